What follows belongs to an exercise in optimizing a design on an open flow for small area; a production flow would make more cautious choices. In this exercise RTL edits were held to simulation tests only and were not proved equivalent to the original. Runs are listed by start time; runs that overlapped did not see each other's results, and the first one shown may already differ from the original design. Not every run is shown, and edits may drop behaviour that the tests do not exercise.

$ cat design/flow/config.mk
export PLATFORM = sky130hd
export DESIGN_NAME = pong_top
export DESIGN_NICKNAME = pong_top
export VERILOG_FILES = /design/flow/design.v
export SDC_FILE = /design/flow/constraint.sdc
export NUM_CORES = 4
export LEC_CHECK = 0
export CAP_MARGIN = 20
export CORE_MARGIN = 2
export CORE_UTILIZATION = 40
export SLEW_MARGIN = 20
$ cat design/flow/run.sh
#!/bin/bash
# synth_recipe.tcl (not shown) runs the flow's synth.tcl, then flattens the netlist and writes it again
# the make line also repeats each setting of config.mk as NAME=value (left out here)
make -C /OpenROAD-flow-scripts/flow DESIGN_CONFIG=/design/flow/config.mk WORK_HOME=/design/flow/orfs CLKGATE_MAP_FILE= SYNTH_SCRIPT=/design/flow/synth_recipe.tcl finish
$ cat design/flow/constraint.sdc
create_clock -name core_clock -period 15.0 [get_ports {pixel_clk}]
set_input_delay 3.0000 -clock core_clock [delete_from_list [all_inputs] [get_ports {pixel_clk}]]
set_output_delay 3.0000 -clock core_clock [all_outputs]
set_load 0.01 [all_outputs]
$ cat design/flow/design.v
package pong_pkg;
	typedef logic [7:0] pixel_t;
	typedef logic [10:0] hcount_t;
	typedef logic [9:0] vcount_t;
	typedef logic [2:0] sync_t;
	typedef logic [1:0] mode_t;
	localparam mode_t mode_game = 2'd0;
	localparam mode_t mode_border = 2'd1;
	localparam mode_t mode_bars = 2'd2;
	localparam mode_t mode_game_alt = 2'd3;
	typedef logic [1:0] speed_t;
	localparam int PUCK_SIZE = 64;
	localparam int PADDLE_W = 16;
	localparam int PADDLE_H = 128;
	localparam int PADDLE_STEP = 8;
	localparam int PADDLE_MARGIN = 20;
	localparam int PUCK_MIN_X = 5;
	localparam int PUCK_MIN_Y = 1;
	localparam pixel_t PUCK0_COLOR = 8'b111_000_11;
	localparam pixel_t PUCK1_COLOR = 8'b111_111_00;
	localparam pixel_t PADDLE_COLOR = 8'b000_111_00;
	localparam sync_t SYNC_IDLE = 3'b110;
	localparam int RENDER_DELAY = 2;
endpackage
import pong_pkg::*;
module video_timing #(
	parameter int H_ACTIVE = 1024,
	parameter int H_FP = 24,
	parameter int H_SYNC = 136,
	parameter int H_BP = 160,
	parameter int V_ACTIVE = 768,
	parameter int V_FP = 3,
	parameter int V_SYNC = 6,
	parameter int V_BP = 29
) (
	input logic pixel_clk,
	input logic reset,
	output logic [10:0] hcount,
	output logic [9:0] vcount,
	output logic hsync,
	output logic vsync,
	output logic video_on,
	output logic frame_pulse
);
	localparam int H_TOTAL = H_ACTIVE + H_FP + H_SYNC + H_BP;
	localparam int V_TOTAL = V_ACTIVE + V_FP + V_SYNC + V_BP;
	localparam int H_SYNC_START = H_ACTIVE + H_FP;
	localparam int V_SYNC_START = V_ACTIVE + V_FP;
	logic h_end;
	logic v_end;
	logic vsync_prev;
	assign h_end = (hcount == 11'(H_TOTAL - 1));
	assign v_end = (vcount == 10'(V_TOTAL - 1));
	always_ff @(posedge pixel_clk or posedge reset) begin
		if (reset) begin
			hcount <= '0;
			vcount <= '0;
			vsync_prev <= 1'b1;
		end else begin
			hcount <= h_end ? '0 : hcount + 1'b1;
			if (h_end) begin
				vcount <= v_end ? '0 : vcount + 1'b1;
			end
			vsync_prev <= vsync;
		end
	end
	assign hsync = !((hcount >= 11'(H_SYNC_START)) &&
		(hcount < 11'(H_SYNC_START + H_SYNC)));
	assign vsync = !((vcount >= 10'(V_SYNC_START)) &&
		(vcount < 10'(V_SYNC_START + V_SYNC)));
	assign video_on = (hcount < 11'(H_ACTIVE)) && (vcount < 10'(V_ACTIVE));
	assign frame_pulse = vsync_prev && !vsync;
endmodule
import pong_pkg::*;
module pong_regs (
	input logic pixel_clk,
	input logic reset,
	input logic wb_cyc,
	input logic wb_stb,
	input logic wb_we,
	input logic wb_adr,
	input logic [7:0] wb_dat_w,
	output logic [7:0] wb_dat_r,
	output logic wb_ack,
	output logic [1:0] mode,
	output logic [1:0] speed_x,
	output logic [1:0] speed_y
);
	logic req;
	logic [7:0] rd_data;
	assign req = wb_cyc && wb_stb && !wb_ack;
	assign rd_data = wb_adr ? {4'b0000, speed_x, speed_y} : {6'b000000, mode};
	always_ff @(posedge pixel_clk or posedge reset) begin
		if (reset) begin
			wb_ack <= 1'b0;
			mode <= mode_game;
			speed_x <= 2'd1;
			speed_y <= 2'd1;
		end else begin
			wb_ack <= req;
			if (req && wb_we) begin
				if (wb_adr) begin
					speed_x <= wb_dat_w[3:2];
					speed_y <= wb_dat_w[1:0];
				end else begin
					mode <= wb_dat_w[1:0];
				end
			end
		end
	end
	always_ff @(posedge pixel_clk) begin
		if (req) begin
			wb_dat_r <= rd_data;
		end
	end
endmodule
import pong_pkg::*;
module puck_motion #(
	parameter int H_ACTIVE = 1024,
	parameter int V_ACTIVE = 768,
	parameter int START_X = 256,
	parameter int START_Y = 192,
	parameter bit START_RIGHT = 1'b1,
	parameter bit START_DOWN = 1'b1
) (
	input logic pixel_clk,
	input logic reset,
	input logic frame_pulse,
	input logic [1:0] speed_x,
	input logic [1:0] speed_y,
	output logic [10:0] puck_x,
	output logic [9:0] puck_y
);
	localparam int MAX_X = H_ACTIVE - PUCK_SIZE;
	localparam int MAX_Y = V_ACTIVE - PUCK_SIZE;
	logic moving_right;
	logic moving_down;
	logic signed [31:0] next_x;
	logic signed [31:0] next_y;
	always_comb begin
		next_x = moving_right ? $signed({21'b0, puck_x}) + $signed({29'b0, speed_x, 1'b0})
			: $signed({21'b0, puck_x}) - $signed({29'b0, speed_x, 1'b0});
		next_y = moving_down ? $signed({22'b0, puck_y}) + $signed({29'b0, speed_y, 1'b0})
			: $signed({22'b0, puck_y}) - $signed({29'b0, speed_y, 1'b0});
	end
	always_ff @(posedge pixel_clk or posedge reset) begin
		if (reset) begin
			puck_x <= 11'(START_X);
			puck_y <= 10'(START_Y);
			moving_right <= START_RIGHT;
			moving_down <= START_DOWN;
		end else if (frame_pulse) begin
			if (next_x < PUCK_MIN_X) begin
				puck_x <= 11'(PUCK_MIN_X);
				moving_right <= 1'b1;
			end else if (next_x > MAX_X) begin
				puck_x <= 11'(MAX_X);
				moving_right <= 1'b0;
			end else begin
				puck_x <= next_x[10:0];
			end
			if (next_y < PUCK_MIN_Y) begin
				puck_y <= 10'(PUCK_MIN_Y);
				moving_down <= 1'b1;
			end else if (next_y > MAX_Y) begin
				puck_y <= 10'(MAX_Y);
				moving_down <= 1'b0;
			end else begin
				puck_y <= next_y[9:0];
			end
		end
	end
endmodule
import pong_pkg::*;
module paddle_motion #(
	parameter int H_ACTIVE = 1024,
	parameter int V_ACTIVE = 768
) (
	input logic pixel_clk,
	input logic reset,
	input logic frame_pulse,
	input logic btn_up,
	input logic btn_down,
	input logic btn_left,
	input logic btn_right,
	output logic [10:0] paddle_x,
	output logic [9:0] paddle_y
);
	localparam int X_MAX = H_ACTIVE - PADDLE_MARGIN - PADDLE_W;
	localparam int Y_MAX = V_ACTIVE - PADDLE_MARGIN - PADDLE_H;
	logic signed [31:0] up_y;
	logic signed [31:0] down_y;
	logic signed [31:0] left_x;
	logic signed [31:0] right_x;
	always_comb begin
		up_y = $signed({22'b0, paddle_y}) - PADDLE_STEP;
		down_y = $signed({22'b0, paddle_y}) + PADDLE_STEP;
		left_x = $signed({21'b0, paddle_x}) - PADDLE_STEP;
		right_x = $signed({21'b0, paddle_x}) + PADDLE_STEP;
	end
	always_ff @(posedge pixel_clk or posedge reset) begin
		if (reset) begin
			paddle_x <= 11'(PADDLE_MARGIN);
			paddle_y <= 10'(PADDLE_MARGIN);
		end else if (frame_pulse) begin
			if (btn_up) begin
				if (up_y >= PADDLE_MARGIN) begin
					paddle_y <= up_y[9:0];
				end
			end else if (btn_down && (down_y <= Y_MAX)) begin
				paddle_y <= down_y[9:0];
			end
			if (btn_left) begin
				if (left_x >= PADDLE_MARGIN) begin
					paddle_x <= left_x[10:0];
				end
			end else if (btn_right && (right_x <= X_MAX)) begin
				paddle_x <= right_x[10:0];
			end
		end
	end
endmodule
import pong_pkg::*;
module round_puck #(
	parameter logic [7:0] COLOR = 8'b111_000_00
) (
	input logic pixel_clk,
	input logic [10:0] hcount,
	input logic [9:0] vcount,
	input logic [10:0] puck_x,
	input logic [9:0] puck_y,
	output logic [7:0] rpixel
);
	localparam int RADIUS = PUCK_SIZE / 2;
	localparam logic [22:0] R_SQ = 23'(RADIUS * RADIUS);
	logic signed [31:0] off_x;
	logic signed [31:0] off_y;
	logic [10:0] dx;
	logic [9:0] dy;
	logic [22:0] dist_sq;
	always_comb begin
		off_x = $signed({21'b0, hcount}) - ($signed({21'b0, puck_x}) + RADIUS);
		off_y = $signed({22'b0, vcount}) - ($signed({22'b0, puck_y}) + RADIUS);
	end
	always_ff @(posedge pixel_clk) begin
		dx <= 11'(off_x < 0 ? -off_x : off_x);
		dy <= 10'(off_y < 0 ? -off_y : off_y);
	end
	assign dist_sq = ({12'b0, dx} * {12'b0, dx}) + ({13'b0, dy} * {13'b0, dy});
	always_ff @(posedge pixel_clk) begin
		rpixel <= (dist_sq <= R_SQ) ? COLOR : '0;
	end
endmodule
module delay_line #(
	parameter int WIDTH = 8,
	parameter int DEPTH = 2,
	parameter logic [WIDTH-1:0] RESET_VALUE = '0
) (
	input logic pixel_clk,
	input logic reset,
	input logic [WIDTH-1:0] din,
	output logic [WIDTH-1:0] dout
);
	logic [WIDTH-1:0] stages [DEPTH];
	always_ff @(posedge pixel_clk or posedge reset) begin
		if (reset) begin
			for (int i = 0; i < DEPTH; i++) begin
				stages[i] <= RESET_VALUE;
			end
		end else begin
			stages[0] <= din;
			for (int i = 1; i < DEPTH; i++) begin
				stages[i] <= stages[i - 1];
			end
		end
	end
	assign dout = stages[DEPTH - 1];
endmodule
import pong_pkg::*;
module pixel_mux #(
	parameter int H_ACTIVE = 1024,
	parameter int V_ACTIVE = 768
) (
	input logic pixel_clk,
	input logic reset,
	input logic [1:0] mode,
	input logic [10:0] hcount,
	input logic [9:0] vcount,
	input logic [2:0] game_sync,
	input logic [7:0] game_pixel,
	output logic [2:0] out_sync,
	output logic [7:0] out_pixel
);
	localparam logic [7:0] WHITE = 8'hff;
	logic on_border;
	logic [7:0] border_now;
	logic [7:0] bars_now;
	logic [7:0] border_pipe [2];
	logic [7:0] bars_pipe [2];
	logic [7:0] selected;
	assign on_border = (hcount == '0) || (hcount == 11'(H_ACTIVE - 1)) ||
		(vcount == '0) || (vcount == 10'(V_ACTIVE - 1));
	assign border_now = on_border ? WHITE : '0;
	assign bars_now = {{3{hcount[8]}}, {3{hcount[7]}}, {2{hcount[6]}}};
	always_ff @(posedge pixel_clk) begin
		border_pipe[0] <= border_now;
		border_pipe[1] <= border_pipe[0];
		bars_pipe[0] <= bars_now;
		bars_pipe[1] <= bars_pipe[0];
	end
	always_comb begin
		case (mode)
			mode_border: selected = border_pipe[1];
			mode_bars: selected = bars_pipe[1];
			mode_game, mode_game_alt: selected = game_pixel;
			default: selected = game_pixel;
		endcase
	end
	always_ff @(posedge pixel_clk or posedge reset) begin
		if (reset) begin
			out_sync <= SYNC_IDLE;
			out_pixel <= '0;
		end else begin
			out_sync <= game_sync;
			out_pixel <= game_sync[0] ? selected : '0;
		end
	end
endmodule
import pong_pkg::*;
module pong_top #(
	parameter int H_ACTIVE = 1024,
	parameter int H_FP = 24,
	parameter int H_SYNC = 136,
	parameter int H_BP = 160,
	parameter int V_ACTIVE = 768,
	parameter int V_FP = 3,
	parameter int V_SYNC = 6,
	parameter int V_BP = 29
) (
	input logic pixel_clk,
	input logic reset,
	input logic btn_up,
	input logic btn_down,
	input logic btn_left,
	input logic btn_right,
	input logic wb_cyc,
	input logic wb_stb,
	input logic wb_we,
	input logic wb_adr,
	input logic [7:0] wb_dat_w,
	output logic [7:0] wb_dat_r,
	output logic wb_ack,
	output logic hsync,
	output logic vsync,
	output logic video_on,
	output logic [2:0] vga_red,
	output logic [2:0] vga_green,
	output logic [1:0] vga_blue
);
	logic [10:0] hcount;
	logic [9:0] vcount;
	logic raw_hsync;
	logic raw_vsync;
	logic raw_video_on;
	logic frame_pulse;
	logic [1:0] mode;
	logic [1:0] speed_x;
	logic [1:0] speed_y;
	logic [10:0] puck0_x;
	logic [9:0] puck0_y;
	logic [10:0] puck1_x;
	logic [9:0] puck1_y;
	logic [10:0] paddle_x;
	logic [9:0] paddle_y;
	logic [7:0] puck0_pix;
	logic [7:0] puck1_pix;
	logic [7:0] paddle_pix;
	logic [7:0] paddle_pix_d;
	logic [7:0] game_pixel;
	logic [7:0] out_pixel;
	logic [2:0] raw_sync;
	logic [2:0] game_sync;
	logic [2:0] out_sync;
	video_timing #(
		.H_ACTIVE(H_ACTIVE), .H_FP(H_FP), .H_SYNC(H_SYNC), .H_BP(H_BP),
		.V_ACTIVE(V_ACTIVE), .V_FP(V_FP), .V_SYNC(V_SYNC), .V_BP(V_BP)
	) i_video_timing (
		.pixel_clk(pixel_clk),
		.reset(reset),
		.hcount(hcount),
		.vcount(vcount),
		.hsync(raw_hsync),
		.vsync(raw_vsync),
		.video_on(raw_video_on),
		.frame_pulse(frame_pulse)
	);
	pong_regs i_pong_regs (
		.pixel_clk(pixel_clk),
		.reset(reset),
		.wb_cyc(wb_cyc),
		.wb_stb(wb_stb),
		.wb_we(wb_we),
		.wb_adr(wb_adr),
		.wb_dat_w(wb_dat_w),
		.wb_dat_r(wb_dat_r),
		.wb_ack(wb_ack),
		.mode(mode),
		.speed_x(speed_x),
		.speed_y(speed_y)
	);
	puck_motion #(
		.H_ACTIVE(H_ACTIVE), .V_ACTIVE(V_ACTIVE),
		.START_X(H_ACTIVE / 4), .START_Y(V_ACTIVE / 4),
		.START_RIGHT(1'b1), .START_DOWN(1'b1)
	) i_puck0_motion (
		.pixel_clk(pixel_clk),
		.reset(reset),
		.frame_pulse(frame_pulse),
		.speed_x(speed_x),
		.speed_y(speed_y),
		.puck_x(puck0_x),
		.puck_y(puck0_y)
	);
	puck_motion #(
		.H_ACTIVE(H_ACTIVE), .V_ACTIVE(V_ACTIVE),
		.START_X(H_ACTIVE / 2), .START_Y(V_ACTIVE / 2),
		.START_RIGHT(1'b0), .START_DOWN(1'b0)
	) i_puck1_motion (
		.pixel_clk(pixel_clk),
		.reset(reset),
		.frame_pulse(frame_pulse),
		.speed_x(speed_x),
		.speed_y(speed_y),
		.puck_x(puck1_x),
		.puck_y(puck1_y)
	);
	paddle_motion #(
		.H_ACTIVE(H_ACTIVE), .V_ACTIVE(V_ACTIVE)
	) i_paddle_motion (
		.pixel_clk(pixel_clk),
		.reset(reset),
		.frame_pulse(frame_pulse),
		.btn_up(btn_up),
		.btn_down(btn_down),
		.btn_left(btn_left),
		.btn_right(btn_right),
		.paddle_x(paddle_x),
		.paddle_y(paddle_y)
	);
	round_puck #(.COLOR(PUCK0_COLOR)) i_puck0_render (
		.pixel_clk(pixel_clk),
		.hcount(hcount),
		.vcount(vcount),
		.puck_x(puck0_x),
		.puck_y(puck0_y),
		.rpixel(puck0_pix)
	);
	round_puck #(.COLOR(PUCK1_COLOR)) i_puck1_render (
		.pixel_clk(pixel_clk),
		.hcount(hcount),
		.vcount(vcount),
		.puck_x(puck1_x),
		.puck_y(puck1_y),
		.rpixel(puck1_pix)
	);
	assign paddle_pix = ((hcount >= paddle_x) && (hcount < paddle_x + PADDLE_W) &&
		(vcount >= paddle_y) && (vcount < paddle_y + PADDLE_H)) ? PADDLE_COLOR : '0;
	delay_line #(.WIDTH(8), .DEPTH(RENDER_DELAY)) i_paddle_delay (
		.pixel_clk(pixel_clk),
		.reset(reset),
		.din(paddle_pix),
		.dout(paddle_pix_d)
	);
	assign raw_sync = {raw_hsync, raw_vsync, raw_video_on};
	delay_line #(
		.WIDTH(3), .DEPTH(RENDER_DELAY), .RESET_VALUE(SYNC_IDLE)
	) i_sync_delay (
		.pixel_clk(pixel_clk),
		.reset(reset),
		.din(raw_sync),
		.dout(game_sync)
	);
	assign game_pixel = puck0_pix | puck1_pix | paddle_pix_d;
	pixel_mux #(
		.H_ACTIVE(H_ACTIVE), .V_ACTIVE(V_ACTIVE)
	) i_pixel_mux (
		.pixel_clk(pixel_clk),
		.reset(reset),
		.mode(mode),
		.hcount(hcount),
		.vcount(vcount),
		.game_sync(game_sync),
		.game_pixel(game_pixel),
		.out_sync(out_sync),
		.out_pixel(out_pixel)
	);
	assign hsync = out_sync[2];
	assign vsync = out_sync[1];
	assign video_on = out_sync[0];
	assign vga_red = out_pixel[7:5];
	assign vga_green = out_pixel[4:2];
	assign vga_blue = out_pixel[1:0];
endmodule
==> impl_metrics.csv, run 1 <==
group,metric,value,unit
run_status,status,"complete, no violations",
clock_tree,cts_resized,0,
floorplanning,die_y,258.1,µm
floorplanning,core,64120,µm²
yosys,ys.flop_type,"dfrtp_1",
layout,final_cell_mix,"505 x inv_1, 375 x ha_1, 243 x nand2_1",
layout,areaGrowthSynthToFinish,5.944,%
clock_tree,root_buffer,"clkbuf_16",
yosys,synthXorXnorAreaFrac,6.884,%
clock_tree,clk_pin_slew,0.08,ns
routing,drt_iter0_drc,953,
setup_path,critPathMaxFanout,12,
floorplanning,fp-row-count,93,
sta,maxSlewViolCount,0,
sta,hold_violations,0,
routing,wl_per_cell,13.98,µm
yosys,yosysSeqAreaShare,14.37,%
yosys,synth-edff-count,4,
yosys,syn_avg_cell_area,8.448,µm²
sta,slew_headroom,42.48,%
clock_tree,clockBufferDepth,2,
sta,skew,0.01619,ns
sta,rsz0062_at_grt,"no",
yosys,synth_cells,3057,
global_routing,grt_pass1_wl,95.01,mm
yosys,synthAdderAreaFrac,36.54,%
layout,antennaDiodeCount,0,
sta,setup_ws,6.618,ns
setup_path,slowest_delay,0.70,ns
sta,holdWs,0.3297,ns
sta,layout_min_cycle_time,8.382,ns
yosys,synthMuxAreaShare,1.478,%
routing,first_pass_iters,8,
setup_path,cp-end-kind,"flop",
global_routing,grt_max_degree,58,
yosys,synth_compound_area_share,13.99,%
clock_tree,cts_tree,"built",
routing,avgViaCountPerCell,5.127,
layout,design_area,27360,µm²
routing,routed_wl,54.09,mm
yosys,synthArstFlopShare,64.33,%
sta,worstMarginPinSlew,0.8515,ns
clock_tree,insertion_delay,0.45,ns
placed_design,routabilityCongestion,0.8444,
sta,timing.final.crit_share,55.88,%
placed_design,post-dp-hpwl,43.78,mm
setup_path,start_kind,"flop",
clock_tree,ctsHoldBuffers,0,
layout,nNetsFinal,3630,
setup_path,path_delay_family,"adder cells",
routing,vias,19830,
global_routing,grt_usage,16.85,%
routing,antenna_left,0,
yosys,synthSimpleGateAreaFrac,17.56,%
setup_path,cp_num_buf_inv,5,
hold_path,hold_class,"flop to flop",
setup_path,cpMaxStageDelayCell,"o41ai_1",
placed_design,post-place-ws,6.647,ns
placed_design,placed_area,26760,µm²
floorplanning,die_area,66610,µm²
yosys,ys_types,85,
yosys,ys_ff_latch,157,
layout,drive_gt1_share,3.319,%
sta,setup_viol,0,
clock_tree,post_cts_buffers,0,
clock_tree,htreeDepth,4,
yosys,synth_comb_area_leader,"adder cells",
clock_tree,clkSinkCount,157,
floorplanning,die_x,258.1,µm
routing,drc,0,
setup_path,required,15.31,ns
placed_design,portBuffers,29,
clock_tree,cts_buffers,17,
global_routing,antenna_found_initial,0,
floorplanning,ioPinCount,38,
setup_path,critPathArrivalTime,8.69,ns
global_routing,grt_pass1_vias,19640,
setup_path,criticalPathCategory,"flop to flop",
layout,layout_commonest_cell,"inv_1",
global_routing,grt_overflow,0,
yosys,syn_area,25830,µm²
run,max-cap-violations,0,
floorplanning,start_util,40.28,%
sta,final.setup.tns,0,ns
sta,fmax,119.3,MHz
yosys,yosys_warnings,14,
[worst paths after layout]
kind	start	endpoint	slack [ns]	cells past startpoint
max in group asynchronous	reset	i_pong_regs.speed_y[1]	10.84	3
max	i_puck0_render.dx[4]	i_puck0_render.rpixel[6]	6.62	28
min in group asynchronous	reset	i_paddle_motion.paddle_x[8]	3.05	2
max reg2reg	i_puck0_render.dx[4]	i_puck0_render.rpixel[6]	6.62	28
min	i_pixel_mux.bars_pipe[0][1]	i_pixel_mux.bars_pipe[1][1]	0.33	0
min reg2reg	i_pixel_mux.bars_pipe[0][1]	i_pixel_mux.bars_pipe[1][1]	0.33	0
[cell families (layout without fill, tap and decap cells)]
logic type | count (synthesis) | after routing
AO/OA/AOI/OAI | 543 | 543
XOR/XNOR | 203 | 203
adder cells (fa/ha/maj) | 612 | 612
buffers and inverters | 618 | 571
flip-flops | 157 | 157
multiplexers | 36 | 36
other | 1 | 4
AND/OR/NAND/NOR | 887 | 887
[area by class of cell]
cell class                      instances  area, µm²
Fill cell                            6455      36750
Multi-Input combinational cell       2285      19760
Sequential cell                       157       3711
Inverter                              506       1902
Tap cell                              855       1070
Clock buffer                           17      425.4
Timing Repair Buffer                   33      320.3
Clock inverter                         15      172.7
[per-stage QoR]
step / util (%) / std cells
global placement: 41.74 / 3836
finish: 42.68 / 3868
CTS: 42.68 / 3868
detailed placement: 41.74 / 3836
global route: 42.68 / 3868
floorplan: - / 3060
[synthesized netlist by cell type, types with 10 or more instances]
| library cell | n | area, µm² |
|---|---|---|
| inv_1 | 506 | 1899 |
| ha_1 | 375 | 4692 |
| nand2_1 | 244 | 915.9 |
| fa_1 | 237 | 4745 |
| xnor2_1 | 165 | 1445 |
| nor2_1 | 146 | 548.0 |
| a21oi_1 | 130 | 650.6 |
| and2_1 | 128 | 800.8 |
| o21ai_0 | 101 | 505.5 |
| clkbuf_1 | 92 | 345.3 |
| dfrtp_1 | 83 | 2077 |
| nand3_1 | 67 | 335.3 |
| nor3_1 | 64 | 320.3 |
| dfxtp_1 | 52 | 1041 |
| nor2b_1 | 45 | 281.5 |
| a21o_1 | 43 | 322.8 |
| xor2_1 | 38 | 332.8 |
| or3_1 | 30 | 187.7 |
| a211oi_1 | 29 | 217.7 |
| nand2b_1 | 26 | 162.7 |
| and3_1 | 25 | 156.4 |
| o21a_1 | 24 | 180.2 |
| a31oi_1 | 22 | 137.6 |
| nand4_1 | 22 | 137.6 |
| o211ai_1 | 20 | 150.1 |
| mux2i_1 | 19 | 190.2 |
| nor4_1 | 19 | 118.9 |
| dfstp_2 | 18 | 473.0 |
| mux2_2 | 17 | 191.4 |
| o31ai_1 | 17 | 127.6 |
| or2_2 | 17 | 106.4 |
| o22ai_1 | 14 | 87.58 |
| o21ai_1 | 13 | 65.06 |
| nand3b_1 | 12 | 90.09 |
| o41ai_1 | 12 | 105.1 |
| a211o_1 | 10 | 87.58 |
| a41oi_1 | 10 | 87.58 |
| or4_1 | 10 | 75.07 |
[flip-flops by register name, summed over array words and instances (netlist names), 3 cells and up]
signal / cells
i_puck1_motion.puck_y: 10
i_paddle_motion.paddle_y: 7
i_video_timing.vcount: 10
i_video_timing.hcount: 11
i_puck1_motion.puck_x: 10
i_puck0_motion.puck_y: 10
i_puck0_render.dy: 10
i_pong_regs.wb_dat_r: 4
i_pixel_mux.out_pixel: 3
i_puck1_render.dy: 10
i_pixel_mux.bars_pipe: 6
i_puck0_motion.puck_x: 11
i_puck0_render.dx: 11
i_sync_delay.stages: 6
i_pixel_mux.out_sync: 3
i_paddle_motion.paddle_x: 8
i_puck1_render.dx: 11
[routing by layer]
layer / vias to the layer above / track usage [%] / wire [µm]
met3: 41 / 1.335 / 1189
li1: 10140 / - / -
met4: 0 / 3.548 / 756
met1: 9404 / 24.31 / 27710
met2: 251 / 27.56 / 24440
met5: - / 0 / 0
Power of run 1 is not shown: the default activity estimate is doubtful for this run.
==> run 2, diff against run 1 <==
==> design/flow/design.v (replaced) <==
package pong_pkg;
	typedef logic [7:0] pixel_t;
	typedef logic [10:0] hcount_t;
	typedef logic [9:0] vcount_t;
	typedef logic [2:0] sync_t;
	typedef logic [1:0] mode_t;
	localparam mode_t mode_game = 2'd0;
	localparam mode_t mode_border = 2'd1;
	localparam mode_t mode_bars = 2'd2;
	localparam mode_t mode_game_alt = 2'd3;
	typedef logic [1:0] speed_t;
	localparam int PUCK_SIZE = 64;
	localparam int PADDLE_W = 16;
	localparam int PADDLE_H = 128;
	localparam int PADDLE_STEP = 8;
	localparam int PADDLE_MARGIN = 20;
	localparam int PUCK_MIN_X = 5;
	localparam int PUCK_MIN_Y = 1;
	localparam pixel_t PUCK0_COLOR = 8'b111_000_11;
	localparam pixel_t PUCK1_COLOR = 8'b111_111_00;
	localparam pixel_t PADDLE_COLOR = 8'b000_111_00;
	localparam sync_t SYNC_IDLE = 3'b110;
	localparam int RENDER_DELAY = 2;
endpackage
import pong_pkg::*;
module puck_hit (
	input logic [10:0] dx,
	input logic [10:0] dy,
	output logic hit
);
	logic in_x;
	logic in_y;
	logic [5:0] w;
	logic [4:0] m;
	assign in_x = (dx[10:6] == 5'd0) || (dx == 11'd64);
	assign in_y = (dy[10:6] == 5'd0) || (dy == 11'd64);
	always_comb begin
		case (dy[5:0])
			6'd0: w = 6'd0;
			6'd1: w = 6'd7;
			6'd2: w = 6'd11;
			6'd3: w = 6'd13;
			6'd4: w = 6'd15;
			6'd5: w = 6'd17;
			6'd6: w = 6'd18;
			6'd7: w = 6'd19;
			6'd8: w = 6'd21;
			6'd9: w = 6'd22;
			6'd10: w = 6'd23;
			6'd11: w = 6'd24;
			6'd12: w = 6'd24;
			6'd13: w = 6'd25;
			6'd14: w = 6'd26;
			6'd15: w = 6'd27;
			6'd16: w = 6'd27;
			6'd17: w = 6'd28;
			6'd18: w = 6'd28;
			6'd19: w = 6'd29;
			6'd20: w = 6'd29;
			6'd21: w = 6'd30;
			6'd22: w = 6'd30;
			6'd23: w = 6'd30;
			6'd24: w = 6'd30;
			6'd25: w = 6'd31;
			6'd26: w = 6'd31;
			6'd27: w = 6'd31;
			6'd28: w = 6'd31;
			6'd29: w = 6'd31;
			6'd30: w = 6'd31;
			6'd31: w = 6'd31;
			6'd32: w = 6'd32;
			6'd33: w = 6'd31;
			6'd34: w = 6'd31;
			6'd35: w = 6'd31;
			6'd36: w = 6'd31;
			6'd37: w = 6'd31;
			6'd38: w = 6'd31;
			6'd39: w = 6'd31;
			6'd40: w = 6'd30;
			6'd41: w = 6'd30;
			6'd42: w = 6'd30;
			6'd43: w = 6'd30;
			6'd44: w = 6'd29;
			6'd45: w = 6'd29;
			6'd46: w = 6'd28;
			6'd47: w = 6'd28;
			6'd48: w = 6'd27;
			6'd49: w = 6'd27;
			6'd50: w = 6'd26;
			6'd51: w = 6'd25;
			6'd52: w = 6'd24;
			6'd53: w = 6'd24;
			6'd54: w = 6'd23;
			6'd55: w = 6'd22;
			6'd56: w = 6'd21;
			6'd57: w = 6'd19;
			6'd58: w = 6'd18;
			6'd59: w = 6'd17;
			6'd60: w = 6'd15;
			6'd61: w = 6'd13;
			6'd62: w = 6'd11;
			6'd63: w = 6'd7;
			default: w = 6'd0;
		endcase
	end
	assign m = dx[4:0] ^ {5{~dx[5]}};
	assign hit = in_x && in_y && ({1'b0, m, ~dx[5]} < {w, 1'b1});
endmodule
module puck_move #(
	parameter logic [9:0] START_X = 10'd256,
	parameter logic [9:0] START_Y = 10'd192,
	parameter bit START_RIGHT = 1'b1,
	parameter bit START_DOWN = 1'b1
) (
	input logic pixel_clk,
	input logic reset,
	input logic frame_pulse,
	input logic [1:0] speed_x,
	input logic [1:0] speed_y,
	output logic [9:0] puck_x,
	output logic [9:0] puck_y
);
	logic right;
	logic down;
	logic [10:0] nx;
	logic [10:0] ny;
	assign nx = right ? {1'b0, puck_x} + {8'd0, speed_x, 1'b0}
		: {1'b0, puck_x} - {8'd0, speed_x, 1'b0};
	assign ny = down ? {1'b0, puck_y} + {8'd0, speed_y, 1'b0}
		: {1'b0, puck_y} - {8'd0, speed_y, 1'b0};
	always_ff @(posedge pixel_clk or posedge reset) begin
		if (reset) begin
			puck_x <= START_X;
			puck_y <= START_Y;
			right <= START_RIGHT;
			down <= START_DOWN;
		end else if (frame_pulse) begin
			if (right) begin
				if (nx > 11'd960) begin
					puck_x <= 10'd960;
					right <= 1'b0;
				end else begin
					puck_x <= nx[9:0];
				end
			end else begin
				if (nx[10] || nx < 11'd5) begin
					puck_x <= 10'd5;
					right <= 1'b1;
				end else begin
					puck_x <= nx[9:0];
				end
			end
			if (down) begin
				if (ny > 11'd704) begin
					puck_y <= 10'd704;
					down <= 1'b0;
				end else begin
					puck_y <= ny[9:0];
				end
			end else begin
				if (ny[10] || ny < 11'd1) begin
					puck_y <= 10'd1;
					down <= 1'b1;
				end else begin
					puck_y <= ny[9:0];
				end
			end
		end
	end
endmodule
module pong_top #(
	parameter int H_ACTIVE = 1024,
	parameter int H_FP = 24,
	parameter int H_SYNC = 136,
	parameter int H_BP = 160,
	parameter int V_ACTIVE = 768,
	parameter int V_FP = 3,
	parameter int V_SYNC = 6,
	parameter int V_BP = 29
) (
	input logic pixel_clk,
	input logic reset,
	input logic btn_up,
	input logic btn_down,
	input logic btn_left,
	input logic btn_right,
	input logic wb_cyc,
	input logic wb_stb,
	input logic wb_we,
	input logic wb_adr,
	input logic [7:0] wb_dat_w,
	output logic [7:0] wb_dat_r,
	output logic wb_ack,
	output logic hsync,
	output logic vsync,
	output logic video_on,
	output logic [2:0] vga_red,
	output logic [2:0] vga_green,
	output logic [1:0] vga_blue
);
	logic [10:0] hc;
	logic [9:0] vc;
	logic h_end;
	logic v_end;
	logic frame_pulse;
	assign h_end = hc[10] && hc[8] && (&hc[5:0]);
	assign v_end = vc[9] && vc[8] && vc[5] && vc[2] && vc[0];
	assign frame_pulse = hc[10] && hc[8] && (hc[5:0] == 6'b111101) &&
		vc[9] && vc[8] && (vc[5:0] == 6'b000010);
	always_ff @(posedge pixel_clk or posedge reset) begin
		if (reset) begin
			hc <= 11'd1341;
			vc <= 10'd805;
		end else begin
			hc <= h_end ? 11'd0 : hc + 11'd1;
			if (h_end) begin
				vc <= v_end ? 10'd0 : vc + 10'd1;
			end
		end
	end
	logic req;
	logic [1:0] mode;
	logic [1:0] mode_d;
	logic [1:0] speed_x;
	logic [1:0] speed_y;
	logic [3:0] dat_r;
	assign req = wb_cyc && wb_stb && !wb_ack;
	always_ff @(posedge pixel_clk or posedge reset) begin
		if (reset) begin
			wb_ack <= 1'b0;
			mode <= 2'd0;
			speed_x <= 2'd1;
			speed_y <= 2'd1;
		end else begin
			wb_ack <= req;
			if (req && wb_we) begin
				if (wb_adr) begin
					speed_x <= wb_dat_w[3:2];
					speed_y <= wb_dat_w[1:0];
				end else begin
					mode <= wb_dat_w[1:0];
				end
			end
		end
	end
	always_ff @(posedge pixel_clk) begin
		dat_r <= wb_adr ? {speed_x, speed_y} : {2'b00, mode};
		mode_d <= mode;
	end
	assign wb_dat_r = {4'b0000, dat_r};
	logic [9:0] p0x, p0y, p1x, p1y;
	puck_move #(.START_X(10'd256), .START_Y(10'd192), .START_RIGHT(1'b1), .START_DOWN(1'b1))
	i_puck0 (
		.pixel_clk(pixel_clk), .reset(reset), .frame_pulse(frame_pulse),
		.speed_x(speed_x), .speed_y(speed_y), .puck_x(p0x), .puck_y(p0y)
	);
	puck_move #(.START_X(10'd512), .START_Y(10'd384), .START_RIGHT(1'b0), .START_DOWN(1'b0))
	i_puck1 (
		.pixel_clk(pixel_clk), .reset(reset), .frame_pulse(frame_pulse),
		.speed_x(speed_x), .speed_y(speed_y), .puck_x(p1x), .puck_y(p1y)
	);
	logic [6:0] kx;
	logic [6:0] ky;
	always_ff @(posedge pixel_clk or posedge reset) begin
		if (reset) begin
			kx <= 7'd3;
			ky <= 7'd3;
		end else if (frame_pulse) begin
			if (btn_up) begin
				if (ky != 7'd3) ky <= ky - 7'd1;
			end else if (btn_down && ky != 7'd78) begin
				ky <= ky + 7'd1;
			end
			if (btn_left) begin
				if (kx != 7'd3) kx <= kx - 7'd1;
			end else if (btn_right && kx != 7'd124) begin
				kx <= kx + 7'd1;
			end
		end
	end
	logic hit0;
	logic hit1;
	logic pad;
	logic [7:0] pdx;
	logic [7:0] pdy;
	logic on;
	logic border;
	logic red;
	logic green;
	logic blue;
	puck_hit i_hit0 (
		.dx({1'b0, hc[9:0]} - {1'b0, p0x}),
		.dy({1'b0, vc} - {1'b0, p0y}),
		.hit(hit0)
	);
	puck_hit i_hit1 (
		.dx({1'b0, hc[9:0]} - {1'b0, p1x}),
		.dy({1'b0, vc} - {1'b0, p1y}),
		.hit(hit1)
	);
	assign pdx = {1'b0, hc[9:3]} + {7'd0, hc[2]} - {1'b0, kx};
	assign pdy = {1'b0, vc[9:3]} + {7'd0, vc[2]} - {1'b0, ky};
	assign pad = (pdx[7:1] == 7'd0) && (pdy[7:4] == 4'd0);
	assign on = !hc[10] && !(vc[9] && vc[8]);
	assign border = (hc[9:0] == 10'd0) || (&hc[9:0]) || (vc == 10'd0) ||
		(vc[9] && (&vc[7:0]));
	always_comb begin
		case (mode_d)
			2'd1: {red, green, blue} = {3{border}};
			2'd2: {red, green, blue} = {hc[8], hc[7], hc[6]};
			default: {red, green, blue} = {hit0 | hit1, hit1 | pad, hit0};
		endcase
	end
	assign hsync = !((hc >= 11'd1048) && (hc < 11'd1184));
	assign vsync = !((vc >= 10'd771) && (vc < 10'd777));
	assign video_on = on;
	assign vga_red = {3{on & red}};
	assign vga_green = {3{on & green}};
	assign vga_blue = {2{on & blue}};
endmodule
==> impl_metrics.csv, run 2 <==
group,metric,value,unit
clock_tree,htreeDepth,3,
routing,drc,0,
sta,rsz0062_at_grt,"no",
sta,setup_viol,0,
placed_design,portBuffers,29,
layout,nNetsFinal,1426,
yosys,synth.most_common_cell,"ha_1",
setup_path,slowest_delay,0.78,ns
layout,drive_gt1_share,6.411,%
layout,final_cell_mix,"123 x ha_1, 118 x inv_1, 116 x nand2_1",
layout,layout_commonest_cell,"ha_1",
floorplanning,core,25110,µm²
layout,regMostFlops,"hc",
layout,areaGrowthSynthToFinish,7.618,%
setup_path,critPathMaxFanout,14,
clock_tree,insertion_delay,0.36,ns
yosys,synthTopCellsByCount,"123 x ha_1, 119 x inv_1, 116 x nand2_1",
setup_path,cpMaxStageDelayCell,"xor2_1",
floorplanning,die_area,26750,µm²
global_routing,grt_usage,20.05,%
floorplanning,start_util,40.55,%
yosys,synthArstFlopShare,93.48,%
sta,skew,0.01164,ns
global_routing,grt_pass1_wl,43.37,mm
yosys,syn_avg_cell_area,7.912,µm²
run_status,status,"complete, no violations",
yosys,syn_area,10180,µm²
clock_tree,root_buffer,"clkbuf_16",
floorplanning,die_y,163.6,µm
setup_path,start_kind,"flop",
clock_tree,cts_resized,0,
routing,wl_per_cell,16.21,µm
sta,worstMarginPinSlew,1.075,ns
clock_tree,clkSinkCount,92,
sta,slew_headroom,27.84,%
setup_path,path_cells,"ha_1 -> or2_2 -> o31a_1 -> xor2_1 -> nor2_1 -> o31ai_1 -> o211ai_1 -> o21a_1 -> ha_1 -> a2111oi_0 -> o211ai_1 -> a221oi_1 -> nand4_1 -> a221oi_1 -> clkdlybuf4s50_1",
sta,layout_min_cycle_time,9.001,ns
clock_tree,ctsHoldBuffers,0,
setup_path,path_delay_family,"compound AO/OA/AOI/OAI gates",
sta,maxSlewViolCount,0,
global_routing,grt_max_degree,47,
hold_path,hold_class,"flop to flop",
layout,multiInputGateArea,7157,µm²
setup_path,required,12.00,ns
routing,routed_wl,26.08,mm
routing,vias,9222,
yosys,synthTopCellsByArea,"ha_1 15%, dfrtp_1 15%, dfstp_2 6.7%",
routing,antenna_left,0,
clock_tree,cts_tree,"built",
sta,fmax,111.1,MHz
sta,hold_violations,0,
yosys,ys_ff_latch,92,
routing,first_pass_iters,5,
floorplanning,fp-row-count,58,
setup_path,ff2ff_setup_slack,11.16,ns
yosys,synth-edff-count,0,
layout,fillers,2577,
yosys,ys.flop_type,"dfrtp_1",
clock_tree,clockBufferDepth,2,
global_routing,antenna_found_initial,0,
routing,drt_iter0_drc,641,
clock_tree,cts_buffers,9,
setup_path,cp-end-kind,"primary output",
layout,antennaDiodeCount,0,
setup_path,critPathArrivalTime,6.00,ns
clock_tree,post_cts_buffers,0,
layout,largest_reg_flops,11,
sta,final.setup.tns,0,ns
layout,register_area,2305,µm²
floorplanning,ioPinCount,38,
routing,avgViaCountPerCell,5.732,
yosys,yosysTopAreaCell,"ha_1",
yosys,yosys_warnings,4,
yosys,synth_cells,1287,
yosys,yosysTopAreaCellShare,15.11,%
placed_design,post-dp-hpwl,20.05,mm
global_routing,grt_overflow,0,
yosys,ys_types,87,
clock_tree,clk_pin_slew,0.07,ns
setup_path,cp_num_buf_inv,1,
placed_design,routabilityCongestion,0.8844,
sta,timing.final.crit_share,60.01,%
yosys,yosysSeqAreaShare,22.63,%
floorplanning,die_x,163.6,µm
global_routing,grt_pass1_vias,8511,
run,max-cap-violations,0,
setup_path,criticalPathCategory,"flop to primary output",
==> run 2: cell types whose count changed after synthesis, sizes merged, moves of 46 or more <==
cell   before  now
a21oi     130   73
and2      128    5
dfxtp      52    6
fa        237   11
ha        375  123
inv       506  121
nand2     244  116
nor2      146   82
xnor2     165   55
==> run 2: metal layers <==
layer / track usage [%] / wire length (µm) / vias to the layer above
met4: 5.542 / 502 / 0
met2: 32.89 / 12070 / 180
met1: 27.74 / 12580 / 4354
met5: 0 / 0 / -
met3: 2.539 / 931 / 25
li1: - / - / 4663
==> run 2: worst register-to-register path, stage by stage, from the launching register on <==
cell and delay (ns):
dfstp_2 0.61, inv_1 0.06, ha_1 0.31, mux2_2 0.17, inv_1 0.05, fa_1 0.49
nand4b_1 0.25, o41ai_1 0.27, o21ai_1 0.18, xnor2_1 0.18, or3_1 0.43, nor3_1 0.40
a2bb2oi_1 0.21, o31ai_1 0.09
==> run 2: worst paths after layout <==
path,from,endpoint,cells after the start
max in group asynchronous,reset,i_puck1.puck_y[2],3
worst min-delay path,mode[0],mode_d[0],0
worst max-delay path,vc[2],vga_red[2],15
worst max register to register,speed_x[0],i_puck0.puck_x[3],13
min in group asynchronous,reset,kx[2],2
worst min register to register,mode[0],mode_d[0],0
==> run 2: logic make-up after synthesis <==
kind of cell	after synthesis	share of synthesized area, %
XOR/XNOR	77	6.623
adder cells (fa/ha/maj)	135	17.38
AND/OR/NAND/NOR	408	19.71
flip-flops	92	22.63
buffers and inverters	185	7.311
multiplexers	22	2.556
AO/OA/AOI/OAI	367	23.75
other	1	0.03683
==> run 2: cell type report <==
cell class / count / area share [%]
clock buffers: 10 / 2.090
well taps: 330 / 3.768
flip-flops and latches: 92 / 21.03
clock inverters: 6 / 0.4339
repair buffers: 36 / 3.129
inverters: 122 / 4.236
multi-input cells: 1013 / 65.31
==> run 2: through the flow <==
| stage | setup WS (ns) | instances | area, µm² | util (%) | hold slack, ns |
|---|---|---|---|---|---|
| global placement | 6.519 | 1593 | 10680 | 42.54 | 0.3805 |
| global route | 5.573 | 1609 | 10960 | 43.64 | 0.4018 |
| detailed placement | 6.473 | 1593 | 10680 | 42.54 | 0.3805 |
| floorplan | 7.711 | 1290 | 10190 | - | 0.3601 |
| finish | 5.999 | 1609 | 10960 | 43.64 | 0.3842 |
| CTS | 6.092 | 1609 | 10960 | 43.64 | 0.3932 |
Power of run 2 is not shown: the default activity estimate is doubtful for this run.
==> run 3, diff against run 2 <==
==> design/flow/design.v (replaced) <==
package pong_pkg;
	typedef logic [7:0] pixel_t;
	typedef logic [10:0] hcount_t;
	typedef logic [9:0] vcount_t;
	typedef logic [2:0] sync_t;
	typedef logic [1:0] mode_t;
	localparam mode_t mode_game = 2'd0;
	localparam mode_t mode_border = 2'd1;
	localparam mode_t mode_bars = 2'd2;
	localparam mode_t mode_game_alt = 2'd3;
	typedef logic [1:0] speed_t;
	localparam int PUCK_SIZE = 64;
	localparam int PADDLE_W = 16;
	localparam int PADDLE_H = 128;
	localparam int PADDLE_STEP = 8;
	localparam int PADDLE_MARGIN = 20;
	localparam int PUCK_MIN_X = 5;
	localparam int PUCK_MIN_Y = 1;
	localparam pixel_t PUCK0_COLOR = 8'b111_000_11;
	localparam pixel_t PUCK1_COLOR = 8'b111_111_00;
	localparam pixel_t PADDLE_COLOR = 8'b000_111_00;
	localparam sync_t SYNC_IDLE = 3'b110;
	localparam int RENDER_DELAY = 2;
endpackage
import pong_pkg::*;
module puck_hit (
	input logic [10:0] zx,
	input logic [10:0] zy,
	output logic hit
);
	logic in_x;
	logic in_y;
	logic [5:0] w;
	logic [4:0] m;
	logic lt;
	assign in_x = zx[10] & (zx[9:7] == 3'd0) & (~zx[6] | (zx[5:0] == 6'd0));
	assign in_y = zy[10] & (zy[9:7] == 3'd0) & (~zy[6] | (zy[5:0] == 6'd0));
	always_comb begin
		case (zy[5:0])
			6'd0: w = 6'd0;
			6'd1: w = 6'd7;
			6'd2: w = 6'd11;
			6'd3: w = 6'd13;
			6'd4: w = 6'd15;
			6'd5: w = 6'd17;
			6'd6: w = 6'd18;
			6'd7: w = 6'd19;
			6'd8: w = 6'd21;
			6'd9: w = 6'd22;
			6'd10: w = 6'd23;
			6'd11: w = 6'd24;
			6'd12: w = 6'd24;
			6'd13: w = 6'd25;
			6'd14: w = 6'd26;
			6'd15: w = 6'd27;
			6'd16: w = 6'd27;
			6'd17: w = 6'd28;
			6'd18: w = 6'd28;
			6'd19: w = 6'd29;
			6'd20: w = 6'd29;
			6'd21: w = 6'd30;
			6'd22: w = 6'd30;
			6'd23: w = 6'd30;
			6'd24: w = 6'd30;
			6'd25: w = 6'd31;
			6'd26: w = 6'd31;
			6'd27: w = 6'd31;
			6'd28: w = 6'd31;
			6'd29: w = 6'd31;
			6'd30: w = 6'd31;
			6'd31: w = 6'd31;
			6'd32: w = 6'd32;
			6'd33: w = 6'd31;
			6'd34: w = 6'd31;
			6'd35: w = 6'd31;
			6'd36: w = 6'd31;
			6'd37: w = 6'd31;
			6'd38: w = 6'd31;
			6'd39: w = 6'd31;
			6'd40: w = 6'd30;
			6'd41: w = 6'd30;
			6'd42: w = 6'd30;
			6'd43: w = 6'd30;
			6'd44: w = 6'd29;
			6'd45: w = 6'd29;
			6'd46: w = 6'd28;
			6'd47: w = 6'd28;
			6'd48: w = 6'd27;
			6'd49: w = 6'd27;
			6'd50: w = 6'd26;
			6'd51: w = 6'd25;
			6'd52: w = 6'd24;
			6'd53: w = 6'd24;
			6'd54: w = 6'd23;
			6'd55: w = 6'd22;
			6'd56: w = 6'd21;
			6'd57: w = 6'd19;
			6'd58: w = 6'd18;
			6'd59: w = 6'd17;
			6'd60: w = 6'd15;
			6'd61: w = 6'd13;
			6'd62: w = 6'd11;
			6'd63: w = 6'd7;
			default: w = 6'd0;
		endcase
	end
	assign m = zx[4:0] ^ {5{~zx[5]}};
	always_comb begin
		lt = zx[5];
		for (int i = 0; i < 5; i++) begin
			lt = (~m[i] & w[i]) | (~(m[i] ^ w[i]) & lt);
		end
		lt = w[5] | lt;
	end
	assign hit = in_x & in_y & lt;
endmodule
module puck_axis #(
	parameter logic [9:0] START = 10'd255,
	parameter bit START_UP = 1'b1,
	parameter bit IS_X = 1'b1
) (
	input logic pixel_clk,
	input logic reset,
	input logic frame_pulse,
	input logic [1:0] speed,
	input logic [9:0] raster,
	output logic [10:0] z
);
	logic up;
	logic [9:0] e;
	logic [1:0] d;
	logic [10:0] c;
	logic [9:0] r;
	logic bounce;
	logic [9:0] nxt;
	logic [9:0] b;
	logic [10:0] cz;
	assign d = speed & {2{frame_pulse}};
	always_comb begin
		r[0] = e[0];
		r[1] = e[1] ^ d[0];
		c[2] = e[1] & d[0];
		r[2] = e[2] ^ d[1] ^ c[2];
		c[3] = (e[2] & d[1]) | (e[2] & c[2]) | (d[1] & c[2]);
		for (int i = 3; i < 10; i++) begin
			r[i] = e[i] ^ c[i];
			c[i + 1] = e[i] & c[i];
		end
		c[1:0] = 2'b00;
	end
	generate
		if (IS_X) begin : g_x
			assign bounce = up ? (r[9] & r[8] & r[7] & r[6]) : (c[10] | (&r[9:2]));
			assign nxt = bounce ? {3'b000, up, 3'b000, ~up, 2'b00} : r;
		end else begin : g_y
			assign bounce = up ? (r[9] & r[7] & r[6]) : c[10];
			assign nxt = bounce ? {1'b0, up, 1'b0, up, 6'd0} : r;
		end
	endgenerate
	always_ff @(posedge pixel_clk or posedge reset) begin
		if (reset) begin
			e <= START;
			up <= START_UP;
		end else begin
			e <= nxt;
			up <= up ^ bounce;
		end
	end
	assign b = e ^ {10{up}};
	always_comb begin
		cz[0] = 1'b0;
		for (int i = 0; i < 10; i++) begin
			z[i] = raster[i] ^ b[i] ^ cz[i];
			cz[i + 1] = (raster[i] & b[i]) | (raster[i] & cz[i]) | (b[i] & cz[i]);
		end
		z[10] = cz[10];
	end
endmodule
module paddle_axis #(
	parameter bit IS_X = 1'b1
) (
	input logic pixel_clk,
	input logic reset,
	input logic frame_pulse,
	input logic dec,
	input logic inc,
	output logic [6:0] k
);
	logic at_lo;
	logic at_hi;
	logic move;
	logic [7:0] c;
	logic [6:0] nxt;
	assign at_lo = (k[6:2] == 5'd0) & ~k[0];
	generate
		if (IS_X) begin : g_x
			assign at_hi = k[6] & k[5] & k[4] & k[3] & k[1] & k[0];
		end else begin : g_y
			assign at_hi = k[6] & k[3] & k[2] & k[0];
		end
	endgenerate
	assign move = frame_pulse & (dec ? ~at_lo : (inc & ~at_hi));
	always_comb begin
		c[0] = move;
		for (int i = 0; i < 7; i++) begin
			nxt[i] = k[i] ^ c[i];
			c[i + 1] = (k[i] ^ dec) & c[i];
		end
	end
	always_ff @(posedge pixel_clk or posedge reset) begin
		if (reset) begin
			k <= 7'd2;
		end else begin
			k <= nxt;
		end
	end
endmodule
module pong_top #(
	parameter int H_ACTIVE = 1024,
	parameter int H_FP = 24,
	parameter int H_SYNC = 136,
	parameter int H_BP = 160,
	parameter int V_ACTIVE = 768,
	parameter int V_FP = 3,
	parameter int V_SYNC = 6,
	parameter int V_BP = 29
) (
	input logic pixel_clk,
	input logic reset,
	input logic btn_up,
	input logic btn_down,
	input logic btn_left,
	input logic btn_right,
	input logic wb_cyc,
	input logic wb_stb,
	input logic wb_we,
	input logic wb_adr,
	input logic [7:0] wb_dat_w,
	output logic [7:0] wb_dat_r,
	output logic wb_ack,
	output logic hsync,
	output logic vsync,
	output logic video_on,
	output logic [2:0] vga_red,
	output logic [2:0] vga_green,
	output logic [1:0] vga_blue
);
	logic [10:0] hc;
	logic [9:0] vc;
	logic [11:0] hcy;
	logic [10:0] vcy;
	logic [10:0] hinc;
	logic [9:0] vinc;
	logic h_end;
	logic v_end;
	logic frame_pulse;
	logic f_end;
	assign h_end = hc[10] & hc[8] & (&hc[5:0]);
	assign v_end = vc[9] & vc[8] & vc[5] & vc[2] & vc[0];
	assign f_end = h_end & v_end;
	assign frame_pulse = hc[10] & hc[8] & (hc[5:0] == 6'b111101) &
		vc[9] & vc[8] & (vc[5:0] == 6'b000010);
	always_comb begin
		hcy[0] = 1'b1;
		for (int i = 0; i < 11; i++) begin
			hinc[i] = hc[i] ^ hcy[i];
			hcy[i + 1] = hc[i] & hcy[i];
		end
		vcy[0] = h_end;
		for (int i = 0; i < 10; i++) begin
			vinc[i] = vc[i] ^ vcy[i];
			vcy[i + 1] = vc[i] & vcy[i];
		end
	end
	always_ff @(posedge pixel_clk or posedge reset) begin
		if (reset) begin
			hc <= 11'd1341;
			vc <= 10'd805;
		end else begin
			hc <= {hinc[10] & ~h_end, hinc[9], hinc[8] & ~h_end, hinc[7],
				hinc[6] & ~h_end, hinc[5:0]};
			vc <= {vinc[9] & ~f_end, vinc[8] & ~f_end, vinc[7:6], vinc[5] & ~f_end,
				vinc[4:3], vinc[2] & ~f_end, vinc[1] & ~f_end, vinc[0]};
		end
	end
	logic req;
	logic [1:0] mode;
	logic [1:0] mode_d;
	logic [1:0] speed_x;
	logic [1:0] speed_y;
	logic [3:0] dat_r;
	assign req = wb_cyc & wb_stb & ~wb_ack;
	always_ff @(posedge pixel_clk or posedge reset) begin
		if (reset) begin
			wb_ack <= 1'b0;
			mode <= 2'd0;
			speed_x <= 2'd1;
			speed_y <= 2'd1;
		end else begin
			wb_ack <= req;
			if (req && wb_we) begin
				if (wb_adr) begin
					speed_x <= wb_dat_w[3:2];
					speed_y <= wb_dat_w[1:0];
				end else begin
					mode <= wb_dat_w[1:0];
				end
			end
		end
	end
	always_ff @(posedge pixel_clk) begin
		dat_r <= wb_adr ? {speed_x, speed_y} : {2'b00, mode};
		mode_d <= mode;
	end
	assign wb_dat_r = {4'b0000, dat_r};
	logic [10:0] z0x, z0y, z1x, z1y;
	puck_axis #(.START(10'd255), .START_UP(1'b1), .IS_X(1'b1)) i_p0x (
		.pixel_clk(pixel_clk), .reset(reset), .frame_pulse(frame_pulse),
		.speed(speed_x), .raster(hc[9:0]), .z(z0x));
	puck_axis #(.START(10'd191), .START_UP(1'b1), .IS_X(1'b0)) i_p0y (
		.pixel_clk(pixel_clk), .reset(reset), .frame_pulse(frame_pulse),
		.speed(speed_y), .raster(vc), .z(z0y));
	puck_axis #(.START(10'd512), .START_UP(1'b0), .IS_X(1'b1)) i_p1x (
		.pixel_clk(pixel_clk), .reset(reset), .frame_pulse(frame_pulse),
		.speed(speed_x), .raster(hc[9:0]), .z(z1x));
	puck_axis #(.START(10'd640), .START_UP(1'b0), .IS_X(1'b0)) i_p1y (
		.pixel_clk(pixel_clk), .reset(reset), .frame_pulse(frame_pulse),
		.speed(speed_y), .raster(vc), .z(z1y));
	logic [6:0] kx;
	logic [6:0] ky;
	paddle_axis #(.IS_X(1'b1)) i_padx (
		.pixel_clk(pixel_clk), .reset(reset), .frame_pulse(frame_pulse),
		.dec(btn_left), .inc(btn_right), .k(kx));
	paddle_axis #(.IS_X(1'b0)) i_pady (
		.pixel_clk(pixel_clk), .reset(reset), .frame_pulse(frame_pulse),
		.dec(btn_up), .inc(btn_down), .k(ky));
	logic hit0;
	logic hit1;
	logic pad;
	logic pad_x;
	logic pad_y;
	logic [7:0] gx;
	logic [7:0] gy;
	logic [8:0] bx;
	logic [8:0] by;
	logic on;
	logic border;
	logic red;
	logic green;
	logic blue;
	puck_hit i_hit0 (.zx(z0x), .zy(z0y), .hit(hit0));
	puck_hit i_hit1 (.zx(z1x), .zy(z1y), .hit(hit1));
	always_comb begin
		gx[0] = ~hc[2];
		bx[1] = hc[2];
		gy[0] = ~vc[2];
		by[1] = vc[2];
		for (int i = 1; i < 8; i++) begin
			gx[i] = hc[i + 2] ^ ~kx[i - 1] ^ bx[i];
			bx[i + 1] = (hc[i + 2] & ~kx[i - 1]) | (hc[i + 2] & bx[i]) | (~kx[i - 1] & bx[i]);
			gy[i] = vc[i + 2] ^ ~ky[i - 1] ^ by[i];
			by[i + 1] = (vc[i + 2] & ~ky[i - 1]) | (vc[i + 2] & by[i]) | (~ky[i - 1] & by[i]);
		end
		bx[0] = 1'b0;
		by[0] = 1'b0;
	end
	assign pad_x = bx[8] & (gx[7:2] == 6'd0);
	assign pad_y = by[8] & (gy[7:5] == 3'd0);
	assign pad = pad_x & pad_y;
	assign on = ~hc[10] & ~(vc[9] & vc[8]);
	assign border = (hc[9:0] == 10'd0) | (&hc[9:0]) | (vc == 10'd0) |
		(vc[9] & (&vc[7:0]));
	always_comb begin
		case (mode_d)
			2'd1: {red, green, blue} = {3{border}};
			2'd2: {red, green, blue} = {hc[8], hc[7], hc[6]};
			default: {red, green, blue} = {hit0 | hit1, hit1 | pad, hit0};
		endcase
	end
	assign hsync = ~(hc[10] & ~hc[8] & ~(hc[7] & (hc[6] | hc[5])) &
		(hc[7] | hc[6] | hc[5] | (hc[4] & hc[3])));
	assign vsync = ~(vc[9] & vc[8] & ~vc[5] & ~vc[4] &
		((~vc[3] & (vc[2] | (vc[1] & vc[0]))) | (vc[3] & ~vc[2] & ~vc[1] & ~vc[0])));
	assign video_on = on;
	assign vga_red = {3{on & red}};
	assign vga_green = {3{on & green}};
	assign vga_blue = {2{on & blue}};
endmodule
--- a/design/flow/config.mk
+++ b/design/flow/config.mk
@@ -8,4 +8,4 @@
 export CAP_MARGIN = 20
 export CORE_MARGIN = 2
-export CORE_UTILIZATION = 40
+export CORE_UTILIZATION = 70
 export SLEW_MARGIN = 20
==> impl_metrics.csv, run 3 <==
group,metric,value,unit
clock_tree,insertion_delay,0.37,ns
layout,nNetsFinal,851,
floorplanning,core,10180,µm²
clock_tree,htreeDepth,3,
hold_path,worstHoldStart,"mode[1]",
setup_path,required,12.00,ns
sta,skew,0.01466,ns
layout,final_cell_mix,"80 x ha_1, 53 x inv_1, 49 x fa_1",
routing,vias,5103,
floorplanning,die_y,105.6,µm
sta,setup_viol,0,
global_routing,grt_max_degree,85,
global_routing,antenna_found_initial,0,
yosys,synthTopCellsByCount,"80 x ha_1, 54 x inv_1, 49 x fa_1",
routing,drc,0,
floorplanning,die_x,105.6,µm
layout,regMostFlops,"hc",
sta,layout_min_cycle_time,10.27,ns
yosys,synth-edff-count,0,
setup_path,crit_start,"i_p0x.up",
routing,avgViaCountPerCell,6.039,
global_routing,grt_pass1_wl,25.06,mm
yosys,ys_ff_latch,90,
clock_tree,cts_resized,0,
placed_design,portBuffers,29,
clock_tree,ctsHoldBuffers,0,
global_routing,grt_overflow,0,
sta,hold_violations,0,
layout,final_util,75.82,%
clock_tree,cts_tree,"built",
placed_design,placed_area,7551,µm²
placed_design,routabilityCongestion,0.8861,
global_routing,grt_pass1_vias,5197,
clock_tree,clk_pin_slew,0.09,ns
yosys,synthTopCellsByArea,"dfrtp_1 17%, ha_1 14%, fa_1 14%",
sta,slew_headroom,48.65,%
layout,design_area,7722,µm²
global_routing,grt_usage,28.87,%
routing,wl_per_cell,17.64,µm
floorplanning,ioPinCount,38,
clock_tree,clkSinkCount,90,
clock_tree,post_cts_buffers,0,
yosys,synthArstFlopShare,93.33,%
sta,worstMarginPinSlew,0.7702,ns
layout,register_area,2267,µm²
routing,antenna_left,0,
setup_path,criticalPathCategory,"flop to primary output",
yosys,synth_cells,690,
floorplanning,die_area,11150,µm²
sta,fmax,97.38,MHz
yosys,synth.most_common_cell,"ha_1",
routing,first_pass_iters,5,
run,max-cap-violations,0,
sta,timing.final.crit_share,68.46,%
layout,areaGrowthSynthToFinish,6.893,%
setup_path,critPathArrivalTime,7.27,ns
yosys,yosysSeqAreaShare,31.38,%
routing,drt_iter0_drc,384,
run_status,status,"complete, no violations",
clock_tree,clockBufferDepth,2,
layout,antennaDiodeCount,0,
sta,holdWs,0.4035,ns
routing,routed_wl,14.91,mm
layout,layout_commonest_cell,"ha_1",
layout,fillers,691,
hold_path,hold_class,"flop to flop",
layout,multiInputGateArea,4604,µm²
yosys,yosysTopAreaCell,"dfrtp_1",
sta,rsz0062_at_grt,"no",
yosys,ys_types,70,
sta,final.setup.tns,0,ns
clock_tree,cts_buffers,9,
layout,drive_gt1_share,10.72,%
yosys,ys.flop_type,"dfrtp_1",
setup_path,cp-end-kind,"primary output",
sta,maxSlewViolCount,0,
yosys,yosys_warnings,8,
yosys,syn_avg_cell_area,10.47,µm²
yosys,syn_area,7224,µm²
placed_design,post-dp-hpwl,11.62,mm
yosys,yosysTopAreaCellShare,16.63,%
clock_tree,root_buffer,"clkbuf_8",
floorplanning,fp-row-count,37,
setup_path,start_kind,"flop",
setup_path,critPathMaxFanout,13,
setup_path,r2r_start,"vc[5]",
layout,largest_reg_flops,11,
floorplanning,start_util,70.93,%
run 3: worst max-delay path, stage by stage (launching register included):
cell             delay [ns]
dfstp_2                0.74
xor2_1                 0.20
ha_1                   0.16
inv_1                  0.05
fa_1                   0.42
fa_1                   0.43
fa_1                   0.43
fa_1                   0.41
inv_1                  0.08
fa_1                   0.17
inv_1                  0.05
fa_1                   0.42
fa_1                   0.43
fa_1                   0.43
fa_1                   0.44
nor2_1                 0.12
nand3_1                0.12
o41ai_1                0.37
o221ai_1               0.21
a221oi_1               0.57
clkdlybuf4s50_1        0.65
run 3: worst paths after layout:
path | end | slack, ns | depth (start not counted)
min in group asynchronous | i_p1y.e[3] | 3.14 | 3
max in group asynchronous | i_padx.k[0] | 11.32 | 3
worst max-delay path | vga_red[0] | 4.73 | 20
worst min register to register | mode_d[1] | 0.40 | 0
worst min-delay path | mode_d[1] | 0.40 | 0
worst max register to register | i_p1x.e[7] | 10.61 | 16
run 3: through the flow:
stage               setup WS, ns  cells
floorplan                  5.666    693
global placement           5.361    829
detailed placement         5.223    829
CTS                        4.738    845
global route               4.426    845
finish                     4.731    845
run 3: final cells by class:
class,count,share of cell area (%)
Inverter,56,2.738
Timing Repair Buffer,30,3.905
Sequential cell,90,29.36
Clock buffer,13,1.928
Clock inverter,3,0.2430
Tap cell,136,2.203
Multi-Input combinational cell,517,59.62
run 3: cell families after synthesis:
kind of cell    synth area share [%]
simple gates                   15.48
fa+ha+maj                      27.99
compound gates                 9.543
flops                          31.38
buf+inv                        5.040
xor+xnor                       7.638
mux                            2.875
other cells                  0.05191
run 3: per-layer routing:
layer,share of wire (%),track usage (%)
met1,44,38.88
met2,49,47.14
met3,4.6,5.257
met4,2.7,10.62
met5,0,0
Power of run 3 is not shown: the default activity estimate is doubtful for this run.
==> run 4, diff against run 3 <==
==> design/flow/design.v (replaced) <==
package pong_pkg;
	typedef logic [7:0] pixel_t;
	typedef logic [10:0] hcount_t;
	typedef logic [9:0] vcount_t;
	typedef logic [2:0] sync_t;
	typedef logic [1:0] mode_t;
	localparam mode_t mode_game = 2'd0;
	localparam mode_t mode_border = 2'd1;
	localparam mode_t mode_bars = 2'd2;
	localparam mode_t mode_game_alt = 2'd3;
	typedef logic [1:0] speed_t;
	localparam int PUCK_SIZE = 64;
	localparam int PADDLE_W = 16;
	localparam int PADDLE_H = 128;
	localparam int PADDLE_STEP = 8;
	localparam int PADDLE_MARGIN = 20;
	localparam int PUCK_MIN_X = 5;
	localparam int PUCK_MIN_Y = 1;
	localparam pixel_t PUCK0_COLOR = 8'b111_000_11;
	localparam pixel_t PUCK1_COLOR = 8'b111_111_00;
	localparam pixel_t PADDLE_COLOR = 8'b000_111_00;
	localparam sync_t SYNC_IDLE = 3'b110;
	localparam int RENDER_DELAY = 2;
endpackage
import pong_pkg::*;
module puck_hit (
	input logic [9:0] zx,
	input logic [9:0] zy,
	input logic h_nz,
	output logic hit
);
	logic in_x;
	logic in_y;
	logic [4:0] q;
	logic [4:0] qc;
	logic [4:0] rm;
	logic [4:0] k;
	logic [5:0] cc;
	assign in_x = (zx[9:7] == 3'd0) & (~zx[6] | ((zx[5:0] == 6'd0) & h_nz));
	assign in_y = (zy[9:7] == 3'd0) & (~zy[6] | (zy[5:0] == 6'd0));
	always_comb begin
		qc[0] = ~zy[5];
		for (int i = 0; i < 5; i++) begin
			q[i] = zy[i] ^ ~zy[5] ^ qc[i];
			if (i < 4) qc[i + 1] = (zy[i] ^ ~zy[5]) & qc[i];
		end
	end
	always_comb begin
		case (q)
			5'd0: rm = 5'd31;
			5'd1: rm = 5'd0;
			5'd2: rm = 5'd0;
			5'd3: rm = 5'd0;
			5'd4: rm = 5'd0;
			5'd5: rm = 5'd0;
			5'd6: rm = 5'd0;
			5'd7: rm = 5'd0;
			5'd8: rm = 5'd1;
			5'd9: rm = 5'd1;
			5'd10: rm = 5'd1;
			5'd11: rm = 5'd1;
			5'd12: rm = 5'd2;
			5'd13: rm = 5'd2;
			5'd14: rm = 5'd3;
			5'd15: rm = 5'd3;
			5'd16: rm = 5'd4;
			5'd17: rm = 5'd4;
			5'd18: rm = 5'd5;
			5'd19: rm = 5'd6;
			5'd20: rm = 5'd7;
			5'd21: rm = 5'd7;
			5'd22: rm = 5'd8;
			5'd23: rm = 5'd9;
			5'd24: rm = 5'd10;
			5'd25: rm = 5'd12;
			5'd26: rm = 5'd13;
			5'd27: rm = 5'd14;
			5'd28: rm = 5'd16;
			5'd29: rm = 5'd18;
			5'd30: rm = 5'd20;
			5'd31: rm = 5'd24;
			default: rm = 5'd0;
		endcase
	end
	assign k = zx[4:0] ^ {5{zx[5]}};
	always_comb begin
		cc[0] = zx[5];
		for (int i = 0; i < 5; i++) begin
			cc[i + 1] = (k[i] & ~rm[i]) | (k[i] & cc[i]) | (~rm[i] & cc[i]);
		end
	end
	assign hit = in_x & in_y & (cc[5] | (zy[5] & (zy[4:0] == 5'd0)));
endmodule
module puck_axis #(
	parameter logic [9:0] START = 10'd61,
	parameter bit START_UP = 1'b1,
	parameter bit IS_X = 1'b1
) (
	input logic pixel_clk,
	input logic reset,
	input logic frame_pulse,
	input logic h_end,
	input logic f_end,
	input logic [1:0] speed,
	output logic [9:0] z
);
	logic up;
	logic nz;
	logic cin;
	logic [9:0] d;
	logic [10:0] c;
	logic [9:0] r;
	logic bounce;
	logic [9:0] nxt;
	assign nz = frame_pulse & (speed != 2'd0) & up;
	generate
		if (IS_X) begin : g_x
			assign d[0] = 1'b0;
			assign d[1] = frame_pulse & speed[0];
			assign d[2] = frame_pulse & (speed[1] ^ (up & speed[0]));
			assign d[5:3] = {3{nz}};
			assign d[6] = nz | h_end;
			assign d[7] = nz | h_end;
			assign d[8] = nz;
			assign d[9] = nz | h_end;
			assign cin = 1'b1;
		end else begin : g_y
			assign d[0] = h_end;
			assign d[1] = f_end | (frame_pulse & speed[0]);
			assign d[2] = frame_pulse & (speed[1] ^ (up & speed[0]));
			assign d[3] = f_end | nz;
			assign d[4] = f_end | nz;
			assign d[5] = nz;
			assign d[6] = f_end | nz;
			assign d[7] = f_end | nz;
			assign d[9:8] = {2{nz}};
			assign cin = 1'b0;
		end
	endgenerate
	always_comb begin
		c[0] = cin;
		for (int i = 0; i < 10; i++) begin
			r[i] = z[i] ^ d[i] ^ c[i];
			c[i + 1] = (z[i] & d[i]) | (z[i] & c[i]) | (d[i] & c[i]);
		end
	end
	generate
		if (IS_X) begin : g_xb
			assign bounce = frame_pulse & (up ?
				((r[9:3] == 7'b0101111) & ~(r[2] & r[1])) :
				((r[9:3] == 7'b0100111) & (r[2] | r[1])));
			assign nxt = bounce ? (up ? 10'd382 : 10'd313) : r;
		end else begin : g_yb
			assign bounce = frame_pulse & (up ?
				((r[9:7] == 3'd0) & (~r[6] | (r[5:1] == 5'd0))) :
				(r[9] & r[8] & (r[2] | r[1])));
			assign nxt = bounce ? (up ? 10'd66 : 10'd769) : r;
		end
	endgenerate
	always_ff @(posedge pixel_clk or posedge reset) begin
		if (reset) begin
			z <= START;
			up <= START_UP;
		end else begin
			z <= nxt;
			up <= up ^ bounce;
		end
	end
endmodule
module paddle_axis #(
	parameter bit IS_X = 1'b1
) (
	input logic pixel_clk,
	input logic reset,
	input logic frame_pulse,
	input logic tick,
	input logic wrap,
	input logic dec,
	input logic inc,
	output logic [6:0] z
);
	localparam logic [6:0] START = IS_X ? 7'd37 : 7'd98;
	localparam logic [6:0] AT_LO = IS_X ? 7'd37 : 7'd93;
	localparam logic [6:0] AT_HI = IS_X ? 7'd44 : 7'd18;
	localparam logic [6:0] WRAP = IS_X ? 7'd88 : 7'd27;
	logic move;
	logic plus1;
	logic minus1;
	logic [6:0] d;
	logic [7:0] c;
	logic [6:0] r;
	assign move = frame_pulse & (dec ? (z != AT_LO) : (inc & (z != AT_HI)));
	assign plus1 = tick | (move & dec);
	assign minus1 = move & ~dec;
	assign d = {{6{minus1}}, plus1 | minus1} | (WRAP & {7{wrap}});
	always_comb begin
		c[0] = 1'b0;
		for (int i = 0; i < 7; i++) begin
			r[i] = z[i] ^ d[i] ^ c[i];
			c[i + 1] = (z[i] & d[i]) | (z[i] & c[i]) | (d[i] & c[i]);
		end
	end
	always_ff @(posedge pixel_clk or posedge reset) begin
		if (reset) begin
			z <= START;
		end else begin
			z <= r;
		end
	end
endmodule
module pong_top #(
	parameter int H_ACTIVE = 1024,
	parameter int H_FP = 24,
	parameter int H_SYNC = 136,
	parameter int H_BP = 160,
	parameter int V_ACTIVE = 768,
	parameter int V_FP = 3,
	parameter int V_SYNC = 6,
	parameter int V_BP = 29
) (
	input logic pixel_clk,
	input logic reset,
	input logic btn_up,
	input logic btn_down,
	input logic btn_left,
	input logic btn_right,
	input logic wb_cyc,
	input logic wb_stb,
	input logic wb_we,
	input logic wb_adr,
	input logic [7:0] wb_dat_w,
	output logic [7:0] wb_dat_r,
	output logic wb_ack,
	output logic hsync,
	output logic vsync,
	output logic video_on,
	output logic [2:0] vga_red,
	output logic [2:0] vga_green,
	output logic [1:0] vga_blue
);
	logic [10:0] hc;
	logic [9:0] vc;
	logic [11:0] hcy;
	logic [10:0] vcy;
	logic [10:0] hinc;
	logic [9:0] vinc;
	logic h_end;
	logic v_end;
	logic frame_pulse;
	logic f_end;
	assign h_end = hc[10] & hc[8] & (&hc[5:0]);
	assign v_end = vc[9] & vc[8] & vc[5] & vc[2] & vc[0];
	assign f_end = h_end & v_end;
	assign frame_pulse = hc[10] & hc[8] & (hc[5:0] == 6'b111101) &
		vc[9] & vc[8] & (vc[5:0] == 6'b000010);
	always_comb begin
		hcy[0] = 1'b1;
		for (int i = 0; i < 11; i++) begin
			hinc[i] = hc[i] ^ hcy[i];
			hcy[i + 1] = hc[i] & hcy[i];
		end
		vcy[0] = h_end;
		for (int i = 0; i < 10; i++) begin
			vinc[i] = vc[i] ^ vcy[i];
			vcy[i + 1] = vc[i] & vcy[i];
		end
	end
	always_ff @(posedge pixel_clk or posedge reset) begin
		if (reset) begin
			hc <= 11'd1341;
			vc <= 10'd805;
		end else begin
			hc <= {hinc[10] & ~h_end, hinc[9], hinc[8] & ~h_end, hinc[7],
				hinc[6] & ~h_end, hinc[5:0]};
			vc <= {vinc[9] & ~f_end, vinc[8] & ~f_end, vinc[7:6], vinc[5] & ~f_end,
				vinc[4:3], vinc[2] & ~f_end, vinc[1] & ~f_end, vinc[0]};
		end
	end
	logic req;
	logic [1:0] mode;
	logic [1:0] mode_d;
	logic [1:0] speed_x;
	logic [1:0] speed_y;
	logic [3:0] dat_r;
	assign req = wb_cyc & wb_stb & ~wb_ack;
	always_ff @(posedge pixel_clk or posedge reset) begin
		if (reset) begin
			wb_ack <= 1'b0;
			mode <= 2'd0;
			speed_x <= 2'd1;
			speed_y <= 2'd1;
		end else begin
			wb_ack <= req;
			if (req && wb_we) begin
				if (wb_adr) begin
					speed_x <= wb_dat_w[3:2];
					speed_y <= wb_dat_w[1:0];
				end else begin
					mode <= wb_dat_w[1:0];
				end
			end
		end
	end
	always_ff @(posedge pixel_clk) begin
		dat_r <= wb_adr ? {speed_x, speed_y} : {2'b00, mode};
		mode_d <= mode;
	end
	assign wb_dat_r = {4'b0000, dat_r};
	logic [9:0] z0x, z0y, z1x, z1y;
	puck_axis #(.START(10'd61), .START_UP(1'b1), .IS_X(1'b1)) i_p0x (
		.pixel_clk(pixel_clk), .reset(reset), .frame_pulse(frame_pulse),
		.h_end(h_end), .f_end(f_end), .speed(speed_x), .z(z0x));
	puck_axis #(.START(10'd613), .START_UP(1'b1), .IS_X(1'b0)) i_p0y (
		.pixel_clk(pixel_clk), .reset(reset), .frame_pulse(frame_pulse),
		.h_end(h_end), .f_end(f_end), .speed(speed_y), .z(z0y));
	puck_axis #(.START(10'd829), .START_UP(1'b0), .IS_X(1'b1)) i_p1x (
		.pixel_clk(pixel_clk), .reset(reset), .frame_pulse(frame_pulse),
		.h_end(h_end), .f_end(f_end), .speed(speed_x), .z(z1x));
	puck_axis #(.START(10'd421), .START_UP(1'b0), .IS_X(1'b0)) i_p1y (
		.pixel_clk(pixel_clk), .reset(reset), .frame_pulse(frame_pulse),
		.h_end(h_end), .f_end(f_end), .speed(speed_y), .z(z1y));
	logic [6:0] zpx;
	logic [6:0] zpy;
	paddle_axis #(.IS_X(1'b1)) i_padx (
		.pixel_clk(pixel_clk), .reset(reset), .frame_pulse(frame_pulse),
		.tick(hc[2:0] == 3'd3), .wrap(h_end),
		.dec(btn_left), .inc(btn_right), .z(zpx));
	paddle_axis #(.IS_X(1'b0)) i_pady (
		.pixel_clk(pixel_clk), .reset(reset), .frame_pulse(frame_pulse),
		.tick(h_end & (vc[2:0] == 3'd3)), .wrap(f_end),
		.dec(btn_up), .inc(btn_down), .z(zpy));
	logic hit0;
	logic hit1;
	logic pad;
	logic pad_x;
	logic pad_y;
	logic on;
	logic h_nz;
	logic border;
	logic red;
	logic green;
	logic blue;
	puck_hit i_hit0 (.zx(z0x), .zy(z0y), .h_nz(h_nz), .hit(hit0));
	puck_hit i_hit1 (.zx(z1x), .zy(z1y), .h_nz(h_nz), .hit(hit1));
	assign pad_x = (zpx[6:1] == 6'd0);
	assign pad_y = (zpy[6:4] == 3'd0);
	assign pad = pad_x & pad_y;
	assign on = ~hc[10] & ~(vc[9] & vc[8]);
	assign h_nz = (hc[9:0] != 10'd0);
	assign border = ~h_nz | (&hc[9:0]) | (vc == 10'd0) |
		(vc[9] & (&vc[7:0]));
	always_comb begin
		case (mode_d)
			2'd1: {red, green, blue} = {3{border}};
			2'd2: {red, green, blue} = {hc[8], hc[7], hc[6]};
			default: {red, green, blue} = {hit0 | hit1, hit1 | pad, hit0};
		endcase
	end
	assign hsync = ~(hc[10] & ~hc[8] & ~(hc[7] & (hc[6] | hc[5])) &
		(hc[7] | hc[6] | hc[5] | (hc[4] & hc[3])));
	assign vsync = ~(vc[9] & vc[8] & ~vc[5] & ~vc[4] &
		((~vc[3] & (vc[2] | (vc[1] & vc[0]))) | (vc[3] & ~vc[2] & ~vc[1] & ~vc[0])));
	assign video_on = on;
	assign vga_red = {3{on & red}};
	assign vga_green = {3{on & green}};
	assign vga_blue = {2{on & blue}};
endmodule
==> impl_metrics.csv, run 4 <==
group,metric,value,unit
run_status,status,"complete, no violations",
layout,regMostFlops,"hc",
setup_path,start_kind,"flop",
placed_design,post-dp-hpwl,9.344,mm
sta,layout_min_cycle_time,7.682,ns
yosys,yosys_warnings,8,
setup_path,cp-end-kind,"primary output",
sta,worstMarginPinSlew,0.7947,ns
layout,fillers,585,
placed_design,routabilityCongestion,0.8826,
clock_tree,ctsHoldBuffers,0,
hold_path,hold_path_depth,0,
routing,drc,0,
setup_path,critPathArrivalTime,4.68,ns
run,max-cap-violations,0,
setup_path,ff2ff_setup_slack,8.46,ns
routing,antenna_left,0,
clock_tree,clk_pin_slew,0.10,ns
global_routing,grt_overflow,0,
clock_tree,insertion_delay,0.37,ns
yosys,synth_cells,607,
layout,areaGrowthSynthToFinish,8.141,%
yosys,yosysTopAreaCell,"dfstp_2",
layout,nNetsFinal,727,
yosys,syn_avg_cell_area,10.38,µm²
floorplanning,fp-row-count,34,
hold_path,worstHoldStart,"mode[1]",
clock_tree,clkSinkCount,92,
yosys,ys_types,73,
sta,maxSlewViolCount,0,
clock_tree,post_cts_buffers,0,
setup_path,required,12.00,ns
sta,timing.final.crit_share,51.21,%
routing,avgViaCountPerCell,5.843,
sta,final.setup.tns,0,ns
clock_tree,clockBufferDepth,2,
global_routing,grt_pass1_vias,4395,
layout,layout_commonest_cell,"inv_1",
hold_path,hold_class,"flop to flop",
routing,vias,4330,
routing,drt_iter0_drc,155,
global_routing,grt_pass1_wl,20.74,mm
routing,wl_per_cell,16.31,µm
yosys,ys.flop_type,"dfstp_2",
clock_tree,cts_resized,0,
yosys,synthTopCellsByCount,"95 x inv_1, 44 x dfstp_2, 42 x dfrtp_1, 42 x fa_1",
floorplanning,die_x,98.88,µm
yosys,synthArstFlopShare,93.48,%
sta,slew_headroom,46.83,%
floorplanning,die_y,98.88,µm
clock_tree,cts_tree,"built",
floorplanning,start_util,72.25,%
sta,fmax,130.2,MHz
layout,antennaDiodeCount,0,
yosys,yosysSeqAreaShare,36.93,%
setup_path,r2r_start,"hc[4]",
clock_tree,root_buffer,"clkbuf_8",
sta,rsz0062_at_grt,"no",
floorplanning,core,8721,µm²
yosys,synth-edff-count,0,
routing,routed_wl,12.09,mm
sta,holdWs,0.4169,ns
global_routing,grt_max_degree,87,
clock_tree,cts_buffers,9,
setup_path,ff2ff_path_depth,26,
placed_design,portBuffers,29,
layout,final_cell_mix,"94 x inv_1, 44 x dfstp_2, 42 x fa_1, 42 x dfrtp_1",
layout,drive_gt1_share,15.64,%
yosys,syn_area,6301,µm²
hold_path,worstHoldEndpoint,"mode_d[1]",
yosys,yosysTopAreaCellShare,18.35,%
setup_path,critPathMaxFanout,13,
floorplanning,ioPinCount,38,
yosys,synthTopCellsByArea,"dfstp_2 18%, dfrtp_1 17%, fa_1 13%",
setup_path,criticalPathCategory,"flop to primary output",
sta,hold_violations,0,
yosys,synth.most_common_cell,"inv_1",
floorplanning,die_area,9776,µm²
global_routing,antenna_found_initial,0,
setup_path,worstReg2RegEnd,"i_p0y.z[4]",
layout,largest_reg_flops,11,
sta,setup_viol,0,
global_routing,grt_usage,26.55,%
yosys,ys_ff_latch,92,
routing,first_pass_iters,4,
clock_tree,htreeDepth,3,
sta,skew,0.01226,ns
[run 4: per-stage QoR]
| stage | area [µm²] | cells | utilization, % | setup slack (ns) |
|---|---|---|---|---|
| floorplan | 6312 | 610 | - | 8.412 |
| global placement | 6616 | 725 | 75.87 | 7.793 |
| detailed placement | 6616 | 725 | 75.87 | 7.725 |
| CTS | 6810 | 741 | 78.09 | 7.289 |
| global route | 6814 | 741 | 78.13 | 7.031 |
| finish | 6814 | 741 | 78.13 | 7.318 |
[run 4: final cells by class]
type	instances	area (µm²)	share of cell area, %
tap	108	135.1	1.983
clock inverter	7	70.07	1.028
inverter	97	365.4	5.362
clock buffer	9	123.9	1.818
sequential	92	2327	34.15
multi-input combinational	398	3491	51.23
timing repair buffer	30	301.5	4.425
[run 4: layer usage]
metal  vias up  global-route usage, %  wire [µm]
met3        18                  5.319        464
li1       2074                      -          -
met2       102                  44.65       6031
met1      2136                  36.07       5373
met4         0                  6.112        219
met5         -                      0          0
[run 4: cells by family (layout without fill, tap and decap cells)]
logic type                 count (synthesis)  in the layout  synth area share [%]
and+or+nand+nor                          173            173                 15.33
buffers and inverters                    120            143                 7.843
DFF                                       92             92                 36.93
AOI/OAI and AO/OA                         82             82                 9.512
adders and majority gates                 81             81                 21.09
xor gates and xnor gates                  40             40                 6.215
muxes                                     18             18                 3.018
other                                      1              4               0.05951
[run 4: worst max path at each step]
stage / startpoint / endpoint / slack, ns / cells after the start
3_5_place_dp: i_p1y.z[5] / vga_green[2] / 7.73 / 14
3_3_place_gp: i_p1y.z[5] / vga_green[0] / 7.79 / 14
6_report: i_p1y.z[5] / vga_red[0] / 7.32 / 14
5_1_grt: i_p1y.z[5] / vga_green[2] / 7.03 / 14
2_1_floorplan: i_p0y.z[5] / vga_blue[1] / 8.41 / 16
4_1_cts: i_p1y.z[5] / vga_green[2] / 7.29 / 14
[run 4: critical path: stages (launching register included)]
cell             delay [ns]
dfstp_2                0.66
inv_1                  0.09
ha_1                   0.18
ha_1                   0.18
ha_1                   0.20
ha_1                   0.59
mux2i_1                0.17
a311oi_2               0.48
nor3_1                 0.11
o22ai_2                0.25
o21ai_0                0.14
a311o_2                0.41
o311ai_2               0.13
a31oi_1                0.20
clkdlybuf4s50_1        0.53
Power of run 4 is not shown: the default activity estimate is doubtful for this run.
==> run 5, diff against run 4 <==
==> design/flow/flow/run.sh (new file) <==
#!/bin/bash
set -euo pipefail
W=$(pwd)
F=$W/flow
R=$W/orfs/results/$FLOW_PLATFORM/pong_top/base
LIB=$FLOW_HOME/platforms/$FLOW_PLATFORM/lib/sky130_fd_sc_hd__tt_025C_1v80.lib

bash standard.sh synth > "$W/flow_synth.log" 2>&1
cp "$R/1_2_yosys.v" "$W/std.v"

ok=0
if python3 "$F/fapol.py" "$W/std.v" "$W/pol.v" > "$W/flow_fapol.log" 2>&1; then
  sed -e "s|@LIB@|$LIB|g" -e "s|@IN@|$W/pol.v|" -e "s|@OUT@|$W/resyn.v|" \
    -e "s|@ABC@|$F/area.abc|" -e "s|@TOP@|$FLOW_TOP|" -e "s|@STAT@|$W/resyn_stat.txt|" \
    "$F/resyn.ys" > "$W/resyn_run.ys"
  if yosys -s "$W/resyn_run.ys" > "$W/flow_resyn.log" 2>&1; then
    sed -e "s|@LIB@|$LIB|g" -e "s|@GOLD@|$W/std.v|" -e "s|@GATE@|$W/resyn.v|" \
      -e "s|@TOP@|$FLOW_TOP|g" "$F/equiv.ys" > "$W/equiv_run.ys"
    if yosys -s "$W/equiv_run.ys" > "$W/flow_equiv.log" 2>&1 &&
      grep -q "SUCCESS" "$W/flow_equiv.log"; then
      ok=1
    fi
  fi
fi
echo "re-mapped netlist used: $ok" > "$W/flow_choice.log"
if [[ $ok == 1 ]]; then
  cp "$W/resyn.v" "$R/1_2_yosys.v"
  rm -f "$R/1_synth.odb" "$R/1_synth.sdc"
fi

bash standard.sh finish > "$W/flow_finish.log" 2>&1
==> design/flow/flow/area.abc (new file) <==
strash
&get -n
&st
&dch
&nf -a
&st
&dch -f
&nf -a -R 1000
&put
topo
==> design/flow/flow/equiv.ys (new file) <==
# Prove the re-mapped netlist equal to the standard synthesis: flip-flops are cut
# into ports on both sides (they are the same instances), everything else is
# read as its liberty function and compared by SAT.
read_liberty -ignore_miss_func @LIB@
blackbox sky130_fd_sc_hd__df*
read_verilog @GOLD@
rename @TOP@ gold
read_verilog @GATE@
rename @TOP@ gate
hierarchy -check
flatten gold gate
expose -evert t:sky130_fd_sc_hd__df*
opt_clean
miter -equiv -flatten -make_outputs gold gate miter
hierarchy -top miter
sat -verify -prove trigger 0 miter
==> design/flow/flow/fapol.py (new file) <==
#!/usr/bin/env python3
"""Choose the polarity of each full adder in a mapped sky130 netlist so that
fewer inverters are needed between full adders, half adders and flip-flops.

A full adder is self-dual: FA(~a, ~b, ~c) = (~cout, ~sum). Flipping one means
feeding it the complements of its inputs and complementing its outputs; the
surrounding logic is re-mapped afterwards, so inversions next to ordinary gates
cost nothing, and only inversions between two fixed pins (adder or flip-flop
pins) are counted.

usage: fapol.py in.v out.v
"""
import re
import sys

CELL = re.compile(r'^\s*(sky130_fd_sc_hd__\w+)\s+(\S+)\s*\((.*?)\);', re.S | re.M)
PIN = re.compile(r'\.(\w+)\(([^()]*)\)')
OUTS = {'X', 'Y', 'Q', 'Q_N', 'COUT', 'SUM', 'HI', 'LO'}


def kind(t):
    t = t.replace('sky130_fd_sc_hd__', '')
    if t.startswith('fa_'):
        return 'fa'
    if t.startswith('ha_'):
        return 'ha'
    if t.startswith('df') or t.startswith('edf') or t.startswith('sdf'):
        return 'ff'
    if t.startswith('inv_') or t.startswith('clkinv_'):
        return 'inv'
    return 'soft'


def main():
    src = open(sys.argv[1]).read()
    cells = []
    for m in CELL.finditer(src):
        pins = {p: n.strip() for p, n in PIN.findall(m.group(3))}
        cells.append({'type': m.group(1), 'name': m.group(2), 'pins': pins,
                      'kind': kind(m.group(1)), 'span': m.span()})
    drv = {}
    loads = {}
    for i, c in enumerate(cells):
        for p, n in c['pins'].items():
            if p in OUTS:
                drv[n] = (i, p)
            else:
                loads.setdefault(n, []).append((i, p))

    hard = {'fa', 'ff'}

    # resolve a net to (source cell index, source pin, inversions) through inverters
    def source(n):
        k = 0
        while n in drv and cells[drv[n][0]]['kind'] == 'inv':
            n = cells[drv[n][0]]['pins']['A']
            k += 1
        if n in drv:
            return drv[n][0], drv[n][1], k
        return None, n, k

    # edges between hard pins: (src cell, dst cell, parity)
    edges = []
    for j, c in enumerate(cells):
        if c['kind'] not in hard:
            continue
        for p, n in c['pins'].items():
            if p in OUTS or p in ('CLK', 'RESET_B', 'SET_B'):
                continue
            i, sp, k = source(n)
            if i is None or cells[i]['kind'] not in hard:
                continue
            edges.append((i, j, k & 1))
    fas = [i for i, c in enumerate(cells) if c['kind'] == 'fa']
    pol = {i: 0 for i in fas}

    def p(i):
        return pol.get(i, 0)

    def cost():
        return sum((k + p(i) + p(j)) & 1 for i, j, k in edges)

    adj = {}
    for e in edges:
        adj.setdefault(e[0], []).append(e)
        adj.setdefault(e[1], []).append(e)
    before = cost()
    improved = True
    while improved:
        improved = False
        for f in fas:
            es = adj.get(f, [])
            now = sum((k + p(i) + p(j)) & 1 for i, j, k in es)
            pol[f] ^= 1
            new = sum((k + p(i) + p(j)) & 1 for i, j, k in es)
            if new < now:
                improved = True
            else:
                pol[f] ^= 1
    after = cost()
    sys.stderr.write('fapol: %d full adders, %d flipped, hard inversions %d -> %d\n' % (
        len(fas), sum(pol.values()), before, after))

    # rewrite flipped adders with inverted inputs and outputs
    extra = []
    uid = [0]

    def fresh(base):
        uid[0] += 1
        return '_fapol_%s_%d_' % (base, uid[0])

    out = []
    last = 0
    for i, c in enumerate(cells):
        if c['kind'] != 'fa' or not pol.get(i):
            continue
        a, b = c['span']
        out.append(src[last:a])
        last = b
        newpins = {}
        for pn, n in c['pins'].items():
            w = fresh('w')
            extra.append('  wire %s;' % w)
            if pn in OUTS:
                # the adder now drives the complement; restore the original net
                extra.append('  sky130_fd_sc_hd__inv_1 %s (.A(%s), .Y(%s));' % (fresh('i'), w, n))
            else:
                extra.append('  sky130_fd_sc_hd__inv_1 %s (.A(%s), .Y(%s));' % (fresh('i'), n, w))
            newpins[pn] = w
        out.append('%s %s (%s);' % (c['type'], c['name'], ', '.join(
            '.%s(%s)' % (pn, w) for pn, w in newpins.items())))
    out.append(src[last:])
    text = ''.join(out)
    wires = [x for x in extra if x.startswith('  wire')]
    insts = [x for x in extra if not x.startswith('  wire')]
    h = text.index(');', text.index('module ')) + 2
    text = text[:h] + '\n' + '\n'.join(wires) + '\n' + text[h:]
    k = text.rfind('endmodule')
    text = text[:k] + '\n'.join(insts) + '\n' + text[k:]
    open(sys.argv[2], 'w').write(text)


main()
==> design/flow/flow/resyn.ys (new file) <==
# Re-map the standard synthesis's combinational logic for area. Flip-flops, full
# adders and tie cells are kept as they are (as black boxes); every other cell is
# read as its liberty function, flattened and mapped again by ABC.
read_liberty -ignore_miss_func @LIB@
blackbox sky130_fd_sc_hd__df* sky130_fd_sc_hd__fa_* sky130_fd_sc_hd__conb_*
read_verilog @IN@
hierarchy -top @TOP@
flatten
opt -purge
setundef -zero
abc -liberty @LIB@ -dont_use *lpflow* -dont_use *probe* -dont_use *fill_* -script @ABC@
opt_clean -purge
splitnets
opt_clean -purge
hilomap -singleton -hicell sky130_fd_sc_hd__conb_1 HI -locell sky130_fd_sc_hd__conb_1 LO
insbuf -buf sky130_fd_sc_hd__buf_1 A X
opt_clean -purge
tee -o @STAT@ stat -liberty @LIB@
write_verilog -noattr -noexpr -nohex -nodec @OUT@
==> design/flow/standard.sh (new file) <==
#!/bin/bash
# synth_recipe.tcl (not shown) runs the flow's synth.tcl, then flattens the netlist and writes it again
# the make line also repeats each setting of config.mk as NAME=value (left out here)
make -C /OpenROAD-flow-scripts/flow DESIGN_CONFIG=/design/flow/config.mk WORK_HOME=/design/flow/orfs CLKGATE_MAP_FILE= SYNTH_SCRIPT=/design/flow/synth_recipe.tcl "${@:-finish}"
removed: design/flow/run.sh
==> impl_metrics.csv, run 5 <==
group,metric,value,unit
floorplanning,start_util,71.32,%
setup_path,ff2ff_setup_slack,8.32,ns
clock_tree,post_cts_buffers,0,
yosys,synth_cells,519,
setup_path,criticalPathCategory,"flop to primary output",
setup_path,critPathMaxFanout,10,
routing,drt_iter0_drc,198,
setup_path,required,12.00,ns
setup_path,crit_start,"i_p0y.z[1]",
clock_tree,cts_resized,0,
setup_path,cp-end-kind,"primary output",
sta,fmax,136.0,MHz
placed_design,routabilityCongestion,0.8710,
routing,drc,0,
hold_path,worstHoldStart,"mode[0]",
sta,layout_min_cycle_time,7.353,ns
floorplanning,ioPinCount,38,
sta,skew,0.01465,ns
sta,slew_headroom,38.50,%
sta,worstMarginPinSlew,0.9141,ns
placed_design,portBuffers,29,
hold_path,hold_class,"flop to flop",
routing,antenna_left,0,
layout,regMostFlops,"hc",
setup_path,critPathArrivalTime,4.35,ns
layout,final_cell_mix,"62 x nor2_1, 44 x dfstp_2, 42 x fa_1, 42 x nand2_1, 42 x dfrtp_1",
yosys,syn_avg_cell_area,10.51,µm²
clock_tree,root_buffer,"clkbuf_8",
clock_tree,insertion_delay,0.37,ns
clock_tree,cts_buffers,9,
routing,wl_per_cell,16.67,µm
layout,areaGrowthSynthToFinish,11.24,%
clock_tree,clockBufferDepth,2,
layout,largest_reg_flops,11,
floorplanning,fp-row-count,32,
global_routing,grt_usage,28.50,%
setup_path,start_kind,"flop",
routing,first_pass_iters,4,
floorplanning,die_x,92.27,µm
clock_tree,htreeDepth,3,
sta,timing.final.crit_share,49.02,%
layout,drive_gt1_share,11.59,%
placed_design,post-place-ws,8.043,ns
sta,setup_viol,0,
yosys,syn_area,5454,µm²
sta,setup_ws,7.647,ns
clock_tree,clk_pin_slew,0.10,ns
sta,maxSlewViolCount,0,
floorplanning,die_y,92.27,µm
global_routing,grt_max_degree,87,
routing,vias,4005,
routing,avgViaCountPerCell,6.041,
floorplanning,die_area,8514,µm²
run_status,status,"complete, no violations",
routing,routed_wl,11.06,mm
global_routing,grt_pass1_wl,18.72,mm
sta,rsz0062_at_grt,"no",
clock_tree,cts_tree,"built",
global_routing,antenna_found_initial,0,
sta,final.setup.tns,0,ns
setup_path,r2r_start,"vc[2]",
run,max-cap-violations,0,
layout,antennaDiodeCount,0,
clock_tree,clkSinkCount,92,
yosys,yosys_warnings,8,
placed_design,post-dp-hpwl,8.220,mm
layout,nNetsFinal,616,
floorplanning,core,7647,µm²
clock_tree,ctsHoldBuffers,0,
global_routing,grt_overflow,0,
layout,layout_commonest_cell,"nor2_1",
sta,hold_violations,0,
global_routing,grt_pass1_vias,3974,
[run 5: per-stage QoR]
stage / cells / utilization (%) / area [µm²] / hold WS, ns
final: 663 / 79.34 / 6067 / 0.3909
after global routing: 663 / 79.34 / 6067 / 0.4080
after CTS: 663 / 79.29 / 6063 / 0.3885
after detailed placement: 647 / 76.88 / 5879 / 0.3664
after global placement: 647 / 76.88 / 5879 / 0.3727
after floorplan: 522 / - / 5465 / 0.3542
[run 5: final cells by class]
type,count,area (µm²)
clock inverters,7,60.06
inverters,10,38.79
repair buffers,32,316.6
well taps,102,127.6
fillers,496,1580
flip-flops and latches,92,2327
multi-input cells,411,3073
clock buffers,9,123.9
[run 5: worst max-delay path: stages, from the launching register on]
cell             delay (ns)
dfrtp_1                0.47
nor3_1                 0.37
nand2b_1               0.17
nand2b_1               0.12
xor2_1                 0.51
and2_0                 0.23
or3_1                  0.21
a211oi_1               0.10
a31oi_1                0.18
o21ai_0                0.11
nand3_1                0.08
nand2_1                0.05
o21ai_0                0.18
nand4_1                0.18
nor2b_1                0.18
nor3_1                 0.27
clkdlybuf4s50_1        0.59
[run 5: layer usage]
metal	vias up	wire length [µm]	GRT usage, %
li1	1888	-	-
met1	2021	4987	39.10
met2	79	5383	45.96
met3	17	439	4.766
met4	0	244	11.44
met5	-	0	0
[run 5: path summary, 6_finish.rpt]
path,endpoint,cells past startpoint
worst min register to register,mode_d[0],0
max in group asynchronous,i_p0x.z[1],3
min in group asynchronous,hc[1],3
worst min-delay path,mode_d[0],0
worst max-delay path,vga_blue[0],16
worst max register to register,i_p0x.z[1],17
Power of run 5 is not shown: the default activity estimate is doubtful for this run.
==> run 6, diff against run 5 <==
==> design/flow/flow/run.sh (replaced) <==
#!/bin/bash
# Own layout flow. the standard synthesis, unchanged; then the logic between
# the registers is re-mapped for area: fapol.py picks each full adder's polarity so
# fewer inverters sit between adders and registers, and ABC maps everything else
# (resyn.ys) with each of the abc_*.abc scripts. The smallest result that proves
# equal to the standard netlist (equiv.ys) replaces it; if none does, the standard
# netlist stays. Then the standard layout from floorplan on, with the port
# buffers made of the smallest buffer. Each tool writes its full output to its own
# log file here.
set -euo pipefail
W=$(pwd)
F=$W/flow
R=$W/orfs/results/$FLOW_PLATFORM/pong_top/base
LIB=$FLOW_HOME/platforms/$FLOW_PLATFORM/lib/sky130_fd_sc_hd__tt_025C_1v80.lib

bash standard.sh synth > "$W/flow_synth.log" 2>&1
cp "$R/1_2_yosys.v" "$W/std.v"

best=""
best_area=""
if python3 "$F/fapol.py" "$W/std.v" "$W/pol.v" > "$W/flow_fapol.log" 2>&1; then
  for s in "$F"/abc_*.abc; do
    n=$(basename "$s" .abc)
    sed -e "s|@LIB@|$LIB|g" -e "s|@IN@|$W/pol.v|" -e "s|@OUT@|$W/resyn_$n.v|" \
      -e "s|@ABC@|$s|" -e "s|@TOP@|$FLOW_TOP|" -e "s|@STAT@|$W/resyn_$n.stat|" \
      "$F/resyn.ys" > "$W/resyn_$n.ys"
    yosys -s "$W/resyn_$n.ys" > "$W/flow_resyn_$n.log" 2>&1 || continue
    sed -e "s|@LIB@|$LIB|g" -e "s|@GOLD@|$W/std.v|" -e "s|@GATE@|$W/resyn_$n.v|" \
      -e "s|@TOP@|$FLOW_TOP|g" "$F/equiv.ys" > "$W/equiv_$n.ys"
    yosys -s "$W/equiv_$n.ys" > "$W/flow_equiv_$n.log" 2>&1 || continue
    grep -q "SUCCESS" "$W/flow_equiv_$n.log" || continue
    a=$(awk '/Chip area/ {print $NF}' "$W/resyn_$n.stat")
    if [[ -z $best ]] || awk -v a="$a" -v b="$best_area" 'BEGIN { exit !(a < b) }'; then
      best=$n
      best_area=$a
    fi
  done
fi
echo "re-mapped netlist used: ${best:-none} ${best_area}" > "$W/flow_choice.log"
if [[ -n $best ]]; then
  cp "$W/resyn_$best.v" "$R/1_2_yosys.v"
  rm -f "$R/1_synth.odb" "$R/1_synth.sdc"
fi

bash standard.sh "BUFFER_PORTS_ARGS=-buffer_cell sky130_fd_sc_hd__buf_1" finish > "$W/flow_finish.log" 2>&1
==> design/flow/flow/abc_1.abc (new file) <==
strash
&get -n
&st
&dch
&nf -a
&st
&dch -f
&nf -a -R 1000
&put
topo
==> design/flow/flow/abc_2.abc (new file) <==
strash
ifraig
dch -f
map -a
strash
&get -n
&st
&dch -f
&nf -a -R 1000
&put
topo
==> design/flow/flow/abc_3.abc (new file) <==
strash
&get -n
&st
&dch -f
&nf -a -R 1000
&put
topo
==> design/flow/flow/abc_4.abc (new file) <==
strash
dc2
&get -n
&st
&dch -f
&nf -a -R 1000
&put
topo
removed: design/flow/flow/area.abc
==> impl_metrics.csv, run 6 <==
group,metric,value,unit
run_status,status,"complete, no violations",
clock_tree,insertion_delay,0.37,ns
global_routing,grt_pass1_wl,19.42,mm
layout,regMostFlops,"hc",
layout,design_area,5923,µm²
sta,setup_viol,0,
routing,wl_per_cell,17.00,µm
setup_path,required,12.00,ns
global_routing,grt_overflow,0,
floorplanning,ioPinCount,38,
floorplanning,core,7647,µm²
setup_path,start_kind,"flop",
sta,holdWs,0.3868,ns
clock_tree,htreeDepth,3,
clock_tree,clockBufferDepth,2,
hold_path,hold_class,"flop to flop",
setup_path,cpMaxStageDelayCell,"xor2_1",
floorplanning,fp-row-count,32,
sta,layout_min_cycle_time,6.902,ns
layout,register_area,2327,µm²
placed_design,post-dp-hpwl,8.396,mm
placed_design,routabilityCongestion,0.8330,
routing,routed_wl,11.27,mm
global_routing,antenna_found_initial,0,
layout,multiInputGateArea,3073,µm²
routing,avgViaCountPerCell,6.068,
routing,drt_iter0_drc,233,
run,max-cap-violations,0,
layout,final_util,77.45,%
global_routing,grt_max_degree,87,
sta,skew,0.01319,ns
layout,antennaDiodeCount,0,
setup_path,path_delay_family,"simple AND/OR/NAND/NOR gates",
routing,antenna_left,0,
setup_path,critPathArrivalTime,3.90,ns
global_routing,grt_pass1_vias,4071,
placed_design,placed_area,5698,µm²
floorplanning,start_util,71.32,%
clock_tree,post_cts_buffers,0,
setup_path,criticalPathCategory,"flop to primary output",
clock_tree,cts_tree,"built",
layout,fillers,530,
routing,first_pass_iters,5,
setup_path,cp_num_buf_inv,1,
global_routing,grt_usage,29.41,%
sta,final.setup.tns,0,ns
layout,final_cell_mix,"62 x nor2_1, 44 x dfstp_2, 42 x fa_1, 42 x nand2_1, 42 x dfrtp_1",
clock_tree,clkSinkCount,92,
yosys,syn_area,5454,µm²
floorplanning,die_x,92.27,µm
placed_design,portBuffers,29,
clock_tree,ctsHoldBuffers,0,
routing,drc,0,
yosys,yosys_warnings,8,
sta,hold_violations,0,
floorplanning,die_area,8514,µm²
layout,largest_reg_flops,11,
setup_path,slowest_delay,0.56,ns
sta,worstMarginPinSlew,0.9094,ns
setup_path,cp-end-kind,"primary output",
sta,timing.final.crit_share,46.01,%
setup_path,critPathMaxFanout,10,
setup_path,path_cells,"nor3_1 -> nand2b_1 -> nand2b_1 -> xor2_1 -> and2_0 -> or3_1 -> a211oi_1 -> a31oi_1 -> o21ai_0 -> nand3_1 -> nand2_1 -> o21ai_0 -> nand4_1 -> nor2b_1 -> nor3_1 -> buf_1",
layout,drive_gt1_share,11.41,%
layout,nNetsFinal,616,
sta,fmax,144.9,MHz
yosys,synth_cells,519,
floorplanning,die_y,92.27,µm
clock_tree,cts_buffers,9,
sta,slew_headroom,38.82,%
clock_tree,clk_pin_slew,0.09,ns
layout,areaGrowthSynthToFinish,8.603,%
sta,rsz0062_at_grt,"no",
yosys,syn_avg_cell_area,10.51,µm²
clock_tree,root_buffer,"clkbuf_8",
sta,maxSlewViolCount,0,
routing,vias,4023,
clock_tree,cts_resized,0,
layout,layout_commonest_cell,"nor2_1",
-- run 6: cell type report --
| class | count | share of cell area, % |
|---|---|---|
| clock inverter | 6 | 1.584 |
| sequential | 92 | 39.29 |
| inverter | 10 | 0.6548 |
| clock buffer | 10 | 2.155 |
| timing repair buffer | 32 | 2.281 |
| tap | 102 | 2.155 |
| multi-input combinational | 411 | 51.88 |
-- run 6: metrics by stage --
stage	std cells	setup slack (ns)
CTS	663	8.123
global route	663	7.769
floorplan	522	8.861
detailed placement	647	8.417
global placement	647	8.514
finish	663	8.098
-- run 6: worst paths after layout --
check                      startpoint           to  slack, ns  cells after the start
max                        i_p0y.z[1]  vga_blue[1]       8.10                     16
min                           mode[1]    mode_d[1]       0.39                      0
max reg2reg                     hc[4]   i_p0y.z[7]       8.41                     22
min reg2reg                   mode[1]    mode_d[1]       0.39                      0
max in group asynchronous       reset   i_p1x.z[6]      11.66                      3
min in group asynchronous       reset        hc[1]       2.78                      3
-- run 6: metal layers --
| layer | global-route usage (%) | vias to the layer above | wire (µm) |
|---|---|---|---|
| li1 | - | 1885 | - |
| met2 | 46.63 | 90 | 5499 |
| met3 | 3.205 | 25 | 408 |
| met1 | 42.72 | 2023 | 5134 |
| met4 | 10.95 | 0 | 231 |
| met5 | 0 | - | 0 |
Power of run 6 is not shown: the default activity estimate is doubtful for this run.
==> run 7, diff against run 6 <==
==> design/flow/flow/abc_5.abc (new file) <==
strash
&get -n
&st
&dch
&nf -a
&st
&dch -f
&nf -a -p -R 1000
&put
topo
==> design/flow/flow/abc_6.abc (new file) <==
strash
&get -n
&st
&dch -r
&nf -a
&st
&dch -f
&nf -a -R 1000
&put
topo
--- a/design/flow/flow/resyn.ys
+++ b/design/flow/flow/resyn.ys
@@ -14,5 +14,5 @@
 opt_clean -purge
 hilomap -singleton -hicell sky130_fd_sc_hd__conb_1 HI -locell sky130_fd_sc_hd__conb_1 LO
-insbuf -buf sky130_fd_sc_hd__buf_1 A X
+
 opt_clean -purge
 tee -o @STAT@ stat -liberty @LIB@
==> impl_metrics.csv, run 7 <==
group,metric,value,unit
layout,nNetsFinal,616,
global_routing,grt_pass1_vias,4248,
layout,antennaDiodeCount,0,
placed_design,portBuffers,29,
placed_design,numPlacedInstances,647,
routing,drt_iter0_drc,299,
floorplanning,ioPinCount,38,
global_routing,antenna_found_initial,0,
floorplanning,die_x,91.99,µm
global_routing,grt_usage,31.31,%
setup_path,ff2ff_setup_slack,8.24,ns
setup_path,crit_end,"vga_blue[1]",
run_status,status,"complete, no violations",
placed_design,post-dp-hpwl,8.697,mm
yosys,syn_avg_cell_area,10.65,µm²
routing,routed_wl,11.84,mm
clock_tree,post_cts_buffers,0,
yosys,synth_cells,509,
sta,layout_min_cycle_time,6.975,ns
setup_path,r2r_start,"vc[2]",
clock_tree,ctsHoldBuffers,0,
yosys,yosys_warnings,8,
routing,drc,0,
setup_path,required,12.00,ns
setup_path,start_kind,"flop",
setup_path,critPathMaxFanout,10,
clock_tree,clk_pin_slew,0.09,ns
floorplanning,die_area,8461,µm²
clock_tree,clockBufferDepth,2,
clock_tree,root_buffer,"clkbuf_8",
routing,avgViaCountPerCell,6.160,
routing,antenna_left,0,
clock_tree,cts_tree,"built",
clock_tree,clkSinkCount,92,
global_routing,grt_max_degree,64,
sta,final.setup.tns,0,ns
layout,largest_reg_flops,11,
sta,worstMarginPinSlew,1.099,ns
layout,areaGrowthSynthToFinish,9.674,%
sta,rsz0062_at_grt,"no",
floorplanning,die_y,91.99,µm
floorplanning,core,7607,µm²
hold_path,hold_class,"flop to flop",
floorplanning,fp-row-count,32,
sta,maxSlewViolCount,0,
clock_tree,htreeDepth,3,
layout,regMostFlops,"hc",
setup_path,worstReg2RegEnd,"i_p0x.z[1]",
clock_tree,insertion_delay,0.37,ns
layout,layout_commonest_cell,"nor2_1",
routing,wl_per_cell,17.86,µm
sta,setup_viol,0,
placed_design,routabilityCongestion,0.8739,
global_routing,grt_overflow,0,
global_routing,grt_pass1_wl,20.44,mm
sta,slew_headroom,26.05,%
sta,skew,0.009570,ns
layout,stdcell_count,663,
setup_path,cp-end-kind,"primary output",
yosys,syn_area,5419,µm²
setup_path,criticalPathCategory,"flop to primary output",
routing,vias,4084,
sta,fmax,143.4,MHz
routing,first_pass_iters,4,
layout,drive_gt1_share,11.41,%
sta,timing.final.crit_share,46.50,%
clock_tree,cts_buffers,9,
setup_path,critPathArrivalTime,3.98,ns
setup_path,crit_start,"i_p0y.z[1]",
floorplanning,start_util,71.23,%
layout,final_cell_mix,"60 x nor2_1, 47 x nand2_1, 44 x dfstp_2",
sta,hold_violations,0,
clock_tree,cts_resized,0,
run,max-cap-violations,0,
setup_path,ff2ff_path_depth,17,
[run 7: changes by cell type in the layout (fill, tap and decap cells not counted), sizes merged, moves of 2 or more]
cell	previous run	this run
inv	2	0
or2	9	4
xor2	19	16
nand2	42	47
xnor2	27	31
nor2	62	60
clkbuf	10	13
nand3b	2	4
and2	16	8
o21bai	3	1
nand2b	10	14
clkinv	11	9
nor2b	7	12
[run 7: how the worst min path moves through the flow]
stage	start	endpoint	depth (start not counted)
2_1_floorplan	mode[0]	mode_d[0]	0
3_3_place_gp	mode[0]	mode_d[0]	0
3_5_place_dp	mode[1]	mode_d[1]	0
4_1_cts	mode[1]	mode_d[1]	0
5_1_grt	mode[1]	mode_d[1]	0
6_report	mode[1]	mode_d[1]	0
[run 7: per-stage QoR]
stage / area (µm²) / setup WS, ns / hold WS, ns / util [%]
3_5_place_dp: 5704 / 8.259 / 0.3760 / 74.98
5_1_grt: 5943 / 7.601 / 0.4151 / 78.13
4_1_cts: 5943 / 8.032 / 0.3970 / 78.13
6_report: 5943 / 8.025 / 0.3961 / 78.13
3_3_place_gp: 5704 / 8.584 / 0.3734 / 74.98
2_1_floorplan: 5430 / 8.663 / 0.3542 / -
[run 7: critical path: stages, from the launching register on]
cell      delay [ns]
dfrtp_1         0.47
nor3_1          0.34
nand2b_1        0.16
nand2b_1        0.11
xor2_1          0.50
and2_0          0.23
or3_1           0.21
nand2b_1        0.10
a31oi_1         0.23
o21ai_0         0.12
nand3_1         0.08
nand2_1         0.05
o21ai_0         0.15
nand4_1         0.18
nor2b_1         0.21
nor3_1          0.27
buf_1           0.19
[run 7: metal layers]
| layer | share of wire, % | vias up | global-route usage [%] |
|---|---|---|---|
| li1 | - | 1893 | - |
| met2 | 51 | 106 | 52.51 |
| met4 | 1.9 | 0 | 9.577 |
| met5 | 0 | - | 0 |
| met1 | 43 | 2061 | 42.02 |
| met3 | 4.5 | 24 | 5.998 |
[run 7: layout make-up]
cell class              count  area (µm²)
repair buffers             33       138.9
well taps                 102       127.6
multi-input cells         412        3079
fillers                   532        1664
clock buffers              13       170.2
inverters                   8       31.28
flip-flops and latches     92        2327
clock inverters             3       68.82
Power of run 7 is not shown: the default activity estimate is doubtful for this run.
==> run 8, diff against run 7 <==
--- a/design/flow/design.v
+++ b/design/flow/design.v
@@ -99,4 +99,5 @@
 	input logic pixel_clk,
 	input logic reset,
+	input logic restart,
 	input logic frame_pulse,
 	input logic h_end,
@@ -158,7 +159,7 @@
 		end
 	endgenerate
-	always_ff @(posedge pixel_clk or posedge reset) begin
-		if (reset) begin
-			z <= START;
+	always_ff @(posedge pixel_clk) begin
+		if (restart) begin
+			z <= IS_X ? START + 10'd1 : START;
 			up <= START_UP;
 		end else begin
@@ -173,4 +174,5 @@
 	input logic pixel_clk,
 	input logic reset,
+	input logic restart,
 	input logic frame_pulse,
 	input logic tick,
@@ -201,6 +203,6 @@
 		end
 	end
-	always_ff @(posedge pixel_clk or posedge reset) begin
-		if (reset) begin
+	always_ff @(posedge pixel_clk) begin
+		if (restart) begin
 			z <= START;
 		end else begin
@@ -249,4 +251,5 @@
 	logic frame_pulse;
 	logic f_end;
+	logic reset_seen;
 	assign h_end = hc[10] & hc[8] & (&hc[5:0]);
 	assign v_end = vc[9] & vc[8] & vc[5] & vc[2] & vc[0];
@@ -268,5 +271,12 @@
 	always_ff @(posedge pixel_clk or posedge reset) begin
 		if (reset) begin
-			hc <= 11'd1341;
+			reset_seen <= 1'b1;
+		end else begin
+			reset_seen <= 1'b0;
+		end
+	end
+	always_ff @(posedge pixel_clk) begin
+		if (reset_seen) begin
+			hc <= 11'd1342;
 			vc <= 10'd805;
 		end else begin
@@ -309,23 +319,23 @@
 	logic [9:0] z0x, z0y, z1x, z1y;
 	puck_axis #(.START(10'd61), .START_UP(1'b1), .IS_X(1'b1)) i_p0x (
-		.pixel_clk(pixel_clk), .reset(reset), .frame_pulse(frame_pulse),
+		.pixel_clk(pixel_clk), .reset(reset), .restart(reset_seen), .frame_pulse(frame_pulse),
 		.h_end(h_end), .f_end(f_end), .speed(speed_x), .z(z0x));
 	puck_axis #(.START(10'd613), .START_UP(1'b1), .IS_X(1'b0)) i_p0y (
-		.pixel_clk(pixel_clk), .reset(reset), .frame_pulse(frame_pulse),
+		.pixel_clk(pixel_clk), .reset(reset), .restart(reset_seen), .frame_pulse(frame_pulse),
 		.h_end(h_end), .f_end(f_end), .speed(speed_y), .z(z0y));
 	puck_axis #(.START(10'd829), .START_UP(1'b0), .IS_X(1'b1)) i_p1x (
-		.pixel_clk(pixel_clk), .reset(reset), .frame_pulse(frame_pulse),
+		.pixel_clk(pixel_clk), .reset(reset), .restart(reset_seen), .frame_pulse(frame_pulse),
 		.h_end(h_end), .f_end(f_end), .speed(speed_x), .z(z1x));
 	puck_axis #(.START(10'd421), .START_UP(1'b0), .IS_X(1'b0)) i_p1y (
-		.pixel_clk(pixel_clk), .reset(reset), .frame_pulse(frame_pulse),
+		.pixel_clk(pixel_clk), .reset(reset), .restart(reset_seen), .frame_pulse(frame_pulse),
 		.h_end(h_end), .f_end(f_end), .speed(speed_y), .z(z1y));
 	logic [6:0] zpx;
 	logic [6:0] zpy;
 	paddle_axis #(.IS_X(1'b1)) i_padx (
-		.pixel_clk(pixel_clk), .reset(reset), .frame_pulse(frame_pulse),
+		.pixel_clk(pixel_clk), .reset(reset), .restart(reset_seen), .frame_pulse(frame_pulse),
 		.tick(hc[2:0] == 3'd3), .wrap(h_end),
 		.dec(btn_left), .inc(btn_right), .z(zpx));
 	paddle_axis #(.IS_X(1'b0)) i_pady (
-		.pixel_clk(pixel_clk), .reset(reset), .frame_pulse(frame_pulse),
+		.pixel_clk(pixel_clk), .reset(reset), .restart(reset_seen), .frame_pulse(frame_pulse),
 		.tick(h_end & (vc[2:0] == 3'd3)), .wrap(f_end),
 		.dec(btn_up), .inc(btn_down), .z(zpy));
@@ -346,5 +356,5 @@
 	assign pad_y = (zpy[6:4] == 3'd0);
 	assign pad = pad_x & pad_y;
-	assign on = ~hc[10] & ~(vc[9] & vc[8]);
+	assign on = ~reset_seen & ~hc[10] & ~(vc[9] & vc[8]);
 	assign h_nz = (hc[9:0] != 10'd0);
 	assign border = ~h_nz | (&hc[9:0]) | (vc == 10'd0) |
@@ -357,7 +367,7 @@
 		endcase
 	end
-	assign hsync = ~(hc[10] & ~hc[8] & ~(hc[7] & (hc[6] | hc[5])) &
+	assign hsync = reset_seen | ~(hc[10] & ~hc[8] & ~(hc[7] & (hc[6] | hc[5])) &
 		(hc[7] | hc[6] | hc[5] | (hc[4] & hc[3])));
-	assign vsync = ~(vc[9] & vc[8] & ~vc[5] & ~vc[4] &
+	assign vsync = reset_seen | ~(vc[9] & vc[8] & ~vc[5] & ~vc[4] &
 		((~vc[3] & (vc[2] | (vc[1] & vc[0]))) | (vc[3] & ~vc[2] & ~vc[1] & ~vc[0])));
 	assign video_on = on;
--- a/design/flow/flow/run.sh
+++ b/design/flow/flow/run.sh
@@ -3,9 +3,9 @@
 # the registers is re-mapped for area: fapol.py picks each full adder's polarity so
 # fewer inverters sit between adders and registers, and ABC maps everything else
-# (resyn.ys) with each of the abc_*.abc scripts. The smallest result that proves
-# equal to the standard netlist (equiv.ys) replaces it; if none does, the standard
-# netlist stays. Then the standard layout from floorplan on, with the port
-# buffers made of the smallest buffer. Each tool writes its full output to its own
-# log file here.
+# (resyn.ys) with each of the abc_*.abc scripts; the smallest result goes through
+# the same step once more. The smallest result that proves equal to the standard
+# netlist (equiv.ys) replaces it; if none does, the standard netlist stays. Then
+# the standard layout from floorplan on, with the port buffers made of the
+# smallest buffer. Each tool writes its full output to its own log file here.
 set -euo pipefail
 W=$(pwd)
@@ -19,8 +19,10 @@
 best=""
 best_area=""
-if python3 "$F/fapol.py" "$W/std.v" "$W/pol.v" > "$W/flow_fapol.log" 2>&1; then
+src="$W/std.v"
+for round in 1 2; do
+  python3 "$F/fapol.py" "$src" "$W/pol$round.v" > "$W/flow_fapol$round.log" 2>&1 || break
   for s in "$F"/abc_*.abc; do
-    n=$(basename "$s" .abc)
-    sed -e "s|@LIB@|$LIB|g" -e "s|@IN@|$W/pol.v|" -e "s|@OUT@|$W/resyn_$n.v|" \
+    n=r${round}_$(basename "$s" .abc)
+    sed -e "s|@LIB@|$LIB|g" -e "s|@IN@|$W/pol$round.v|" -e "s|@OUT@|$W/resyn_$n.v|" \
       -e "s|@ABC@|$s|" -e "s|@TOP@|$FLOW_TOP|" -e "s|@STAT@|$W/resyn_$n.stat|" \
       "$F/resyn.ys" > "$W/resyn_$n.ys"
@@ -36,5 +38,7 @@
     fi
   done
-fi
+  [[ -n $best ]] || break
+  src="$W/resyn_$best.v"
+done
 echo "re-mapped netlist used: ${best:-none} ${best_area}" > "$W/flow_choice.log"
 if [[ -n $best ]]; then
==> impl_metrics.csv, run 8 <==
group,metric,value,unit
global_routing,grt_max_degree,45,
floorplanning,start_util,72.64,%
layout,drive_gt1_share,3.140,%
hold_path,worstHoldStart,"mode[1]",
setup_path,critPathMaxFanout,9,
routing,first_pass_iters,5,
sta,layout_min_cycle_time,7.829,ns
yosys,syn_area,5269,µm²
clock_tree,insertion_delay,0.37,ns
hold_path,hold_class,"flop to flop",
routing,wl_per_cell,16.41,µm
global_routing,grt_pass1_vias,4319,
clock_tree,cts_buffers,9,
setup_path,ff2ff_setup_slack,7.87,ns
floorplanning,ioPinCount,38,
floorplanning,die_y,90.76,µm
clock_tree,clkSinkCount,93,
yosys,syn_avg_cell_area,8.961,µm²
yosys,yosys_warnings,8,
clock_tree,clockBufferDepth,2,
run,max-cap-violations,0,
placed_design,post-dp-hpwl,8.758,mm
hold_path,hold_path_depth,0,
sta,slew_headroom,41.60,%
setup_path,required,12.00,ns
global_routing,antenna_found_initial,0,
floorplanning,die_x,90.76,µm
clock_tree,cts_tree,"built",
layout,nNetsFinal,692,
setup_path,ff2ff_path_depth,20,
sta,maxSlewViolCount,0,
routing,vias,4468,
sta,worstMarginPinSlew,0.8761,ns
global_routing,grt_overflow,0,
setup_path,worstReg2RegEnd,"i_p1y.z[1]",
floorplanning,fp-row-count,31,
yosys,synth_cells,588,
layout,layout_commonest_cell,"dfxtp_1",
sta,timing.final.crit_share,52.19,%
clock_tree,ctsHoldBuffers,0,
sta,rsz0062_at_grt,"no",
layout,final_cell_mix,"85 x dfxtp_1, 71 x nor2_1, 68 x nand2_1",
sta,setup_viol,0,
setup_path,start_kind,"flop",
setup_path,cp-end-kind,"primary output",
hold_path,worstHoldEndpoint,"mode_d[1]",
layout,areaGrowthSynthToFinish,8.264,%
global_routing,grt_usage,30.52,%
floorplanning,core,7253,µm²
sta,skew,0.008674,ns
setup_path,critPathArrivalTime,4.83,ns
sta,final.setup.tns,0,ns
layout,antennaDiodeCount,0,
routing,drt_iter0_drc,316,
routing,routed_wl,12.08,mm
layout,regMostFlops,"hc",
clock_tree,htreeDepth,3,
routing,avgViaCountPerCell,6.071,
sta,hold_violations,0,
clock_tree,post_cts_buffers,0,
sta,fmax,127.7,MHz
clock_tree,root_buffer,"clkbuf_8",
routing,drc,0,
layout,largest_reg_flops,11,
clock_tree,cts_resized,0,
global_routing,grt_pass1_wl,20.15,mm
setup_path,r2r_start,"hc[0]",
routing,antenna_left,0,
placed_design,portBuffers,29,
layout,fillers,488,
run_status,status,"complete, no violations",
clock_tree,clk_pin_slew,0.10,ns
setup_path,criticalPathCategory,"flop to primary output",
floorplanning,die_area,8236,µm²
placed_design,routabilityCongestion,0.9488,
-- run 8: cell types whose count changed in the layout (fill, tap and decap cells not counted), sizes merged, moves of 7 or more --
cell    change
dfxtp      +79
a21oi      +12
dfrtp      -37
clkinv     +15
nand2      +21
and3       +11
dfstp      -41
xnor2      -16
nor2       +11
nor3        -7
o21ai      +27
-- run 8: final cells by class --
| type | count | area (µm²) | area share, % |
|---|---|---|---|
| Multi-Input combinational cell | 478 | 3306 | 57.95 |
| Tap cell | 99 | 123.9 | 2.172 |
| Sequential cell | 93 | 1906 | 33.41 |
| Clock buffer | 9 | 123.9 | 2.172 |
| Timing Repair Buffer | 29 | 108.9 | 1.908 |
| Inverter | 21 | 78.83 | 1.382 |
| Clock inverter | 7 | 57.56 | 1.009 |
-- run 8: routing by layer --
| layer | part of all wire [%] | wire length [µm] | vias up | global-route usage (%) |
|---|---|---|---|---|
| li1 | - | - | 2145 | - |
| met1 | 43 | 5164 | 2139 | 38.83 |
| met2 | 49 | 5974 | 162 | 52.67 |
| met3 | 5.4 | 654 | 22 | 5.927 |
| met4 | 2.3 | 281 | 0 | 9.615 |
| met5 | 0 | 0 | - | 0 |
-- run 8: stage by stage --
step | utilization, % | area [µm²] | std cells | setup WS (ns) | hold WS [ns]
after global routing | 78.64 | 5704 | 736 | 6.690 | 0.4288
after global placement | 76.06 | 5517 | 720 | 8.015 | 0.3748
after CTS | 78.56 | 5698 | 736 | 7.346 | 0.4091
after detailed placement | 76.06 | 5517 | 720 | 7.794 | 0.3764
final | 78.64 | 5704 | 736 | 7.171 | 0.4052
after floorplan | - | 5284 | 592 | 8.309 | 0.3542
-- run 8: worst max-delay path by stage --
stage,from,end,slack [ns],cells after the start
2_1_floorplan,i_p1y.z[0],vga_green[0],8.31,15
3_3_place_gp,i_p1y.z[0],vga_green[1],8.02,16
3_5_place_dp,i_p1y.z[0],vga_green[0],7.79,16
4_1_cts,i_p1y.z[0],vga_green[0],7.35,16
5_1_grt,i_p1y.z[0],vga_green[0],6.69,16
6_report,i_p1y.z[0],vga_green[0],7.17,16
-- run 8: worst max-delay path, stage by stage, from the launching register on --
cell and delay (ns):
dfxtp_1 0.38, nor2_1 0.28, nor2_1 0.09, xnor2_1 0.52, nand2_1 0.23, or3_1 0.47, o21ai_0 0.50, o21ai_0 0.17
a31oi_1 0.17, a21oi_1 0.07, o21ai_0 0.18, o211ai_1 0.11, a21oi_1 0.22, o311a_1 0.20, o21ai_0 0.18, a211oi_1 0.46
buf_1 0.20
Power of run 8 is not shown: the default activity estimate is doubtful for this run.
==> run 9, diff against run 8 <==
--- a/design/flow/flow/run.sh
+++ b/design/flow/flow/run.sh
@@ -7,5 +7,5 @@
 # netlist (equiv.ys) replaces it; if none does, the standard netlist stays. Then
 # the standard layout from floorplan on, with the port buffers made of the
-# smallest buffer. Each tool writes its full output to its own log file here.
+# smallest buffer and a clock tree without dummy loads at its leaves. Each tool writes its full output to its own log file here.
 set -euo pipefail
 W=$(pwd)
@@ -47,3 +47,5 @@
 fi
 
-bash standard.sh "BUFFER_PORTS_ARGS=-buffer_cell sky130_fd_sc_hd__buf_1" finish > "$W/flow_finish.log" 2>&1
+bash standard.sh "BUFFER_PORTS_ARGS=-buffer_cell sky130_fd_sc_hd__buf_1" \
+  "CTS_ARGS=-sink_clustering_enable -repair_clock_nets -dont_use_dummy_load" \
+  finish > "$W/flow_finish.log" 2>&1
==> impl_metrics.csv, run 9 <==
group,metric,value,unit
layout,areaGrowthSynthToFinish,7.172,%
yosys,synth_cells,588,
sta,setup_viol,0,
routing,drt_iter0_drc,284,
clock_tree,root_buffer,"clkbuf_8",
layout,antennaDiodeCount,0,
setup_path,r2r_start,"hc[0]",
yosys,syn_area,5269,µm²
clock_tree,cts_resized,0,
layout,largest_reg_flops,11,
run,max-cap-violations,0,
setup_path,critPathMaxFanout,9,
yosys,syn_avg_cell_area,8.961,µm²
global_routing,grt_pass1_vias,4239,
hold_path,worstHoldStart,"mode[1]",
setup_path,required,12.00,ns
clock_tree,cts_buffers,9,
setup_path,criticalPathCategory,"flop to primary output",
sta,worstMarginPinSlew,0.8815,ns
routing,vias,4426,
global_routing,grt_overflow,0,
layout,register_area,1906,µm²
clock_tree,htreeDepth,3,
sta,maxSlewViolCount,0,
routing,wl_per_cell,16.17,µm
sta,skew,0.03137,ns
floorplanning,start_util,72.64,%
layout,regMostFlops,"hc",
clock_tree,clockBufferDepth,2,
clock_tree,ctsHoldBuffers,0,
sta,final.setup.tns,0,ns
floorplanning,ioPinCount,38,
layout,multiInputGateArea,3306,µm²
placed_design,routabilityCongestion,0.9488,
layout,layout_commonest_cell,"dfxtp_1",
floorplanning,die_y,90.76,µm
sta,timing.final.crit_share,51.37,%
sta,layout_min_cycle_time,7.706,ns
layout,final_cell_mix,"85 x dfxtp_1, 71 x nor2_1, 68 x nand2_1",
yosys,yosys_warnings,8,
sta,fmax,129.8,MHz
clock_tree,insertion_delay,0.36,ns
routing,routed_wl,11.79,mm
layout,fillers,500,
global_routing,grt_pass1_wl,19.70,mm
floorplanning,die_area,8236,µm²
floorplanning,fp-row-count,31,
clock_tree,clkSinkCount,93,
layout,nNetsFinal,692,
sta,slew_headroom,41.23,%
sta,holdWs,0.4103,ns
setup_path,start_kind,"flop",
global_routing,grt_max_degree,45,
sta,hold_violations,0,
floorplanning,core,7253,µm²
placed_design,portBuffers,29,
routing,antenna_left,0,
routing,drc,0,
floorplanning,die_x,90.76,µm
clock_tree,cts_tree,"built",
setup_path,crit_start,"i_p1y.z[0]",
routing,first_pass_iters,7,
global_routing,grt_usage,29.70,%
setup_path,critPathArrivalTime,4.71,ns
sta,rsz0062_at_grt,"no",
run_status,status,"complete, no violations",
clock_tree,post_cts_buffers,0,
setup_path,cp-end-kind,"primary output",
clock_tree,clk_pin_slew,0.10,ns
layout,drive_gt1_share,2.063,%
hold_path,hold_class,"flop to flop",
global_routing,antenna_found_initial,0,
routing,avgViaCountPerCell,6.071,
placed_design,post-dp-hpwl,8.758,mm
[run 9: final timing paths]
kind                                end  slack [ns]  cells after the start
hold / removal                mode_d[1]        0.41                      0
hold reg to reg               mode_d[1]        0.41                      0
min in group asynchronous       mode[0]        2.50                      2
setup reg to reg             i_p1y.z[1]        7.81                     20
max in group asynchronous    speed_x[0]       12.25                      2
setup / recovery           vga_green[0]        7.29                     16
[run 9: final cells by class]
class                      instances  share of cell area [%]
tap                               99                   2.194
timing repair buffer              29                   1.928
sequential                        93                   33.75
inverter                          21                   1.396
clock buffer                       9                   2.194
multi-input combinational        478                   58.54
[run 9: critical path, cell delays in order (launching register included)]
cell and delay [ns]:
dfxtp_1 0.36, nor2_1 0.28, nor2_1 0.09, xnor2_1 0.50
nand2_1 0.21, or3_1 0.46, o21ai_0 0.47, o21ai_0 0.17
a31oi_1 0.17, a21oi_1 0.08, o21ai_0 0.18, o211ai_1 0.11
a21oi_1 0.22, o311a_1 0.20, o21ai_0 0.19, a211oi_1 0.46
buf_1 0.20
[run 9: stage by stage]
stage,utilization (%),setup WS (ns),std cells,instance area [µm²]
detailed placement,76.06,7.794,720,5517
CTS,77.76,7.402,729,5640
global route,77.85,6.803,729,5647
global placement,76.06,8.015,720,5517
finish,77.85,7.294,729,5647
floorplan,-,8.309,592,5284
[run 9: layer usage]
metal | vias to the layer above | global-route usage, % | routed length, µm
li1 | 2136 | - | -
met2 | 165 | 51.00 | 5845
met3 | 12 | 5.927 | 635
met5 | - | 0 | 0
met4 | 0 | 8.333 | 183
met1 | 2113 | 38.35 | 5122
Power of run 9 is not shown: the default activity estimate is doubtful for this run.
==> run 10, diff against run 9 <==
--- a/design/flow/flow/run.sh
+++ b/design/flow/flow/run.sh
@@ -7,5 +7,6 @@
 # netlist (equiv.ys) replaces it; if none does, the standard netlist stays. Then
 # the standard layout from floorplan on, with the port buffers made of the
-# smallest buffer and a clock tree without dummy loads at its leaves. Each tool writes its full output to its own log file here.
+# smallest buffer and a clock tree without dummy loads at its leaves. Each tool
+# writes its full output to its own log file here.
 set -euo pipefail
 W=$(pwd)
==> impl_metrics.csv, run 10 <==
group,metric,value,unit
setup_path,cp-end-kind,"primary output",
clock_tree,root_buffer,"clkbuf_8",
layout,final_util,77.85,%
sta,hold_violations,0,
clock_tree,cts_buffers,9,
placed_design,post-dp-hpwl,8.758,mm
setup_path,crit_path_frequent_cell,"o21ai_0",
run,max-cap-violations,0,
clock_tree,clk_pin_slew,0.10,ns
clock_tree,cts_tree,"built",
setup_path,ff2ff_setup_slack,7.81,ns
layout,antennaDiodeCount,0,
floorplanning,start_util,72.64,%
layout,regMostFlops,"hc",
setup_path,critPathMaxFanout,9,
sta,skew,0.03137,ns
setup_path,slowest_delay,0.50,ns
sta,final.setup.tns,0,ns
routing,first_pass_iters,7,
floorplanning,die_x,90.76,µm
global_routing,grt_usage,29.70,%
sta,setup_viol,0,
floorplanning,ioPinCount,38,
global_routing,grt_overflow,0,
routing,routed_wl,11.79,mm
floorplanning,die_area,8236,µm²
placed_design,routabilityCongestion,0.9488,
run_status,status,"complete, no violations",
sta,slew_headroom,41.23,%
setup_path,start_kind,"flop",
clock_tree,htreeDepth,3,
hold_path,hold_class,"flop to flop",
layout,drive_gt1_share,2.063,%
yosys,syn_avg_cell_area,8.961,µm²
routing,wl_per_cell,16.17,µm
clock_tree,ctsHoldBuffers,0,
sta,worstMarginPinSlew,0.8815,ns
routing,vias,4426,
layout,fillers,500,
routing,drc,0,
sta,timing.final.crit_share,51.37,%
setup_path,required,12.00,ns
sta,rsz0062_at_grt,"no",
sta,holdWs,0.4103,ns
setup_path,path_delay_family,"compound AO/OA/AOI/OAI gates",
sta,maxSlewViolCount,0,
setup_path,path_cells,"nor2_1 -> nor2_1 -> xnor2_1 -> nand2_1 -> or3_1 -> o21ai_0 -> o21ai_0 -> a31oi_1 -> a21oi_1 -> o21ai_0 -> o211ai_1 -> a21oi_1 -> o311a_1 -> o21ai_0 -> a211oi_1 -> buf_1",
setup_path,critPathArrivalTime,4.71,ns
global_routing,grt_max_degree,45,
setup_path,cpMaxStageDelayCell,"xnor2_1",
routing,avgViaCountPerCell,6.071,
routing,antenna_left,0,
clock_tree,post_cts_buffers,0,
yosys,yosys_warnings,8,
layout,largest_reg_flops,11,
layout,final_cell_mix,"85 x dfxtp_1, 71 x nor2_1, 68 x nand2_1",
sta,fmax,129.8,MHz
routing,drt_iter0_drc,284,
layout,nNetsFinal,692,
layout,layout_commonest_cell,"dfxtp_1",
setup_path,cp_num_buf_inv,1,
clock_tree,insertion_delay,0.36,ns
sta,layout_min_cycle_time,7.706,ns
floorplanning,core,7253,µm²
global_routing,grt_pass1_vias,4239,
global_routing,grt_pass1_wl,19.70,mm
global_routing,antenna_found_initial,0,
clock_tree,clkSinkCount,93,
floorplanning,fp-row-count,31,
clock_tree,cts_resized,0,
layout,areaGrowthSynthToFinish,7.172,%
placed_design,portBuffers,29,
yosys,syn_area,5269,µm²
clock_tree,clockBufferDepth,2,
yosys,synth_cells,588,
floorplanning,die_y,90.76,µm
setup_path,criticalPathCategory,"flop to primary output",
## run 10: per-layer routing
layer  share of wire [%]  routed length (µm)  GRT usage, %  vias up
met5                   0                   0             0        -
met4                 1.6                 183         8.333        0
met3                 5.4                 635         5.927       12
met2                  50                5845         51.00      165
met1                  43                5122         38.35     2113
li1                    -                   -             -     2136
## run 10: worst register-to-register path: stages (launching register included)
cell,delay [ns]
dfxtp_1,0.35
and2_0,0.26
and3_1,0.37
and2_0,0.29
nand3_1,0.28
nand2_1,0.20
fa_1,0.48
fa_1,0.45
fa_1,0.44
fa_1,0.42
fa_1,0.42
fa_1,0.43
fa_1,0.44
fa_1,0.42
xnor2_1,0.37
xnor2_1,0.10
a2111oi_0,0.50
nand2b_1,0.18
o211ai_1,0.20
nor2b_1,0.24
a21o_1,0.22
## run 10: metrics by stage
stage          cell area, µm²  setup WS [ns]  instances
4_1_cts                  5640          7.402        729
2_1_floorplan            5284          8.309        592
6_report                 5647          7.294        729
3_5_place_dp             5517          7.794        720
3_3_place_gp             5517          8.015        720
5_1_grt                  5647          6.803        729
## run 10: path summary, 6_finish.rpt
kind,from,to,cells past startpoint
min reg2reg,mode[1],mode_d[1],0
max in group asynchronous,reset,speed_x[0],2
max,i_p1y.z[0],vga_green[0],16
min,mode[1],mode_d[1],0
min in group asynchronous,reset,mode[0],2
max reg2reg,hc[0],i_p1y.z[1],20
## run 10: layout make-up
type	count	area, µm²	share of cell area, %
Inverter	21	78.83	1.396
Timing Repair Buffer	29	108.9	1.928
Multi-Input combinational cell	478	3306	58.54
Clock buffer	9	123.9	2.194
Sequential cell	93	1906	33.75
Tap cell	99	123.9	2.194
Power of run 10 is not shown: the default activity estimate is doubtful for this run.

[afterwards: timing with drivers on the ports]
The results above use ideal ports. As a check the final layouts listed here were re-extracted and re-timed, cells and wires unchanged. Step 1, drivers: a clkbuf_16 drives pixel_clk and a buf_2 each remaining input, both assumed. Step 2 moves the port delays by t, midway between the first and last clock arrival at a register: inputs arrive t later, outputs are due t later. That takes back most of the time a late clock gives input paths. Three values: ideal, step 1, step 2; two values: the first two.
| run | t, ns | setup WS [ns] | worst register clock-pin slew, ns |
|---|---|---|---|
| run 1 | 0.499 | 6.618 / 6.618 / 6.618 | 0.08 / 0.08 |
| run 2 | 0.404 | 5.999 / 5.951 / 6.355 | 0.07 / 0.07 |
| run 3 | 0.398 | 4.731 / 4.697 / 5.094 | 0.09 / 0.09 |
| run 4 | 0.397 | 7.318 / 7.286 / 7.682 | 0.10 / 0.10 |
| run 5 | 0.401 | 7.647 / 7.611 / 8.012 | 0.10 / 0.10 |
| run 6 | 0.394 | 8.098 / 8.064 / 8.406 | 0.10 / 0.10 |
| run 7 | 0.400 | 8.025 / 7.991 / 8.239 | 0.09 / 0.09 |
| run 8 | 0.395 | 7.171 / 7.138 / 7.533 | 0.10 / 0.10 |
| run 9 | 0.372 | 7.294 / 7.262 / 7.634 | 0.10 / 0.10 |
| run 10 | 0.372 | 7.294 / 7.262 / 7.634 | 0.10 / 0.10 |
After both steps setup and hold are still met in every run listed.
